Source: an optimization exercise on an open RTL-to-GDS flow (aim: small area and a short achievable clock period). Production flows keep margins and buffers that such runs may drop. At most, simulation tests tie the RTL to the original design; equivalence was not proved. Runs are listed by start time; runs that overlapped did not see each other's results, and the first one shown may already differ from the original design. Some runs may be left out. An edit can pass the tests and still lose a function that they never use. No functional check of the RTL was part of runs 8 to 11.

--- design.v ---
module rec_axis_packer #(
    parameter int COL        = 640,
    parameter int ROW        = 480,
    parameter int FIFO_DEPTH = 64
) (
    input  logic        clk,
    input  logic        rst,
    input  logic        recvalid,
    input  logic [7:0]  recpixel,
    input  logic        reclast,
    output logic [31:0] m_tdata,
    output logic        m_tvalid,
    input  logic        m_tready,
    output logic        m_tlast,
    output logic        m_tuser,
    output logic        overflow,
    output logic        frame_done,
    output logic        frame_err
);
    localparam int CW = $clog2(COL);
    localparam int RW = (ROW > 1) ? $clog2(ROW) : 1;
    localparam int AW = $clog2(FIFO_DEPTH);
    logic [CW-1:0] col;
    logic [RW-1:0] row;
    logic [23:0]   lanes;
    logic          pk_valid;
    logic [33:0]   pk_word;
    logic [33:0]   mem [FIFO_DEPTH];
    logic [AW:0]   wptr;
    logic [AW:0]   rptr;
    logic          empty;
    logic          full;
    logic          rd;
    logic          wr;
    logic          at_end;
    logic          col_end;
    assign col_end = (col == CW'(COL - 1));
    assign at_end  = col_end && (row == RW'(ROW - 1));
    assign empty   = (wptr == rptr);
    assign full    = (wptr[AW] != rptr[AW]) &&
                     (wptr[AW-1:0] == rptr[AW-1:0]);
    assign rd      = !empty && m_tready;
    assign wr      = pk_valid && (!full || rd);
    always_ff @(posedge clk) begin
        if (rst) begin
            col        <= '0;
            row        <= '0;
            lanes      <= '0;
            pk_valid   <= 1'b0;
            pk_word    <= '0;
            frame_done <= 1'b0;
            frame_err  <= 1'b0;
        end else begin
            pk_valid   <= 1'b0;
            frame_done <= 1'b0;
            frame_err  <= 1'b0;
            if (recvalid) begin
                if (reclast && !at_end) begin
                    frame_err <= 1'b1;
                    col       <= '0;
                    row       <= '0;
                end else begin
                    case (col[1:0])
                        2'd0: lanes[7:0]   <= recpixel;
                        2'd1: lanes[15:8]  <= recpixel;
                        2'd2: lanes[23:16] <= recpixel;
                        2'd3: begin
                            pk_valid <= 1'b1;
                            pk_word  <= {(row == '0) && (col == CW'(3)),
                                         col_end, recpixel, lanes};
                        end
                    endcase
                    if (col_end) begin
                        col <= '0;
                        if (row == RW'(ROW - 1))
                            row <= '0;
                        else
                            row <= row + 1'b1;
                    end else begin
                        col <= col + 1'b1;
                    end
                    if (at_end) begin
                        if (reclast)
                            frame_done <= 1'b1;
                        else
                            frame_err <= 1'b1;
                    end
                end
            end
        end
    end
    always_ff @(posedge clk) begin
        if (wr)
            mem[wptr[AW-1:0]] <= pk_word;
    end
    always_ff @(posedge clk) begin
        if (rst) begin
            wptr     <= '0;
            rptr     <= '0;
            overflow <= 1'b0;
        end else begin
            if (wr)
                wptr <= wptr + 1'b1;
            if (rd)
                rptr <= rptr + 1'b1;
            if (pk_valid && full && !rd)
                overflow <= 1'b1;
        end
    end
    always_comb begin
        m_tvalid = !empty;
        {m_tuser, m_tlast, m_tdata} = '0;
        if (!empty)
            {m_tuser, m_tlast, m_tdata} = mem[rptr[AW-1:0]];
    end
endmodule
--- config.mk ---
export PLATFORM = sky130hd
export DESIGN_NAME = rec_axis_packer
export DESIGN_NICKNAME = rec_axis_packer
export VERILOG_FILES = /design/flow/design.v
export SDC_FILE = /design/flow/constraint.sdc
export NUM_CORES = 4
export LEC_CHECK = 0
export CAP_MARGIN = 20
export CORE_MARGIN = 2
export CORE_UTILIZATION = 40
export SLEW_MARGIN = 20
--- constraint.sdc ---
create_clock -name core_clock -period 5.5 [get_ports {clk}]
set_input_delay 1.1000 -clock core_clock [delete_from_list [all_inputs] [get_ports {clk}]]
set_output_delay 1.1000 -clock core_clock [all_outputs]
set_load 0.01 [all_outputs]
--- run.sh ---
#!/bin/bash
# synth_recipe.tcl (not shown) runs the flow's synth.tcl, then flattens the netlist and writes it again
# the make line also repeats each setting of config.mk as NAME=value (left out here)
make -C /OpenROAD-flow-scripts/flow DESIGN_CONFIG=/design/flow/config.mk WORK_HOME=/design/flow/orfs CLKGATE_MAP_FILE= SYNTH_SCRIPT=/design/flow/synth_recipe.tcl finish
==> results of run 1 <==
[state kept, by name (all words and copies together) (netlist names), named ones only]
signal and count:
mem 2176, pk_word 34, lanes 24, col 10, row 9, rptr 7
wptr 7, frame_done 1, frame_err 1, overflow 1, pk_valid 1
[worst reg2reg max path, delay by kind of cell, from the launching register on]
family,cells,cell delay (ns)
simple gates,3,1.40
buf+inv,1,0.61
flops,1,0.57
compound gates,1,0.47
xor+xnor,1,0.33
[layout by cell type (no fill, tap or decap), types with 66 or more instances in the layout]
master and instances:
a21oi_1 107, a22oi_1 102, buf_4 245, clkbuf_16 221, edfxtp_1 2176, mux2i_1 100, mux4_2 477, nand2_1 192
nand3_1 71, nor2_1 76, o22ai_1 66
[final cells by class]
type	count	area, µm²
Fill cell	17900	117000
Clock inverter	123	1230
Antenna cell	6	15.0
Sequential cell	2277	67400
Clock buffer	285	5800
Tap cell	2854	3570
Multi-Input combinational cell	1681	19300
Timing Repair Buffer	349	3410
Inverter	13	48.8
[per-stage QoR]
step	cell area (µm²)	std cells
6_report	101000	7588
5_1_grt	101000	7587
4_1_cts	101000	7578
3_5_place_dp	93600	7164
3_3_place_gp	93600	7163
2_1_floorplan	87800	4211
[worst max-delay path by stage]
stage / end
final: m_tdata[17]
after CTS: m_tdata[28]
after global routing: m_tdata[17]
after floorplan: mem[48][0]
after detailed placement: m_tdata[28]
after global placement: m_tdata[1]
[logic make-up after synthesis]
group / count (synthesis) / share of synthesized area (%)
flops: 2277 / 76.7
mux: 624 / 14.4
simple gates: 586 / 3.23
compound gates: 441 / 3.39
buf+inv: 253 / 1.88
xor+xnor: 21 / 0.210
fa+ha+maj: 9 / 0.128
[timing repair]
item | CTS | global route
cloned | 0 | 0
setup buffers | 6 | 4
resized for setup | 5 | 3
endpoints found under the setup margin | 20 | 7
[metal layers]
| metal | vias up | part of all wire (%) | wire, µm | GRT usage, % |
|---|---|---|---|---|
| met2 | 2648 | 46 | 122000 | 36.0 |
| met4 | 12 | 3.2 | 8380 | 7.33 |
| li1 | 18300 | - | - | - |
| met5 | - | 0.033 | 86 | 0 |
| met3 | 385 | 11 | 28300 | 5.43 |
| met1 | 24800 | 40 | 104000 | 32.9 |
==> metrics.md, run 1 <==
| Metric | Value |
|---|---|
| Reg2Reg Capture Point | mem[59][33] |
| FP Rows | between 150 and 200 |
| RSZ-0062 raised after global routing | false |
| Syn Inst Count | between 4000 and 5000 |
| Leading area contributor after synthesis | edfxtp_1 |
| GR Overflow Total | 0 |
| DRC | 0 |
| Clk latency of the worst-skew pair | about 0.89 ns |
| Hold WC Path Type | reg2reg |
| Primary FF master, synth | edfxtp_1 |
| Synth async-reset ratio | 0% |
| Levels on crit path | 7 |
| Final core occ | roughly 46% |
| Worst Setup End Kind | output pin |
| Starting density of the core | a little over 40% |
| Final Cycle Share | between 90% and 100% |
| Synth top cells by count | edfxtp_1, mux4_2, nand2_1 |
| Syn avg cell area | around 21 µm² |
| Core area | between 0.2 and 0.25 mm² |
| Top fanout value on the critical path | 15 |
| Vias | roughly 46000 |
| Initial antenna violation count | 23 |
| Final nets | around 4600 |
| Leading post-synthesis cells by cell area | edfxtp_1, mux4_2, dfxtp_1, mux2i_1, a22oi_1 |
| Post-CTS Hold Buffers | 0 |
| Slowest cell on crit path | dfxtp_4 |
| DP Wirelength | between 150 and 200 mm |
| Least-Margin Pin Slew | 1.11 ns |
| CP bufs+invs | 2 |
| Cell chain of the critical path | buf_4 -> or3b_2 -> o22ai_1 -> or4_1 -> nor2_1 -> o31a_1 -> clkdlybuf4s50_1 |
| Post-synthesis instance area | approximately 0.088 mm² |
| Final setup TNS | 0 ns |
| Routed wire length | roughly 260 mm |
| Max-cap violations | 0 |
| Synth top area share | between 70% and 80% |
| Skew final | about 0.096 ns |
| Startpoint types | flip-flop |
| Root Buffer | clkbuf_16 |
| RePlAce Congestion | ~0.85 |
| CP Data Required Time | roughly 4.4 ns |
| Clock tree buffer depth | 3 |
| Post-synthesis sequential area ratio | approximately 77% |
| Total track usage | around a quarter |
| Vias in the first global route | between 40000 and 50000 |
| Share of layout cells above drive strength 1 | approximately a quarter |
| Mapped Nets | around 4200 |
| First-iteration detailed-routing DRC count | just under 7000 |
| Place WS | around 0.51 ns |
| H-Tree Depth | 4 |
| Worst hold margin | 0.437 ns |
| Count leader, synth | edfxtp_1 |
| Largest net degree at the start of global routing | 66 |
| Die Wd | roughly 470 µm |
| WL per Instance | around 35 µm |
| Max_slew headroom | between 20% and 30% |
| Status | finished clean |
| EDFF count, synth | 2176 |
| TritonCTS clock tree | done |
| Final hold vios | 0 |
| Seq cells post-synth | between 2000 and 2500 |
| Clock transition at path regs | 0.06 ns |
| Hold Path Origin | pk_word[2] |
| Final setup violation count | 0 |
| Io pins | between 50 and 60 |
| Total clock sinks | 2277 |
| Number of vias per cell | about 6.1 |
| Area Growth Syn to Fin | 14.9% |
| Worst R2R Setup Slack | approximately 1.7 ns |
| Max frequency | roughly 0.18 GHz |
| Kind of critical path | reg2out |
| CP max stage delay | roughly 0.65 ns |
| Die Area | 0.223 mm² |
| Inserted Clock Buffers | 220 |
| YS warnings | 1 |
| Chip Height | about 470 µm |
| Worst hold path depth | 0 |
| Worst Slack Setup Final | 0.0186 ns |
| First-pass GRT wire length | approximately 360 mm |
| R2R depth | 6 |
| Count of unique library cells instantiated by Yosys | 84 |
| Post-DRT Antenna Nets | 0 |
| PortBufs | 50 |
| Worst Hold Path EP | mem[62][2] |
| Post-layout min period | roughly 5.5 ns |
| Drt pass-1 iters | 5 |
| Slew Limit Fails | 0 |
| CP top delay family | simple AND/OR/NAND/NOR gates |
| WP data arrival | between 4 and 5 ns |
| Worst R2R Start | wptr[4] |
Power of run 1 is not shown: the default activity estimate is doubtful for this run.
==> inputs of run 2 (changes only) <==
==> design.v (replaced) <==
module rec_axis_packer #(
    parameter int COL        = 640,
    parameter int ROW        = 480,
    parameter int FIFO_DEPTH = 64
) (
    input  logic        clk,
    input  logic        rst,
    input  logic        recvalid,
    input  logic [7:0]  recpixel,
    input  logic        reclast,
    output logic [31:0] m_tdata,
    output logic        m_tvalid,
    input  logic        m_tready,
    output logic        m_tlast,
    output logic        m_tuser,
    output logic        overflow,
    output logic        frame_done,
    output logic        frame_err
);
    localparam int CW = $clog2(COL);
    localparam int RW = (ROW > 1) ? $clog2(ROW) : 1;
    localparam int AW = $clog2(FIFO_DEPTH);
    logic [CW-1:0] col;
    logic [RW-1:0] row;
    logic [23:0]   lanes;
    logic          pk_valid;
    logic [33:0]   mem [FIFO_DEPTH];
    logic [AW-1:0] wptr;
    logic [AW-1:0] rptr;
    logic          out_valid;
    logic [33:0]   out_word;
    logic          col_end;
    logic          row_end;
    logic          at_end;
    logic          early;
    logic          int_empty;
    logic          int_full;
    logic          full;
    logic          rd;
    logic          commit;
    logic          out_free;
    logic          load;
    assign col_end   = (col == CW'(COL - 1));
    assign row_end   = (row == RW'(ROW - 1));
    assign at_end    = col_end && row_end;
    assign early     = reclast && !at_end;
    assign int_empty = (wptr == rptr);
    assign int_full  = (AW'(wptr + 1'b1) == rptr);
    assign full      = out_valid && int_full;
    assign rd        = out_valid && m_tready;
    assign commit    = pk_valid && (!full || rd);
    assign out_free  = !out_valid || m_tready;
    assign load      = out_free && (!int_empty || pk_valid);
    always_ff @(posedge clk) begin
        if (rst) begin
            col        <= '0;
            row        <= '0;
            pk_valid   <= 1'b0;
            frame_done <= 1'b0;
            frame_err  <= 1'b0;
        end else begin
            pk_valid   <= recvalid && (col[1:0] == 2'd3) && !early;
            frame_done <= recvalid && reclast && at_end;
            frame_err  <= recvalid && (reclast != at_end);
            if (recvalid) begin
                if (early) begin
                    col <= '0;
                    row <= '0;
                end else if (col_end) begin
                    col <= '0;
                    row <= row_end ? '0 : row + 1'b1;
                end else begin
                    col <= col + 1'b1;
                end
            end
        end
    end
    always_ff @(posedge clk) begin
        if (col[1:0] == 2'd0) lanes[7:0]   <= recpixel;
        if (col[1:0] == 2'd1) lanes[15:8]  <= recpixel;
        if (col[1:0] == 2'd2) lanes[23:16] <= recpixel;
    end
    always_ff @(posedge clk) begin
        if (col[1:0] == 2'd3)
            mem[wptr] <= {(row == '0) && (col == CW'(3)), col_end,
                          recpixel, lanes};
    end
    always_ff @(posedge clk) begin
        if (rst) begin
            wptr      <= '0;
            rptr      <= '0;
            out_valid <= 1'b0;
            out_word  <= '0;
            overflow  <= 1'b0;
        end else begin
            if (commit)
                wptr <= wptr + 1'b1;
            if (load)
                rptr <= rptr + 1'b1;
            out_valid <= load || (out_valid && !m_tready);
            if (load)
                out_word <= mem[rptr];
            else if (out_free)
                out_word <= '0;
            if (pk_valid && full && !rd)
                overflow <= 1'b1;
        end
    end
    assign m_tvalid = out_valid;
    assign {m_tuser, m_tlast, m_tdata} = out_word;
endmodule
==> metrics.md, run 2 <==
| Metric | Value |
|---|---|
| GR Overflow Total | 0 (unchanged) |
| Final setup TNS | 0 ns (unchanged) |
| Worst Slack Setup Final | 1.68 ns (+1.66 ns) |
| Synth async-reset ratio | 0% (unchanged) |
| Mapped Nets | 3956 (-6.5%) |
| CP max stage delay | 0.86 ns (+0.21 ns) |
| GRT met3 Usage | 4.43% (-1.0 points) |
| Total track usage | 20.3% (-3.0 points) |
| Clock tree buffer depth | 3 (unchanged) |
| Post-DRT Antenna Nets | 0 (unchanged) |
| Syn Inst Count | 3934 (-6.6%) |
| Die Wd | 470 µm (-0.57%) |
| Startpoint types | flip-flop |
| Status | finished clean |
| Slew Limit Fails | 0 (unchanged) |
| GR Layer Usage met1 | 27.9% (-5.0 points) |
| Final Cycle Share | 69.5% (-30 points) |
| Drt pass-1 iters | 8 (+3) |
| First-iteration detailed-routing DRC count | 4959 (-26%) |
| First-pass GRT wire length | 320 mm (-12%) |
| TritonCTS clock tree | done |
| Core area | 0.215 mm² (-1.2%) |
| Synth top area share | 76.1% (+1.7 points) |
| PortBufs | 50 (unchanged) |
| Vias | 42000 (-8.9%) |
| Root Buffer | clkbuf_16 |
| GR Util met2 | 32.9% (-3.1 points) |
| Leading area contributor after synthesis | edfxtp_1 |
| Top fanout value on the critical path | 106 (+91) |
| Primary FF master, synth | edfxtp_1 |
| Inserted Clock Buffers | 218 (-0.91%) |
| Least-Margin Pin Slew | 1.16 ns (+0.0495 ns) |
| Leading post-synthesis cells by cell area | edfxtp_1, mux4_2, dfxtp_1, o22ai_1, a22oi_1 |
| Share of layout cells above drive strength 1 | 26.1% (-0.12 points) |
| DP Wirelength | 127 mm (-16%) |
| Largest net degree at the start of global routing | 107 (+62%) |
| EDFF count, synth | 2200 (+1.1%) |
| Clk latency of the worst-skew pair | 0.86 ns (-0.03 ns) |
| WP data arrival | 4.53 ns (+0.15 ns) |
| Hold WC Path Type | reg2reg |
| Crit-path most repeated cell | a22oi_1 |
| Post-synthesis sequential area ratio | 77.9% (+1.1 points) |
| Setup bufs post-CTS | 0 (-6) |
| Skew final | 0.0381 ns (-0.0578 ns) |
| Count of unique library cells instantiated by Yosys | 76 (-9.5%) |
| Vias in the first global route | 42600 (-5.5%) |
| Count leader, synth | edfxtp_1 |
| Starting density of the core | 40.4% (about the same) |
| Routed wire length | 225 mm (-14%) |
| Max reg flops | 2176 (unchanged) |
| FP Rows | 170 (-0.58%) |
| Slowest cell on crit path | dfxtp_4 |
| Place WS | 1.67 ns (+1.16 ns) |
| Number of vias per cell | 5.86 (-3.7%) |
| Cell chain of the critical path | buf_12 -> buf_4 -> mux4_2 -> a22oi_1 -> nand2_1 -> a22oi_1 -> a221oi_2 |
| H-Tree Depth | 4 (unchanged) |
| Total clock sinks | 2276 (-0.044%) |
| Post-CTS Hold Buffers | 0 (unchanged) |
| Synth top cells by count | edfxtp_1, mux4_2, o22ai_1 |
| Most frequent cells in the layout | edfxtp_1, mux4_2, clkbuf_16, buf_4, o22ai_1 |
| Final hold vios | 0 (unchanged) |
| Clock transition at path regs | 0.06 ns (about the same) |
| RSZ-0062 raised after global routing | false |
| DRC | 0 (unchanged) |
| Max frequency | 0.262 GHz (+43%) |
| CP Data Required Time | 6.21 ns (+1.81 ns) |
| Worst Setup End Kind | flip-flop |
| Most Used Layer, Global Route | met2 |
| Max-cap violations | 0 (unchanged) |
| Final setup violation count | 0 (unchanged) |
| Most common cell after layout, fill and taps aside | edfxtp_1 |
| WL per Instance | 31.4 µm (-9.3%) |
| Syn avg cell area | 22.1 µm² (+5.8%) |
| Final nets | 4170 (-8.6%) |
| YS warnings | 1 (unchanged) |
| Max_slew headroom | 22.8% (-3.5 points) |
| Seq cells post-synth | 2276 (-0.044%) |
| Io pins | 51 (unchanged) |
| Kind of critical path | reg2reg |
| Post-synthesis instance area | 0.0868 mm² (-1.2%) |
| Post-CTS Resized | 0 (-5) |
| Chip Height | 470 µm (-0.57%) |
| Filler instances | 17600 (-1.9%) |
| Post-layout min period | 3.82 ns (-1.66 ns) |
| Die Area | 0.221 mm² (-1.1%) |
| Area Growth Syn to Fin | 13.3% |
| Initial antenna violation count | 4 (-83%) |
| RePlAce Congestion | 0.788 (-6.9%) |
run 2: cell types whose count changed after synthesis, moves of 26 or more:
cell / previous run / this run
nor2_1: 142 / 102
o21ai_0: 33 / 7
mux2i_1: 100 / 34
o22ai_1: 66 / 147
nand2_1: 192 / 64
nor3_1: 14 / 60
nor3b_1: 3 / 31
clkbuf_1: 58 / 91
mux4_1: 26 / 0
buf_2: 82 / 53
a21oi_1: 108 / 80
nand3_1: 71 / 15
mux4_2: 477 / 534
run 2: path summary, 6_finish.rpt:
path	slack, ns	cells past startpoint	startpoint	endpoint
setup / recovery	1.68	7	flip-flop	out_word[8]
hold / removal	0.49	2	row[1]	row[1]
setup reg to reg	1.68	7	flip-flop	out_word[8]
hold reg to reg	0.49	2	row[1]	row[1]
run 2: area by class of cell:
class | instances | area (µm²) | area share [%]
flip-flops and latches | 2276 | 67600 | 68.8
well taps | 2838 | 3550 | 3.61
repair buffers | 228 | 2010 | 2.04
clock inverters | 121 | 1090 | 1.11
clock buffers | 283 | 5760 | 5.86
multi-input cells | 1414 | 18300 | 18.6
diodes | 3 | 7.51 | 0.00764
inverters | 10 | 37.5 | 0.0382
run 2: critical path, delay by kind of cell, from the launching register on:
family                 cells  cell delay, ns
buffers and inverters      2            1.07
muxes                      1            0.38
AOI/OAI and AO/OA          3            1.02
DFF                        1            0.86
and+or+nand+nor            1            0.14
run 2: stage by stage:
stage	utilization, %	hold WS (ns)	cells	area, µm²
2_1_floorplan	-	0.449	3934	86800
4_1_cts	45.7	0.486	7168	98300
3_3_place_gp	42.5	0.496	6763	91400
5_1_grt	45.7	0.505	7171	98300
3_5_place_dp	42.5	0.478	6764	91400
6_report	45.7	0.491	7173	98300
run 2: cell families (layout without fill, tap and decap cells):
logic type / Yosys count / count (layout) / synth area share, %
flops: 2276 / 2276 / 77.9
mux: 581 / 581 / 14.4
compound gates: 419 / 419 / 3.30
simple gates: 380 / 380 / 2.30
buf+inv: 244 / 642 / 1.70
xor+xnor: 25 / 25 / 0.252
fa+ha+maj: 9 / 9 / 0.130
other cells: 0 / 3 / 0
run 2: per-layer routing:
layer / routed length, µm / up-vias / part of all wire (%)
met1: 91400 / 22700 / 41
met4: 4980 / 0 / 2.2
met5: 0 / - / 0
met2: 110000 / 1841 / 49
li1: - / 17200 / -
met3: 18800 / 298 / 8.4
Power of run 2 is not shown: the default activity estimate is doubtful for this run.
==> inputs of run 3 (changes only) <==
--- a/config.mk
+++ b/config.mk
@@ -9,3 +9,4 @@
 export CORE_MARGIN = 2
 export CORE_UTILIZATION = 40
+export SETUP_SLACK_MARGIN = 3.0
 export SLEW_MARGIN = 20
==> metrics.md, run 3 <==
| Metric | Value |
|---|---|
| Max frequency | 0.380 GHz (+45%) |
| Die Wd | 470 µm (unchanged) |
| Max_slew headroom | 29.1% (+6.3 points) |
| Syn avg cell area | 22.1 µm² (unchanged) |
| Vias | 43900 (+4.5%) |
| DRC | 0 (unchanged) |
| Most frequent cells in the layout | edfxtp_1, mux4_2, buf_4, clkbuf_16, o22ai_1 |
| WP data arrival | 3.39 ns (-1.14 ns) |
| Slew Limit Fails | 0 (unchanged) |
| Initial antenna violation count | 7 (+3) |
| Core area | 0.215 mm² (unchanged) |
| RSZ-0062 raised after global routing | true |
| Compound-Gate Fraction of Synth Area | 3.30% (unchanged) |
| Total clock sinks | 2276 (unchanged) |
| Syn Inst Count | 3934 (unchanged) |
| Status | finished clean |
| Total track usage | 21.4% (+1.1 points) |
| Startpoint types | flip-flop |
| Clk latency of the worst-skew pair | 0.86 ns (about the same) |
| Count leader, synth | edfxtp_1 |
| Share of layout cells above drive strength 1 | 33.9% (+7.8 points) |
| GR Overflow Total | 0 (unchanged) |
| Area Growth Syn to Fin | 17.5% |
| First-iteration detailed-routing DRC count | 6286 (+27%) |
| H-Tree Depth | 4 (unchanged) |
| Largest net degree at the start of global routing | 85 (-21%) |
| Hold WC Path Type | reg2reg |
| Inserted Clock Buffers | 214 (-1.8%) |
| Drt pass-1 iters | 8 (unchanged) |
| Post-layout min period | 2.63 ns (-1.19 ns) |
| Top fanout value on the critical path | 8 (-92%) |
| Final nets | 4343 (+4.1%) |
| YS warnings | 1 (unchanged) |
| Vias in the first global route | 42900 (+0.81%) |
| WL per Instance | 32.7 µm (+4.0%) |
| Starting density of the core | 40.4% (unchanged) |
| Number of vias per cell | 5.99 (+2.2%) |
| Leading area contributor after synthesis | edfxtp_1 |
| Synth top area share | 76.1% (unchanged) |
| Post-CTS Hold Buffers | 0 (unchanged) |
| Mux cell area share after synthesis | 14.4% (unchanged) |
| Synth async-reset ratio | 0% (unchanged) |
| Die Area | 0.221 mm² (unchanged) |
| Synth top cells by count | edfxtp_1, mux4_2, o22ai_1 |
| Worst Setup End Kind | flip-flop |
| TritonCTS clock tree | done |
| Mapped Nets | 3956 (unchanged) |
| Primary FF master, synth | edfxtp_1 |
| Main combinational cell family by area after synthesis | multiplexers |
| Kind of critical path | reg2reg |
| Post-synthesis xor/xnor area fraction | 0.252% (unchanged) |
| CP Data Required Time | 6.26 ns (+0.05 ns) |
| Io pins | 51 (unchanged) |
| Fin area | 0.102 mm² (+3.7%) |
| Adder-Cell Fraction of Synth Area | 0.130% (unchanged) |
| Area after DPL | 0.0914 mm² (about the same) |
| Seq cells post-synth | 2276 (unchanged) |
| FP Rows | 170 (unchanged) |
| Root Buffer | clkbuf_16 |
| Least-Margin Pin Slew | 1.06 ns (-0.0925 ns) |
| Leading post-synthesis cells by cell area | edfxtp_1, mux4_2, dfxtp_1, o22ai_1, a22oi_1 |
| PortBufs | 50 (unchanged) |
| Final hold vios | 0 (unchanged) |
| Final setup violation count | 0 (unchanged) |
| Routed wire length | 240 mm (+6.3%) |
| Skew final | 0.0535 ns (+0.0153 ns) |
| DP Wirelength | 133 mm (+4.9%) |
| EDFF count, synth | 2200 (unchanged) |
| Post-DRT Antenna Nets | 0 (unchanged) |
| Max-cap violations | 0 (unchanged) |
| Post-synthesis sequential area ratio | 77.9% (unchanged) |
| First-pass GRT wire length | 336 mm (+5.1%) |
| Final Cycle Share | 47.8% (-22 points) |
| Most common cell after layout, fill and taps aside | edfxtp_1 |
| Post-synthesis instance area | 0.0868 mm² (unchanged) |
| Clock transition at path regs | 0.06 ns (about the same) |
| RePlAce Congestion | 0.833 (+5.7%) |
| Chip Height | 470 µm (unchanged) |
| Simple-Gate Fraction of Synth Area | 2.30% (unchanged) |
| Final setup TNS | 0 ns (unchanged) |
| Max reg flops | 2176 (unchanged) |
| Count of unique library cells instantiated by Yosys | 76 (unchanged) |
| Clock tree buffer depth | 3 (unchanged) |
-- run 3: kinds of logic (layout without fill, tap and decap cells) --
| kind of cell | count (synthesis) | in the layout |
|---|---|---|
| XOR/XNOR | 25 | 25 |
| adder cells (fa/ha/maj) | 9 | 9 |
| multiplexers | 581 | 581 |
| other | 0 | 3 |
| buffers and inverters | 244 | 799 |
| AO/OA/AOI/OAI | 419 | 419 |
| flip-flops | 2276 | 2276 |
| AND/OR/NAND/NOR | 380 | 386 |
-- run 3: critical path, stage by stage, from the launching register on --
cell      delay (ns)
dfxtp_4         0.36
buf_12          0.13
buf_12          0.13
buf_12          0.14
buf_12          0.16
buf_6           0.13
buf_16          0.14
mux4_2          0.39
o22ai_2         0.08
or4_4           0.55
a221oi_2        0.29
-- run 3: final timing paths --
kind	from	endpoint	slack [ns]	cells past startpoint
max	flip-flop	out_word[31]	2.87	10
min	row[1]	row[1]	0.47	2
max reg2reg	flip-flop	out_word[31]	2.87	10
min reg2reg	row[1]	row[1]	0.47	2
-- run 3: layer usage --
layer	global-route usage [%]	share of wire [%]	wire length [µm]	vias to the layer above
met2	33.6	47	113000	2249
met4	7.19	3.5	8430	0
met1	30.5	40	96300	23700
li1	-	-	-	17600
met3	3.73	9.0	21600	358
met5	0	0	0	-
-- run 3: metrics by stage --
step | hold WS [ns] | util, % | cells | setup WS (ns)
6_report | 0.467 | 47.4 | 7336 | 2.87
4_1_cts | 0.473 | 47.2 | 7316 | 2.82
3_5_place_dp | 0.464 | 42.5 | 6746 | 1.77
3_3_place_gp | 0.461 | 42.5 | 6740 | 1.76
5_1_grt | 0.496 | 47.4 | 7334 | 2.83
2_1_floorplan | 0.449 | - | 3934 | 2.51
-- run 3: final cells by class --
type | count | area (µm²)
fillers | 17300 | 113000
flip-flops and latches | 2276 | 67700
multi-input cells | 1420 | 19100
clock buffers | 265 | 5680
repair buffers | 399 | 4520
well taps | 2838 | 3550
clock inverters | 125 | 1330
inverters | 10 | 37.5
diodes | 3 | 7.51
-- run 3: repair_timing --
| item | CTS | global route |
|---|---|---|
| setup buffers | 158 | 14 |
| gates cloned | 22 | 3 |
| pin swaps | 78 | 18 |
| endpoints found under the setup margin | 2401 | 695 |
| gates resized for setup | 448 | 75 |
Power of run 3 is not shown: the default activity estimate is doubtful for this run.
==> inputs of run 4 (changes only) <==
--- a/design.v
+++ b/design.v
@@ -27,5 +27,9 @@
     logic [33:0]   mem [FIFO_DEPTH];
     logic [AW-1:0] wptr;
-    logic [AW-1:0] rptr;
+    logic [FIFO_DEPTH-1:0] roh;       
+    logic [AW-1:0] cnt;               
+    logic          int_empty;
+    logic          int_full;
+    logic [33:0]   rdata;
     logic          out_valid;
     logic [33:0]   out_word;
@@ -34,6 +38,4 @@
     logic          at_end;
     logic          early;
-    logic          int_empty;
-    logic          int_full;
     logic          full;
     logic          rd;
@@ -45,6 +47,4 @@
     assign at_end    = col_end && row_end;
     assign early     = reclast && !at_end;
-    assign int_empty = (wptr == rptr);
-    assign int_full  = (AW'(wptr + 1'b1) == rptr);
     assign full      = out_valid && int_full;
     assign rd        = out_valid && m_tready;
@@ -86,8 +86,16 @@
                           recpixel, lanes};
     end
+    always_comb begin
+        rdata = '0;
+        for (int i = 0; i < FIFO_DEPTH; i++)
+            rdata = rdata | (mem[i] & {34{roh[i]}});
+    end
     always_ff @(posedge clk) begin
         if (rst) begin
             wptr      <= '0;
-            rptr      <= '0;
+            roh       <= FIFO_DEPTH'(1);
+            cnt       <= '0;
+            int_empty <= 1'b1;
+            int_full  <= 1'b0;
             out_valid <= 1'b0;
             out_word  <= '0;
@@ -97,8 +105,17 @@
                 wptr <= wptr + 1'b1;
             if (load)
-                rptr <= rptr + 1'b1;
+                roh <= {roh[FIFO_DEPTH-2:0], roh[FIFO_DEPTH-1]};
+            if (commit && !load) begin
+                cnt       <= cnt + 1'b1;
+                int_empty <= 1'b0;
+                int_full  <= (cnt == AW'(FIFO_DEPTH - 2));
+            end else if (load && !commit) begin
+                cnt       <= cnt - 1'b1;
+                int_empty <= (cnt == AW'(1));
+                int_full  <= 1'b0;
+            end
             out_valid <= load || (out_valid && !m_tready);
             if (load)
-                out_word <= mem[rptr];
+                out_word <= rdata;
             else if (out_free)
                 out_word <= '0;
--- a/config.mk
+++ b/config.mk
@@ -9,4 +9,3 @@
 export CORE_MARGIN = 2
 export CORE_UTILIZATION = 40
-export SETUP_SLACK_MARGIN = 3.0
 export SLEW_MARGIN = 20
==> metrics.md, run 4 <==
| Metric | Value |
|---|---|
| Initial antenna violation count | 17 (+10) |
| First-iteration detailed-routing DRC count | 9670 (+54%) |
| Leading area contributor after synthesis | edfxtp_1 |
| Chip Height | 460 µm (-2.0%) |
| Inserted Clock Buffers | 224 (+4.7%) |
| Hold WC Path Type | reg2reg |
| Post-CTS Resized | 0 (-100%) |
| RSZ-0062 raised after global routing | false |
| Slew Limit Fails | 0 (unchanged) |
| Top fanout value on the critical path | 18 (+10) |
| DRC | 0 (unchanged) |
| Area after DPL | 0.0884 mm² (-3.3%) |
| Startpoint types | flip-flop |
| Seq cells post-synth | 2336 (+2.6%) |
| Die Area | 0.212 mm² (-4.0%) |
| Starting density of the core | 40.2% (-0.14 points) |
| Final setup violation count | 0 (unchanged) |
| Kind of critical path | reg2reg |
| Post-DRT Antenna Nets | 0 (unchanged) |
| EDFF count, synth | 2200 (unchanged) |
| Die Wd | 460 µm (-2.0%) |
| Routed wire length | 304 mm (+27%) |
| Final setup TNS | 0 ns (unchanged) |
| Syn Inst Count | 4392 (+12%) |
| DP Cell Count | 7140 (+5.8%) |
| Skew final | 0.0531 ns (-0.000320 ns) |
| Io pins | 51 (unchanged) |
| Vias | 50400 (+15%) |
| Number of vias per cell | 6.67 (+11%) |
| Post-synthesis instance area | 0.0833 mm² (-4.0%) |
| Fin cells | 7562 (+3.1%) |
| Mapped Nets | 4418 (+12%) |
| WL per Instance | 40.2 µm (+23%) |
| Synth top area share | 79.3% (+3.2 points) |
| Synth async-reset ratio | 0% (unchanged) |
| Final Cycle Share | 71.1% (+23 points) |
| Count of unique library cells instantiated by Yosys | 45 (-41%) |
| Primary FF master, synth | edfxtp_1 |
| FP Rows | 167 (-1.8%) |
| Synth top cells by count | edfxtp_1, a22o_1, a221oi_1 |
| R2R depth | 5 (-5) |
| Syn avg cell area | 19.0 µm² (-14%) |
| Critical Path Source | col[0] |
| YS warnings | 1 (unchanged) |
| Post-CTS Hold Buffers | 0 (unchanged) |
| Clock tree buffer depth | 3 (unchanged) |
| Total track usage | 28.2% (+6.8 points) |
| M1 WL | 111 mm (+15%) |
| Worst Setup End Kind | flip-flop |
| Reg2Reg Capture Point | mem[59][12] |
| Uppermost routed layer | met5 |
| TritonCTS clock tree | done |
| Leading post-synthesis cells by cell area | edfxtp_1, a22o_1, a221oi_1, dfxtp_1, nand4_1 |
| Post-synthesis sequential area ratio | 82.6% (+4.7 points) |
| Most common cell after layout, fill and taps aside | edfxtp_1 |
| Share of layout cells above drive strength 1 | 14.4% (-20 points) |
| Clock transition at path regs | 0.06 ns (about the same) |
| GR Overflow Total | 0 (unchanged) |
| Final hold vios | 0 (unchanged) |
| Post-layout min period | 3.91 ns (+1.28 ns) |
| Drt pass-1 iters | 6 (-2) |
| Worst setup path endpoint | mem[59][12] |
| Status | finished clean |
| Max frequency | 0.256 GHz (-33%) |
| RePlAce Congestion | 0.869 (+4.2%) |
| CP Data Required Time | 5.99 ns (-0.27 ns) |
| Vias in the first global route | 47100 (+9.8%) |
| Least-Margin Pin Slew | 1.22 ns (+0.160 ns) |
| Largest net degree at the start of global routing | 87 (+2.4%) |
| Setup bufs post-CTS | 0 (-100%) |
| H-Tree Depth | 4 (unchanged) |
| Core area | 0.207 mm² (-3.7%) |
| Most frequent cells in the layout | edfxtp_1, a22o_1, a221oi_1, clkbuf_16, buf_4 |
| Fin area | 0.0957 mm² (-6.2%) |
| Worst R2R Setup Slack | 1.59 ns (-1.28 ns) |
| Area Growth Syn to Fin | 14.9% |
| Final core occ | 46.2% (-1.2 points) |
| Final nets | 4608 (+6.1%) |
| First-pass GRT wire length | 405 mm (+21%) |
| Max reg flops | 2176 (unchanged) |
| DR WL met3 | 43.6 mm (+100%) |
| DP Wirelength | 174 mm (+31%) |
| Root Buffer | clkbuf_16 |
| Met2 routed WL | 134 mm (+18%) |
| Total clock sinks | 2336 (+2.6%) |
| PortBufs | 50 (unchanged) |
| Max-cap violations | 0 (unchanged) |
| Count leader, synth | edfxtp_1 |
| Clk latency of the worst-skew pair | 0.87 ns (about the same) |
| WP data arrival | 4.41 ns (+1.02 ns) |
| Worst R2R Start | col[0] |
| Max_slew headroom | 18.2% (-11 points) |
run 4: worst max-delay path: stages (launching register included):
cell     delay [ns]
dfxtp_1        0.41
ha_1           0.58
nor2b_1        0.38
nand3_1        0.50
nor2_4         1.03
buf_4          0.57
run 4: how the worst min path moves through the flow:
stage	to	cells past startpoint	from	slack (ns)
final	roh[37]	2	roh[36]	0.48
after global routing	roh[36]	2	roh[36]	0.49
after CTS	roh[36]	2	roh[36]	0.48
after detailed placement	mem[50][23]	0	lanes[23]	0.46
after global placement	roh[37]	2	roh[36]	0.44
after floorplan	int_full	2	int_full	0.45
run 4: cell families (layout without fill, tap and decap cells):
| group | count (synthesis) | count (layout) | synth area share (%) |
|---|---|---|---|
| flip-flops | 2336 | 2336 | 82.6 |
| AO/OA/AOI/OAI | 1209 | 1209 | 12.4 |
| other | 0 | 5 | 0 |
| buffers and inverters | 312 | 689 | 1.49 |
| adder cells (fa/ha/maj) | 13 | 13 | 0.195 |
| XOR/XNOR | 23 | 23 | 0.242 |
| AND/OR/NAND/NOR | 497 | 497 | 3.06 |
| multiplexers | 2 | 2 | 0.0240 |
run 4: metal layers:
metal / GRT usage [%] / vias up
met1: 38.4 / 26200
met5: 0 / -
met3: 8.24 / 781
met4: 12.3 / 14
met2: 42.1 / 4259
li1: - / 19100
run 4: cell type report:
cell class                 instances  area (µm²)
timing repair buffer             266        2350
antenna                            5        12.5
tap                             2788        3490
multi-input combinational       1744       13700
clock inverter                   112        1080
sequential                      2336       68900
clock buffer                     301        6130
fill                           17200      111000
inverter                          10        37.5
run 4: per-stage QoR:
stage / hold WS [ns] / setup WS (ns)
2_1_floorplan: 0.445 / 0.137
3_3_place_gp: 0.444 / 1.68
3_5_place_dp: 0.464 / 1.66
4_1_cts: 0.476 / 1.77
5_1_grt: 0.491 / 1.63
6_report: 0.479 / 1.59
Power of run 4 is not shown: the default activity estimate is doubtful for this run.
==> inputs of run 5 (changes only) <==
--- a/config.mk
+++ b/config.mk
@@ -8,4 +8,5 @@
 export CAP_MARGIN = 20
 export CORE_MARGIN = 2
-export CORE_UTILIZATION = 40
+export CORE_UTILIZATION = 60
+export SETUP_SLACK_MARGIN = 3.3
 export SLEW_MARGIN = 20
==> metrics.md, run 5 <==
| Metric | Value |
|---|---|
| FP Rows | 136 (-19%) |
| Synth async-reset ratio | 0% (unchanged) |
| Syn Inst Count | 4392 (unchanged) |
| YS warnings | 1 (unchanged) |
| EDFF count, synth | 2200 (unchanged) |
| Post-synthesis instance area | 0.0833 mm² (unchanged) |
| Total track usage | 48.4% (+20 points) |
| Post-layout min period | 2.71 ns (-1.21 ns) |
| Max_slew headroom | 30.5% (+12 points) |
| Skew final | 0.0302 ns (-0.0229 ns) |
| TritonCTS clock tree | done |
| Area Growth Syn to Fin | 24.9% |
| Drt pass-1 iters | 9 (+3) |
| GR Overflow Total | 0 (unchanged) |
| Synth top cells by count | edfxtp_1, a22o_1, a221oi_1 |
| Clock tree buffer depth | 3 (unchanged) |
| Vias | 55100 (+9.3%) |
| Leading post-synthesis cells by cell area | edfxtp_1, a22o_1, a221oi_1, dfxtp_1, nand4_1 |
| Core area | 0.138 mm² (-34%) |
| First-iteration detailed-routing DRC count | 10900 (+13%) |
| Die Area | 0.142 mm² (-33%) |
| Final Cycle Share | 49.2% (-22 points) |
| PortBufs | 50 (unchanged) |
| Starting density of the core | 60.5% (+20 points) |
| RePlAce Congestion | 0.880 (+1.2%) |
| Fin area | 0.104 mm² (+8.7%) |
| Most frequent cells in the layout | edfxtp_1, a22o_1, buf_4, a221oi_1, clkbuf_16 |
| Clock transition at path regs | 0.06 ns (about the same) |
| Primary FF master, synth | edfxtp_1 |
| Worst Setup End Kind | flip-flop |
| Max frequency | 0.369 GHz (+45%) |
| Least-Margin Pin Slew | 1.04 ns (-0.181 ns) |
| Max reg flops | 2176 (unchanged) |
| Post-synthesis sequential area ratio | 82.6% (unchanged) |
| DP Wirelength | 178 mm (+2.4%) |
| Most common cell after layout, fill and taps aside | edfxtp_1 |
| Startpoint types | flip-flop |
| RSZ-0062 raised after global routing | true |
| Slew Limit Fails | 0 (unchanged) |
| Post-DRT Antenna Nets | 0 (unchanged) |
| Mapped Nets | 4418 (unchanged) |
| Die Wd | 377 µm (-18%) |
| Hold WC Path Type | reg2reg |
| Share of layout cells above drive strength 1 | 29.2% (+15 points) |
| WL per Instance | 49.7 µm (+24%) |
| Routed wire length | 350 mm (+15%) |
| Seq cells post-synth | 2336 (unchanged) |
| Clk latency of the worst-skew pair | 0.85 ns (-0.02 ns) |
| Max-cap violations | 0 (unchanged) |
| Total clock sinks | 2336 (unchanged) |
| Area after DPL | 0.0874 mm² (-1.2%) |
| Final nets | 5064 (+9.9%) |
| Inserted Clock Buffers | 222 (-0.89%) |
| Largest net degree at the start of global routing | 68 (-22%) |
| WP data arrival | 3.45 ns (-0.96 ns) |
| Chip Height | 377 µm (-18%) |
| Final hold vios | 0 (unchanged) |
| Leading area contributor after synthesis | edfxtp_1 |
| Count leader, synth | edfxtp_1 |
| Initial antenna violation count | 25 (+8) |
| Final setup TNS | 0 ns (unchanged) |
| First-pass GRT wire length | 448 mm (+11%) |
| Vias in the first global route | 50300 (+6.7%) |
| Kind of critical path | reg2reg |
| Number of vias per cell | 7.84 (+18%) |
| Io pins | 51 (unchanged) |
| Final setup violation count | 0 (unchanged) |
| H-Tree Depth | 4 (unchanged) |
| CP Data Required Time | 6.24 ns (+0.25 ns) |
| DRC | 0 (unchanged) |
| Post-CTS Hold Buffers | 0 (unchanged) |
| Top fanout value on the critical path | 8 (-10) |
| Root Buffer | clkbuf_16 |
| Count of unique library cells instantiated by Yosys | 45 (unchanged) |
| Status | finished clean |
| Syn avg cell area | 19.0 µm² (unchanged) |
| Synth top area share | 79.3% (unchanged) |
run 5: cell count changes in the layout (fill, tap and decap cells not counted), sizes merged, moves of 2 or more:
cell and delta:
bufbuf +7, and2 +2, bufinv -3, clkbuf +36, buf +470, diode +5, clkdlybuf4s50 -40, dlymetal6s2s +2
clkinv -21, inv -2, nor2 +4
run 5: final timing paths:
check / start / to / depth (start not counted) / slack [ns]
worst max-delay path: roh[21] / out_word[26] / 5 / 2.79
worst min-delay path: row[1] / row[1] / 2 / 0.48
worst max register to register: roh[21] / out_word[26] / 5 / 2.79
worst min register to register: row[1] / row[1] / 2 / 0.48
run 5: cell families (layout without fill, tap and decap cells):
group                    Yosys count  count (layout)  share of synthesized area, %
AO/OA/AOI/OAI                   1209            1209                          12.4
XOR/XNOR                          23              23                         0.242
adder cells (fa/ha/maj)           13              13                         0.195
buffers and inverters            312            1137                          1.49
flip-flops                      2336            2336                          82.6
multiplexers                       2               2                        0.0240
other                              0              10                             0
AND/OR/NAND/NOR                  497             503                          3.06
run 5: critical path, stage by stage (launching register included):
cell and delay [ns]:
dfxtp_4 0.48, buf_16 0.23, a221oi_2 0.29, nand4_1 0.66, or4_1 0.74, a22o_1 0.19
run 5: metal layers:
metal	routed length (µm)	GRT usage [%]
met4	31600	33.0
met1	111000	62.1
met2	145000	67.7
met5	492	0
met3	61100	20.0
run 5: repair_timing:
| item | CTS | global route |
|---|---|---|
| setup endpoints to repair | 2377 | 1376 |
| gates resized for setup | 859 | 179 |
| setup buffers | 315 | 104 |
| gates cloned | 34 | 12 |
| pin swaps | 157 | 101 |
run 5: area by class of cell:
cell class	instances	area, µm²
repair buffers	717	9300
inverters	10	45.0
fillers	7672	33600
clock buffers	325	6300
clock inverters	84	702
well taps	1794	2240
flip-flops and latches	2336	69100
repair inverters	1	6.26
diodes	10	25.0
multi-input cells	1750	16300
run 5: per-stage QoR:
stage / worst slack [ns] / std cells / util [%] / hold WS [ns]
4_1_cts: 3.04 / 6900 / 73.9 / 0.477
3_3_place_gp: 1.80 / 6128 / 63.2 / 0.451
3_5_place_dp: 1.86 / 6142 / 63.5 / 0.458
2_1_floorplan: 2.47 / 4392 / - / 0.449
6_report: 2.79 / 7027 / 75.6 / 0.475
5_1_grt: 2.92 / 7018 / 75.6 / 0.492
Power of run 5 is not shown: the default activity estimate is doubtful for this run.
==> inputs of run 6 (changes only) <==
--- a/config.mk
+++ b/config.mk
@@ -9,4 +9,6 @@
 export CORE_MARGIN = 2
 export CORE_UTILIZATION = 60
-export SETUP_SLACK_MARGIN = 3.3
+export CTS_CLUSTER_DIAMETER = 100
+export CTS_CLUSTER_SIZE = 30
+export SETUP_SLACK_MARGIN = 3.0
 export SLEW_MARGIN = 20
==> metrics.md, run 6 <==
| Metric | Value |
|---|---|
| Final nets | 4658 (-8.0%) |
| Leading post-synthesis cells by cell area | edfxtp_1, a22o_1, a221oi_1, dfxtp_1, nand4_1 |
| Status | finished clean |
| Slowest cell on crit path | or4_4 |
| Synth top cells by count | edfxtp_1, a22o_1, a221oi_1 |
| Fin area | 0.0931 mm² (-11%) |
| Top fanout value on the critical path | 16 (+8) |
| Die Wd | 377 µm (unchanged) |
| Die Area | 0.142 mm² (unchanged) |
| Vias | 51500 (-6.5%) |
| RSZ-0062 raised after global routing | true |
| Core area | 0.138 mm² (unchanged) |
| Post-DRT Antenna Nets | 0 (unchanged) |
| Cell chain of the critical path | buf_6 -> a22o_1 -> a221oi_2 -> nand4_1 -> or4_4 -> a22o_1 |
| WP data arrival | 3.24 ns (-0.21 ns) |
| Area after DPL | 0.0873 mm² (about the same) |
| Mapped Nets | 4418 (unchanged) |
| Slew Limit Fails | 0 (unchanged) |
| DP Wirelength | 176 mm (-1.4%) |
| Worst R2R Start | roh[3] |
| Max frequency | 0.389 GHz (+5.2%) |
| Seq cells post-synth | 2336 (unchanged) |
| Total track usage | 45.1% (-3.3 points) |
| Worst hold path depth | 2 (unchanged) |
| Place WS | 1.58 ns (-0.276 ns) |
| Largest net degree at the start of global routing | 68 (unchanged) |
| CP bufs+invs | 1 (unchanged) |
| Clk latency of the worst-skew pair | 0.79 ns (-0.06 ns) |
| Clock tree buffer depth | 3 (unchanged) |
| CP top delay family | simple AND/OR/NAND/NOR gates |
| Post-synthesis sequential area ratio | 82.6% (unchanged) |
| Least-Margin Pin Slew | 1.24 ns (+0.196 ns) |
| Area Growth Syn to Fin | 11.8% |
| Max-cap violations | 0 (unchanged) |
| Syn avg cell area | 19.0 µm² (unchanged) |
| R2R depth | 6 (+1) |
| Most frequent cells in the layout | edfxtp_1, a22o_1, a221oi_1, buf_4, nand2_1 |
| YS warnings | 1 (unchanged) |
| Chip Height | 377 µm (unchanged) |
| Total clock sinks | 2336 (unchanged) |
| Final setup TNS | 0 ns (unchanged) |
| Share of layout cells above drive strength 1 | 17.2% (-12 points) |
| Max_slew headroom | 17.5% (-13 points) |
| TritonCTS clock tree | done |
| FP Rows | 136 (unchanged) |
| Clock transition at path regs | 0.12 ns (+0.06 ns) |
| PortBufs | 50 (unchanged) |
| First-pass GRT wire length | 419 mm (-6.4%) |
| Hold WC Path Type | reg2reg |
| Routed wire length | 321 mm (-8.1%) |
| Drt pass-1 iters | 5 (-4) |
| H-Tree Depth | 3 (-1) |
| Vias in the first global route | 46600 (-7.3%) |
| CP Data Required Time | 6.16 ns (-0.08 ns) |
| Kind of critical path | reg2reg |
| EDFF count, synth | 2200 (unchanged) |
| Inserted Clock Buffers | 87 (-61%) |
| First-iteration detailed-routing DRC count | 10400 (-5.3%) |
| Count of unique library cells instantiated by Yosys | 45 (unchanged) |
| Post-synthesis instance area | 0.0833 mm² (unchanged) |
| GR Overflow Total | 0 (unchanged) |
| Worst R2R Setup Slack | 2.93 ns (+0.13 ns) |
| Max reg flops | 2176 (unchanged) |
| Syn Inst Count | 4392 (unchanged) |
| Post-layout min period | 2.57 ns (-0.134 ns) |
| Synth async-reset ratio | 0% (unchanged) |
| Final Cycle Share | 46.8% (-2.4 points) |
| RePlAce Congestion | 0.904 (+2.7%) |
| Final hold vios | 0 (unchanged) |
| Worst Hold Path EP | roh[56] |
| Primary FF master, synth | edfxtp_1 |
| Initial antenna violation count | 19 (-24%) |
| Starting density of the core | 60.5% (unchanged) |
| Number of vias per cell | 7.91 (+0.89%) |
| Leading area contributor after synthesis | edfxtp_1 |
| DRC | 0 (unchanged) |
| Reg2Reg Capture Point | out_word[12] |
| Worst Setup End Kind | flip-flop |
| WL per Instance | 49.3 µm (-0.86%) |
| Worst Slack Setup Final | 2.93 ns (+0.134 ns) |
| CP max stage delay | 0.61 ns (-0.13 ns) |
| Most common cell after layout, fill and taps aside | edfxtp_1 |
| Io pins | 51 (unchanged) |
| Synth top area share | 79.3% (unchanged) |
| Hold Path Origin | roh[55] |
| Count leader, synth | edfxtp_1 |
| Crit-path most repeated cell | a22o_1 |
| Startpoint types | flip-flop |
| Final setup violation count | 0 (unchanged) |
| Skew final | 0.0353 ns (+0.00502 ns) |
| Root Buffer | clkbuf_16 |
==> run 6: worst min-delay path: stages (launching register included) <==
cell     delay (ns)
dfxtp_2        0.35
nand2_1        0.05
a21oi_1        0.05
==> run 6: cells by family (layout without fill, tap and decap cells) <==
family                     count (synthesis)  after routing  share of synthesized area (%)
buffers and inverters                    312            624                           1.49
AOI/OAI and AO/OA                       1209           1209                           12.4
DFF                                     2336           2336                           82.6
adders and majority gates                 13             13                          0.195
xor gates and xnor gates                  23             23                          0.242
muxes                                      2              2                         0.0240
and+or+nand+nor                          497            498                           3.06
other                                      0             14                              0
==> run 6: routing by layer <==
layer | GRT usage (%) | routed length, µm | vias to the layer above
met2 | 65.3 | 139000 | 4816
li1 | - | - | 19100
met5 | 0 | 122 | -
met3 | 14.3 | 51600 | 983
met1 | 61.7 | 108000 | 26600
met4 | 24.4 | 22100 | 18
==> run 6: through the flow <==
step | hold WS [ns] | instances | util (%)
detailed placement | 0.452 | 6140 | 63.4
finish | 0.472 | 6513 | 67.6
CTS | 0.476 | 6462 | 67.1
global route | 0.505 | 6499 | 67.6
floorplan | 0.449 | 4392 | -
global placement | 0.443 | 6133 | 63.3
==> run 6: area by class of cell <==
cell class | count | area, µm²
diodes | 14 | 35.0
clock buffers | 157 | 2480
clock inverters | 5 | 65.1
fillers | 9064 | 44600
inverters | 10 | 45.0
multi-input cells | 1745 | 14400
flip-flops and latches | 2336 | 69000
well taps | 1794 | 2240
repair buffers | 452 | 4740
==> run 6: timing repair <==
action                                  4_1_cts  5_1_grt
hold buffers                                  0        0
pin swaps                                    81       24
hold endpoints to repair                      0        0
gates cloned                                  1        0
setup buffers                               159       37
gates resized for setup                     298       93
endpoints found under the setup margin     2060      794
==> run 6: worst max path at each step <==
stage,endpoint,depth (start not counted),slack (ns),from
floorplan,row[6],8,2.47,col[1]
global placement,out_word[33],8,1.62,m_tready
detailed placement,out_word[29],8,1.58,m_tready
CTS,mem[16][16],5,2.96,col[1]
global route,out_word[12],6,2.96,roh[3]
finish,out_word[12],6,2.93,roh[3]
Power of run 6 is not shown: the default activity estimate is doubtful for this run.
==> inputs of run 7 (changes only) <==
--- a/config.mk
+++ b/config.mk
@@ -8,7 +8,7 @@
 export CAP_MARGIN = 20
 export CORE_MARGIN = 2
-export CORE_UTILIZATION = 60
+export CORE_UTILIZATION = 72
 export CTS_CLUSTER_DIAMETER = 100
-export CTS_CLUSTER_SIZE = 30
-export SETUP_SLACK_MARGIN = 3.0
+export CTS_CLUSTER_SIZE = 25
+export SETUP_SLACK_MARGIN = 3.1
 export SLEW_MARGIN = 20
==> metrics.md, run 7 <==
| Metric | Value |
|---|---|
| Hold Path Origin | out_word[1] |
| Startpoint types | flip-flop |
| CP top delay family | simple AND/OR/NAND/NOR gates |
| Clock tree buffer depth | 3 (unchanged) |
| Number of vias per cell | 8.60 (+8.7%) |
| YS warnings | 1 (unchanged) |
| Root Buffer | clkbuf_16 |
| Die Wd | 344 µm (-8.6%) |
| Drt pass-1 iters | 8 (+3) |
| Initial antenna violation count | 24 (+5) |
| Worst R2R Start | roh[61] |
| Max reg flops | 2176 (unchanged) |
| Total track usage | 52.0% (+6.8 points) |
| DP Wirelength | 166 mm (-5.7%) |
| Worst hold path depth | 1 (-1) |
| DRC | 0 (unchanged) |
| Core area | 0.115 mm² (-17%) |
| Syn avg cell area | 19.0 µm² (unchanged) |
| Post-CTS Hold Buffers | 0 (unchanged) |
| Slowest cell on crit path | or4_4 |
| Critical Path Source | roh[61] |
| Status | finished clean |
| Most frequent cells in the layout | edfxtp_1, a22o_1, a221oi_1, buf_4 |
| Synth top area share | 79.3% (unchanged) |
| Worst R2R Setup Slack | 2.87 ns (-0.05 ns) |
| Share of layout cells above drive strength 1 | 19.9% (+2.7 points) |
| Die Area | 0.118 mm² (-16%) |
| PortBufs | 50 (unchanged) |
| GR Layer Usage met1 | 66.0% (+4.3 points) |
| Max frequency | 0.381 GHz (-2.0%) |
| Levels on crit path | 6 (unchanged) |
| H-Tree Depth | 3 (unchanged) |
| Final core occ | 82.3% (+15 points) |
| Max-cap violations | 0 (unchanged) |
| CP Data Required Time | 6.15 ns (about the same) |
| Cell chain of the critical path | buf_12 -> a22o_1 -> a221oi_1 -> nand4_1 -> or4_4 -> a22o_1 |
| Count of unique library cells instantiated by Yosys | 45 (unchanged) |
| Count leader, synth | edfxtp_1 |
| Most common cell after layout, fill and taps aside | edfxtp_1 |
| TritonCTS clock tree | done |
| Io pins | 51 (unchanged) |
| Hold WC Path Type | reg2reg |
| Vias | 54200 (+5.2%) |
| Largest net degree at the start of global routing | 68 (unchanged) |
| CP max stage delay | 0.61 ns (about the same) |
| Top fanout value on the critical path | 27 (+11) |
| Final nets | 4715 (+1.2%) |
| Final Cycle Share | 47.7% (+0.96 points) |
| Final setup TNS | 0 ns (unchanged) |
| Slew Limit Fails | 0 (unchanged) |
| Leading area contributor after synthesis | edfxtp_1 |
| Final hold vios | 0 (unchanged) |
| RSZ-0062 raised after global routing | true |
| CP bufs+invs | 1 (unchanged) |
| Leading post-synthesis cells by cell area | edfxtp_1, a22o_1, a221oi_1, dfxtp_1, nand4_1 |
| Seq cells post-synth | 2336 (unchanged) |
| Worst Setup End Kind | flip-flop |
| Post-synthesis sequential area ratio | 82.6% (unchanged) |
| Inserted Clock Buffers | 103 (+18%) |
| EDFF count, synth | 2200 (unchanged) |
| GR Overflow Total | 0 (unchanged) |
| R2R depth | 6 (unchanged) |
| Final setup violation count | 0 (unchanged) |
| Clock transition at path regs | 0.10 ns (-0.02 ns) |
| GRT met3 Usage | 24.4% (+10 points) |
| GR Util met2 | 70.9% (+5.6 points) |
| Max_slew headroom | 11.8% (-5.7 points) |
| Chip Height | 344 µm (-8.6%) |
| Post-layout min period | 2.63 ns (+0.0526 ns) |
| Syn Inst Count | 4392 (unchanged) |
| Vias in the first global route | 48800 (+4.7%) |
| Total clock sinks | 2336 (unchanged) |
| Clk latency of the worst-skew pair | 0.78 ns (about the same) |
| First-iteration detailed-routing DRC count | 12200 (+18%) |
| Primary FF master, synth | edfxtp_1 |
| Kind of critical path | reg2reg |
| Skew final | 0.0347 ns (-0.000566 ns) |
| Starting density of the core | 72.7% (+12 points) |
| Area Growth Syn to Fin | 13.1% |
| Routed wire length | 316 mm (-1.5%) |
| Most Used Layer, Global Route | met2 |
| Synth async-reset ratio | 0% (unchanged) |
| WP data arrival | 3.28 ns (+0.04 ns) |
| WL per Instance | 50.2 µm (+1.9%) |
| Least-Margin Pin Slew | 1.32 ns (+0.0851 ns) |
| RePlAce Congestion | 0.936 (+3.6%) |
| Post-DRT Antenna Nets | 0 (unchanged) |
| Post-synthesis instance area | 0.0833 mm² (unchanged) |
| First-pass GRT wire length | 404 mm (-3.8%) |
| Synth top cells by count | edfxtp_1, a22o_1, a221oi_1 |
| Filler instances | 5328 (-41%) |
| Crit-path most repeated cell | a22o_1 |
| Mapped Nets | 4418 (unchanged) |
| FP Rows | 124 (-8.8%) |
run 7: cell counts after synthesis:
No cell type changed its count.
run 7: what timing repair did:
| item | CTS | global route |
|---|---|---|
| setup endpoints to repair | 2104 | 773 |
| setup buffers | 154 | 82 |
| endpoints found under the hold margin | 0 | 0 |
| resized for setup | 462 | 185 |
| pin swaps | 82 | 47 |
| cloned | 7 | 8 |
run 7: worst paths after layout:
check            endpoint
max          out_word[33]
min           out_word[1]
max reg2reg  out_word[33]
min reg2reg   out_word[1]
run 7: area by class of cell:
cell class	count	area (µm²)	share of cell area, %
timing repair buffer	488	5140	5.45
clock buffer	179	2950	3.13
multi-input combinational	1750	15100	16.0
antenna	20	50.0	0.0531
inverter	10	37.5	0.0398
tap	1512	1890	2.01
clock inverter	4	42.5	0.0452
sequential	2336	69000	73.3
run 7: layer usage:
metal  vias up  wire (µm)
met1     26200      89300
met2      6853     127000
met4        28      32400
met3      1884      66700
li1      19200          -
met5         -        631
run 7: stage by stage:
step                      cells  cell area [µm²]  worst slack, ns  hold slack [ns]
after CTS                  6189            92300             2.84            0.472
after floorplan            4392            83700             2.47            0.449
after detailed placement   5845            86600             2.06            0.452
after global placement     5842            86500             2.07            0.442
final                      6299            94200             2.87            0.473
after global routing       6280            94200             2.96            0.480
run 7: cell families after synthesis:
group,Yosys count,share of synthesized area [%]
adders and majority gates,13,0.195
AOI/OAI and AO/OA,1209,12.4
muxes,2,0.0240
xor gates and xnor gates,23,0.242
DFF,2336,82.6
and+or+nand+nor,497,3.06
buffers and inverters,312,1.49
run 7: worst reg2reg max path: cells and delay by family, from the launching register on:
family          cells  cell delay [ns]
simple gates        2             1.00
compound gates      3             0.81
buf+inv             1             0.26
flops               1             0.44
Power of run 7 is not shown: the default activity estimate is doubtful for this run.
==> inputs of run 8 (changes only) <==
--- a/design.v
+++ b/design.v
@@ -20,4 +20,5 @@
     localparam int CW = $clog2(COL);
     localparam int RW = (ROW > 1) ? $clog2(ROW) : 1;
+    localparam int SD = FIFO_DEPTH - 1;           
     localparam int AW = $clog2(FIFO_DEPTH);
     logic [CW-1:0] col;
@@ -25,13 +26,16 @@
     logic [23:0]   lanes;
     logic          pk_valid;
-    logic [33:0]   mem [FIFO_DEPTH];
-    logic [AW-1:0] wptr;
-    logic [FIFO_DEPTH-1:0] roh;       
-    logic [AW-1:0] cnt;               
+    logic [9:0]    pk_hi;                         
+    logic [33:0]   pk_word;
+    logic [33:0]   mem [SD];
+    logic [AW-1:0] wptr;                          
+    logic [SD-1:0] roh;                           
+    logic [AW-1:0] cnt;                           
     logic          int_empty;
     logic          int_full;
-    logic [33:0]   rdata;
     logic          out_valid;
     logic [33:0]   out_word;
+    logic [33:0]   rdata;
+    logic [33:0]   nxt;
     logic          col_end;
     logic          row_end;
@@ -43,8 +47,11 @@
     logic          out_free;
     logic          load;
+    logic          push;                          
+    logic          pop;                           
     assign col_end   = (col == CW'(COL - 1));
     assign row_end   = (row == RW'(ROW - 1));
     assign at_end    = col_end && row_end;
     assign early     = reclast && !at_end;
+    assign pk_word   = {pk_hi, lanes};
     assign full      = out_valid && int_full;
     assign rd        = out_valid && m_tready;
@@ -52,4 +59,6 @@
     assign out_free  = !out_valid || m_tready;
     assign load      = out_free && (!int_empty || pk_valid);
+    assign pop       = out_free && !int_empty;
+    assign push      = commit && !(out_free && int_empty);
     always_ff @(posedge clk) begin
         if (rst) begin
@@ -80,19 +89,21 @@
         if (col[1:0] == 2'd1) lanes[15:8]  <= recpixel;
         if (col[1:0] == 2'd2) lanes[23:16] <= recpixel;
+        if (col[1:0] == 2'd3)
+            pk_hi <= {(row == '0) && (col == CW'(3)), col_end, recpixel};
     end
     always_ff @(posedge clk) begin
-        if (col[1:0] == 2'd3)
-            mem[wptr] <= {(row == '0) && (col == CW'(3)), col_end,
-                          recpixel, lanes};
+        if (push)
+            mem[wptr] <= pk_word;
     end
     always_comb begin
         rdata = '0;
-        for (int i = 0; i < FIFO_DEPTH; i++)
+        for (int i = 0; i < SD; i++)
             rdata = rdata | (mem[i] & {34{roh[i]}});
     end
+    assign nxt = int_empty ? (pk_valid ? pk_word : '0) : rdata;
     always_ff @(posedge clk) begin
         if (rst) begin
             wptr      <= '0;
-            roh       <= FIFO_DEPTH'(1);
+            roh       <= SD'(1);
             cnt       <= '0;
             int_empty <= 1'b1;
@@ -102,13 +113,13 @@
             overflow  <= 1'b0;
         end else begin
-            if (commit)
-                wptr <= wptr + 1'b1;
-            if (load)
-                roh <= {roh[FIFO_DEPTH-2:0], roh[FIFO_DEPTH-1]};
-            if (commit && !load) begin
+            if (push)
+                wptr <= (wptr == AW'(SD - 1)) ? '0 : wptr + 1'b1;
+            if (pop)
+                roh <= {roh[SD-2:0], roh[SD-1]};
+            if (push && !pop) begin
                 cnt       <= cnt + 1'b1;
                 int_empty <= 1'b0;
-                int_full  <= (cnt == AW'(FIFO_DEPTH - 2));
-            end else if (load && !commit) begin
+                int_full  <= (cnt == AW'(SD - 1));
+            end else if (pop && !push) begin
                 cnt       <= cnt - 1'b1;
                 int_empty <= (cnt == AW'(1));
@@ -116,8 +127,6 @@
             end
             out_valid <= load || (out_valid && !m_tready);
-            if (load)
-                out_word <= rdata;
-            else if (out_free)
-                out_word <= '0;
+            if (out_free)
+                out_word <= nxt;
             if (pk_valid && full && !rd)
                 overflow <= 1'b1;
--- a/config.mk
+++ b/config.mk
@@ -8,7 +8,7 @@
 export CAP_MARGIN = 20
 export CORE_MARGIN = 2
-export CORE_UTILIZATION = 72
+export CORE_UTILIZATION = 60
 export CTS_CLUSTER_DIAMETER = 100
 export CTS_CLUSTER_SIZE = 25
-export SETUP_SLACK_MARGIN = 3.1
+export SETUP_SLACK_MARGIN = 3.0
 export SLEW_MARGIN = 20
==> metrics.md, run 8 <==
| Metric | Value |
|---|---|
| Status | finished clean |
| Skew final | 0.0293 ns (-0.00538 ns) |
| Critical Path Source | roh[8] |
| First-iteration detailed-routing DRC count | 12900 (+5.9%) |
| Post-synthesis sequential area ratio | 82.7% (about the same) |
| GR Util met2 | 69.4% (-1.5 points) |
| Most frequent cells in the layout | edfxtp_1, a22o_1, a221oi_1, buf_4, nand4_1 |
| Startpoint types | flip-flop |
| Least-Margin Pin Slew | 1.18 ns (-0.146 ns) |
| Final hold vios | 0 (unchanged) |
| Die Area | 0.140 mm² (+18%) |
| DRC | 0 (unchanged) |
| Reg2Reg Capture Point | out_word[23] |
| H-Tree Depth | 3 (unchanged) |
| Vias in the first global route | 48600 (-0.31%) |
| Place WS | 0.975 ns (-1.08 ns) |
| Final Cycle Share | 47.6% (-0.11 points) |
| Worst R2R Setup Slack | 2.88 ns (about the same) |
| Worst R2R Start | roh[8] |
| R2R depth | 6 (unchanged) |
| Worst hold path depth | 2 (+1) |
| Worst Slack Setup Final | 2.88 ns (+0.00629 ns) |
| Final setup TNS | 0 ns (unchanged) |
| RSZ-0062 raised after global routing | true |
| Sequential cell area | 0.0683 mm² (-1.1%) |
| First-pass GRT wire length | 453 mm (+12%) |
| TritonCTS clock tree | done |
| Chip Height | 374 µm (+8.8%) |
| Number of vias per cell | 8.27 (-3.8%) |
| Synth async-reset ratio | 0% (unchanged) |
| Initial antenna violation count | 15 (-38%) |
| Starting density of the core | 60.6% (-12 points) |
| Leading area contributor after synthesis | edfxtp_1 |
| GR Overflow Total | 0 (unchanged) |
| EDFF count, synth | 2176 (-1.1%) |
| Core area | 0.136 mm² (+19%) |
| Hold WC Path Type | reg2reg |
| Seq cells post-synth | 2311 (-1.1%) |
| Die Wd | 374 µm (+8.8%) |
| Io pins | 51 (unchanged) |
| WP data arrival | 3.25 ns (-0.03 ns) |
| Worst setup path endpoint | out_word[23] |
| Post-synthesis instance area | 0.0823 mm² (-1.1%) |
| Filler instances | 8856 (+66%) |
| Clock tree buffer depth | 3 (unchanged) |
| Leading post-synthesis cells by cell area | edfxtp_1, a221oi_1, a22o_1, dfxtp_1, clkbuf_1 |
| Post-layout min period | 2.62 ns (-0.00629 ns) |
| Most Used Layer, Global Route | met2 |
| Synth top area share | 79.4% (about the same) |
| Mapped Nets | 4389 (-0.66%) |
| YS warnings | 1 (unchanged) |
| Max_slew headroom | 21.5% (+9.7 points) |
| Count leader, synth | edfxtp_1 |
| Final core occ | 68.5% (-14 points) |
| Primary FF master, synth | edfxtp_1 |
| Max-cap violations | 0 (unchanged) |
| Clk latency of the worst-skew pair | 0.79 ns (about the same) |
| Largest net degree at the start of global routing | 65 (-4.4%) |
| Slew Limit Fails | 0 (unchanged) |
| Syn avg cell area | 18.9 µm² (-0.47%) |
| Syn Inst Count | 4362 (-0.68%) |
| GRT met3 Usage | 19.8% (-4.6 points) |
| RePlAce Congestion | 0.923 (-1.4%) |
| Post-CTS Hold Buffers | 0 (unchanged) |
| FP Rows | 135 (+8.9%) |
| Share of layout cells above drive strength 1 | 17.1% (-2.8 points) |
| Synth top cells by count | edfxtp_1, a221oi_1, a22o_1 |
| Kind of critical path | reg2reg |
| Max reg flops | 2142 (-1.6%) |
| Worst Setup End Kind | flip-flop |
| Root Buffer | clkbuf_16 |
| PortBufs | 50 (unchanged) |
| Final nets | 4640 (-1.6%) |
| WL per Instance | 53.9 µm (+7.2%) |
| Count of unique library cells instantiated by Yosys | 49 (+8.9%) |
| Vias | 53800 (-0.72%) |
| CP Data Required Time | 6.13 ns (-0.02 ns) |
| Total track usage | 49.6% (-2.3 points) |
| GR Layer Usage met1 | 65.9% (-0.17 points) |
| Routed wire length | 350 mm (+11%) |
| Post-DRT Antenna Nets | 0 (unchanged) |
| Multi-input gate area | 0.0144 mm² (-4.5%) |
| Drt pass-1 iters | 6 (-2) |
| Worst hold margin | 0.490 ns (+0.0170 ns) |
| Area Growth Syn to Fin | 12.9% |
| Top fanout value on the critical path | 21 (-22%) |
| Most common cell after layout, fill and taps aside | edfxtp_1 |
| Inserted Clock Buffers | 102 (-0.97%) |
| DP Wirelength | 193 mm (+16%) |
| Total clock sinks | 2311 (-1.1%) |
| Max frequency | 0.382 GHz (+0.24%) |
| Final setup violation count | 0 (unchanged) |
| Clock transition at path regs | 0.11 ns (about the same) |
## run 8: repair_timing
item                                    in CTS  in global routing
setup buffers                              107                 43
gates resized for setup                    310                 81
gates cloned                                 5                  0
endpoints found under the setup margin    2290                397
pin swaps                                   50                 23
## run 8: per-stage QoR
stage / instances / area (µm²)
floorplan: 4362 / 82800
global placement: 6135 / 87000
detailed placement: 6135 / 87000
CTS: 6440 / 92300
global route: 6483 / 92900
finish: 6501 / 93000
## run 8: worst min-delay path by stage
stage | start | endpoint | slack, ns
final | roh[28] | roh[28] | 0.49
after global routing | roh[28] | roh[28] | 0.50
after detailed placement | roh[28] | roh[28] | 0.46
after floorplan | row[1] | row[1] | 0.47
after CTS | roh[28] | roh[28] | 0.47
after global placement | roh[28] | roh[28] | 0.46
## run 8: final cells by class
class,count,area share [%]
Antenna cell,18,0.0485
Clock buffer,190,3.22
Clock inverter,3,0.0485
Inverter,14,0.0646
Multi-Input combinational cell,1732,15.5
Sequential cell,2311,73.5
Tap cell,1781,2.40
Timing Repair Buffer,452,5.28
## run 8: logic make-up (layout without fill, tap and decap cells)
family          after synthesis  in the layout  synth area share [%]
other cells                   0             18                     0
simple gates                480            480                  2.92
flops                      2311           2311                  82.7
fa+ha+maj                    14             14                 0.213
xor+xnor                     21             21                 0.223
compound gates             1216           1216                  12.5
mux                           1              1                0.0122
buf+inv                     319            659                  1.46
## run 8: critical path, cell delays in order (launching register included)
cell      delay [ns]
dfxtp_4         0.54
buf_8           0.31
a22o_1          0.29
a221oi_4        0.42
nand4_1         0.31
nor4_4          0.44
o22ai_1         0.14
## run 8: metal layers
| layer | up-vias | part of all wire (%) |
|---|---|---|
| met5 | - | 0.15 |
| met4 | 25 | 7.5 |
| met3 | 1302 | 18 |
| met2 | 6225 | 42 |
| met1 | 27200 | 32 |
| li1 | 19100 | - |
Power of run 8 is not shown: the default activity estimate is doubtful for this run.
==> inputs of run 9 (changes only) <==
--- a/config.mk
+++ b/config.mk
@@ -6,9 +6,9 @@
 export NUM_CORES = 4
 export LEC_CHECK = 0
-export CAP_MARGIN = 20
+export CAP_MARGIN = 5
 export CORE_MARGIN = 2
-export CORE_UTILIZATION = 60
+export CORE_UTILIZATION = 55
 export CTS_CLUSTER_DIAMETER = 100
 export CTS_CLUSTER_SIZE = 25
-export SETUP_SLACK_MARGIN = 3.0
-export SLEW_MARGIN = 20
+export SETUP_SLACK_MARGIN = 2.8
+export SLEW_MARGIN = 5
==> metrics.md, run 9 <==
| Metric | Value |
|---|---|
| Status | finished clean |
| Count leader, synth | edfxtp_1 |
| Synth top cells by count | edfxtp_1, a221oi_1, a22o_1 |
| Seq cells post-synth | 2311 (unchanged) |
| Adder-Cell Fraction of Synth Area | 0.213% (unchanged) |
| Die Area | 0.153 mm² (+9.0%) |
| Final nets | 4524 (-2.5%) |
| Kind of critical path | reg2reg |
| Slew Limit Fails | 0 (unchanged) |
| Most common cell after layout, fill and taps aside | edfxtp_1 |
| WP data arrival | 3.40 ns (+0.15 ns) |
| YS warnings | 1 (unchanged) |
| Leading post-synthesis cells by cell area | edfxtp_1, a221oi_1, a22o_1, dfxtp_1, clkbuf_1 |
| Number of vias per cell | 8.15 (-1.5%) |
| Final Cycle Share | 50.9% (+3.2 points) |
| First-iteration detailed-routing DRC count | 12700 (-2.0%) |
| Vias | 52900 (-1.7%) |
| Max_slew headroom | 22.6% (+1.1 points) |
| Routed wire length | 340 mm (-2.9%) |
| RePlAce Congestion | 0.881 (-4.6%) |
| Drt pass-1 iters | 10 (+4) |
| Chip Height | 391 µm (+4.4%) |
| RSZ-0062 raised after global routing | true |
| Reg2Reg Capture Point | out_word[12] |
| Clock tree buffer depth | 3 (unchanged) |
| Least-Margin Pin Slew | 1.16 ns (-0.0166 ns) |
| Worst R2R Start | roh[55] |
| Hold WC Path Type | reg2reg |
| Worst hold margin | 0.478 ns (-0.0115 ns) |
| GR Overflow Total | 0 (unchanged) |
| FP Rows | 141 (+4.4%) |
| Final hold vios | 0 (unchanged) |
| Io pins | 51 (unchanged) |
| Final setup violation count | 0 (unchanged) |
| Max reg flops | 2142 (unchanged) |
| Worst Setup End Kind | flip-flop |
| Post-synthesis instance area | 0.0823 mm² (unchanged) |
| Post-layout min period | 2.80 ns (+0.177 ns) |
| Count of unique library cells instantiated by Yosys | 49 (unchanged) |
| Main combinational cell family by area after synthesis | compound AO/OA/AOI/OAI gates |
| Hold Path Origin | roh[41] |
| Compound-Gate Fraction of Synth Area | 12.5% (unchanged) |
| Mapped Nets | 4389 (unchanged) |
| Syn Inst Count | 4362 (unchanged) |
| DRC | 0 (unchanged) |
| Total clock sinks | 2311 (unchanged) |
| Share of layout cells above drive strength 1 | 13.2% (-3.9 points) |
| Total track usage | 44.3% (-5.3 points) |
| Post-synthesis xor/xnor area fraction | 0.223% (unchanged) |
| Vias in the first global route | 47600 (-2.2%) |
| PortBufs | 50 (unchanged) |
| Worst hold path depth | 2 (unchanged) |
| Final setup TNS | 0 ns (unchanged) |
| H-Tree Depth | 3 (unchanged) |
| DP Wirelength | 181 mm (-5.9%) |
| Simple-Gate Fraction of Synth Area | 2.92% (unchanged) |
| Worst Hold Path EP | roh[42] |
| Syn avg cell area | 18.9 µm² (unchanged) |
| Post-DRT Antenna Nets | 0 (unchanged) |
| Area Growth Syn to Fin | 10.9% |
| Max frequency | 0.358 GHz (-6.3%) |
| Leading area contributor after synthesis | edfxtp_1 |
| Core area | 0.148 mm² (+9.1%) |
| First-pass GRT wire length | 443 mm (-2.2%) |
| Skew final | 0.0442 ns (+0.0149 ns) |
| Inserted Clock Buffers | 102 (unchanged) |
| Initial antenna violation count | 21 (+6) |
| Starting density of the core | 55.5% (-5.1 points) |
| Most frequent cells in the layout | edfxtp_1, a22o_1, a221oi_1, buf_4, nand4_1 |
| Mux cell area share after synthesis | 0.0122% (unchanged) |
| TritonCTS clock tree | done |
| Startpoint types | flip-flop |
| Max-cap violations | 0 (unchanged) |
| Die Wd | 391 µm (+4.4%) |
| Post-synthesis sequential area ratio | 82.7% (unchanged) |
| Primary FF master, synth | edfxtp_1 |
| Synth top area share | 79.4% (unchanged) |
| Worst R2R Setup Slack | 2.70 ns (-0.18 ns) |
| Synth async-reset ratio | 0% (unchanged) |
| Clock transition at path regs | 0.10 ns (about the same) |
| Clk latency of the worst-skew pair | 0.77 ns (-0.02 ns) |
| WL per Instance | 52.4 µm (-2.8%) |
| CP Data Required Time | 6.10 ns (-0.03 ns) |
| Largest net degree at the start of global routing | 70 (+7.7%) |
| Post-CTS Hold Buffers | 0 (unchanged) |
| R2R depth | 6 (unchanged) |
| EDFF count, synth | 2176 (unchanged) |
| Top fanout value on the critical path | 24 (+14%) |
| Root Buffer | clkbuf_16 |
-- run 9: area by class of cell --
type / instances / area, µm²
Inverter: 14 / 57.6
Clock inverter: 2 / 32.5
Antenna cell: 13 / 32.5
Sequential cell: 2311 / 68300
Timing Repair Buffer: 336 / 3610
Multi-Input combinational cell: 1732 / 14100
Fill cell: 10500 / 56900
Tap cell: 1930 / 2410
Clock buffer: 155 / 2750
-- run 9: how the worst max path moves through the flow --
stage	start	end	slack, ns	cells after the start
floorplan	m_tready	mem[14][0]	2.17	6
global placement	m_tready	mem[40][25]	1.17	7
detailed placement	m_tready	mem[40][23]	1.14	7
CTS	roh[5]	out_word[22]	2.80	7
global route	roh[5]	out_word[3]	2.77	6
finish	roh[55]	out_word[12]	2.70	6
-- run 9: timing repair --
action	CTS	global route
resized for setup	155	49
pin swaps	31	19
endpoints found under the setup margin	1788	379
setup buffers	47	15
cloned	4	0
-- run 9: metal layers --
| metal | track usage, % | up-vias | share of wire, % |
|---|---|---|---|
| met5 | 0 | - | 0.035 |
| met4 | 22.9 | 16 | 6.4 |
| met3 | 15.1 | 1056 | 18 |
| met2 | 62.7 | 5907 | 42 |
| met1 | 61.2 | 27100 | 33 |
| li1 | - | 18800 | - |
-- run 9: metrics by stage --
stage / cell area, µm² / worst slack (ns) / util (%) / instances
2_1_floorplan: 82800 / 2.17 / - / 4362
3_3_place_gp: 86900 / 1.17 / 58.6 / 6257
3_5_place_dp: 86900 / 1.14 / 58.6 / 6257
4_1_cts: 90900 / 2.80 / 61.3 / 6465
5_1_grt: 91200 / 2.77 / 61.6 / 6480
6_report: 91300 / 2.70 / 61.6 / 6493
-- run 9: logic make-up after synthesis --
family | Yosys count
compound gates | 1216
xor+xnor | 21
fa+ha+maj | 14
buf+inv | 319
flops | 2311
mux | 1
simple gates | 480
-- run 9: worst max-delay path, stage by stage (launching register included) --
cell and delay [ns]:
dfxtp_4 0.58, buf_4 0.35, a22o_1 0.24, a221oi_1 0.60, nand4_1 0.17, nor4_1 0.52
o22ai_1 0.18
Power of run 9 is not shown: the default activity estimate is doubtful for this run.
==> inputs of run 10 (changes only) <==
==> config.mk (replaced) <==
export PLATFORM = sky130hd
export DESIGN_NAME = rec_axis_packer
export DESIGN_NICKNAME = rec_axis_packer
export VERILOG_FILES = /design/flow/design.v
export SDC_FILE = /design/flow/constraint.sdc
export NUM_CORES = 4
export LEC_CHECK = 0
export ABC_AREA = 1
export CAP_MARGIN = 20
export CORE_MARGIN = 2
export CORE_UTILIZATION = 60
export CTS_CLUSTER_DIAMETER = 100
export CTS_CLUSTER_SIZE = 28
export SETUP_SLACK_MARGIN = 3.0
export SLEW_MARGIN = 20
==> metrics.md, run 10 <==
| Metric | Value |
|---|---|
| Max reg flops | 2142 (unchanged) |
| Primary FF master, synth | edfxtp_1 |
| Worst Setup End Kind | flip-flop |
| Die Wd | 389 µm (-0.56%) |
| Final nets | 7767 (+72%) |
| Total track usage | 46.4% (+2.1 points) |
| Starting density of the core | 60.3% (+4.7 points) |
| Vias in the first global route | 55900 (+18%) |
| Leading area contributor after synthesis | edfxtp_1 |
| GRT met3 Usage | 16.5% (+1.3 points) |
| H-Tree Depth | 3 (unchanged) |
| Synth top cells by count | nand2_1, edfxtp_1, nor2_1 |
| Clock transition at path regs | 0.11 ns (about the same) |
| Syn Inst Count | 7578 (+74%) |
| Core area | 0.147 mm² (-0.60%) |
| Slew Limit Fails | 0 (unchanged) |
| Final Cycle Share | 47.3% (-3.6 points) |
| Share of layout cells above drive strength 1 | 8.10% (-5.1 points) |
| Total clock sinks | 2311 (unchanged) |
| Vias | 61700 (+17%) |
| CP max stage delay | 0.71 ns (+0.11 ns) |
| RePlAce Congestion | 0.935 (+6.1%) |
| Max_slew headroom | 15.3% (-7.3 points) |
| First-pass GRT wire length | 467 mm (+5.5%) |
| Synth top area share | 73.6% (-5.8 points) |
| FP Rows | 141 (unchanged) |
| Hold WC Path Type | reg2reg |
| Drt pass-1 iters | 6 (-4) |
| PortBufs | 50 (unchanged) |
| Io pins | 51 (unchanged) |
| Leading post-synthesis cells by cell area | edfxtp_1, nand2_1, nor2_1, dfxtp_1, buf_2 |
| RSZ-0062 raised after global routing | true |
| TritonCTS clock tree | done |
| Inserted Clock Buffers | 92 (-9.8%) |
| Most common cell after layout, fill and taps aside | nand2_1 |
| GR Layer Usage met1 | 63.6% (+2.4 points) |
| EDFF count, synth | 2176 (unchanged) |
| WL per Instance | 36.4 µm (-31%) |
| Seq cells post-synth | 2311 (unchanged) |
| Least-Margin Pin Slew | 1.27 ns (+0.109 ns) |
| Initial antenna violation count | 20 (-4.8%) |
| Max frequency | 0.385 GHz (+7.6%) |
| Crit-path most repeated cell | nand2_1 |
| Most Used Layer, Global Route | met2 |
| Most frequent cells in the layout | nand2_1, edfxtp_1, nor2_1, buf_4, inv_1 |
| Post-synthesis sequential area ratio | 76.6% (-6.0 points) |
| GR Overflow Total | 0 (unchanged) |
| Cell chain of the critical path | buf_4 -> nand2_1 -> nand2_1 -> nor2_1 -> nand2_1 -> nor2_1 -> nand2_1 -> o21ai_0 -> a21oi_1 |
| Count leader, synth | nand2_1 |
| Die Area | 0.151 mm² (-1.1%) |
| Post-CTS Hold Buffers | 0 (unchanged) |
| Status | finished clean |
| Number of vias per cell | 6.35 (-22%) |
| CP Data Required Time | 6.18 ns (+0.08 ns) |
| Clk latency of the worst-skew pair | 0.79 ns (+0.02 ns) |
| Final setup TNS | 0 ns (unchanged) |
| GR Util met2 | 65.7% (+3.0 points) |
| Routed wire length | 353 mm (+4.0%) |
| Startpoint types | flip-flop |
| Kind of critical path | reg2reg |
| Final setup violation count | 0 (unchanged) |
| Count of unique library cells instantiated by Yosys | 31 (-37%) |
| WP data arrival | 3.28 ns (-0.12 ns) |
| DP Wirelength | 207 mm (+14%) |
| Root Buffer | clkbuf_16 |
| Post-DRT Antenna Nets | 0 (unchanged) |
| Worst R2R Setup Slack | 2.90 ns (+0.20 ns) |
| YS warnings | 1 (unchanged) |
| Top fanout value on the critical path | 24 (unchanged) |
| Area Growth Syn to Fin | 9.59% |
| Post-layout min period | 2.60 ns (-0.196 ns) |
| Max-cap violations | 0 (unchanged) |
| Final hold vios | 0 (unchanged) |
| Largest net degree at the start of global routing | 66 (-5.7%) |
| Mapped Nets | 7605 (+73%) |
| Synth async-reset ratio | 0% (unchanged) |
| First-iteration detailed-routing DRC count | 12300 (-3.2%) |
| Skew final | 0.0424 ns (-0.00177 ns) |
| Post-synthesis instance area | 0.0888 mm² (+7.9%) |
| Slowest cell on crit path | dfxtp_2 |
| DRC | 0 (unchanged) |
| Syn avg cell area | 11.7 µm² (-38%) |
| Chip Height | 389 µm (-0.56%) |
| Clock tree buffer depth | 3 (unchanged) |
## run 10: routing by layer
metal	share of wire (%)	vias up	wire length (µm)
li1	-	25300	-
met1	34	29500	119000
met2	42	5957	148000
met3	18	1022	63700
met4	6.6	22	23300
met5	0.043	-	152
## run 10: repair_timing
action / 4_1_cts / 5_1_grt
gates resized for setup: 244 / 38
cloned: 14 / 6
pin swaps: 31 / 4
setup endpoints to repair: 2282 / 950
setup buffers: 64 / 10
## run 10: final timing paths
| kind | startpoint | end | cells after the start |
|---|---|---|---|
| worst max-delay path | roh[41] | out_word[8] | 9 |
| worst min-delay path | pk_hi[9] | mem[6][33] | 0 |
| worst min register to register | pk_hi[9] | mem[6][33] | 0 |
| worst max register to register | roh[41] | out_word[8] | 9 |
## run 10: worst max-delay path, delay by kind of cell (launching register included)
kind            cells  cell delay (ns)
compound gates      2             0.39
buf+inv             1             0.65
flops               1             0.71
simple gates        6             0.68
## run 10: cell type report
type / instances / area [µm²]
Fill cell: 11200 / 50000
Multi-Input combinational cell: 4853 / 19400
Inverter: 120 / 453
Timing Repair Buffer: 362 / 4170
Tap cell: 1930 / 2410
Clock buffer: 139 / 2560
Sequential cell: 2311 / 68200
Clock inverter: 4 / 65.1
Antenna cell: 4 / 10.0
## run 10: metrics by stage
| stage | instances | worst slack, ns | instance area (µm²) | hold WS (ns) | util [%] |
|---|---|---|---|---|---|
| 2_1_floorplan | 7578 | 2.20 | 89100 | 0.469 | - |
| 3_3_place_gp | 9482 | 1.11 | 92900 | 0.452 | 63.0 |
| 3_5_place_dp | 9482 | 1.03 | 92900 | 0.449 | 63.0 |
| 4_1_cts | 9703 | 3.00 | 97000 | 0.471 | 65.8 |
| 5_1_grt | 9719 | 3.00 | 97300 | 0.491 | 66.0 |
| 6_report | 9723 | 2.90 | 97300 | 0.457 | 66.0 |
## run 10: kinds of logic after synthesis
group,share of synthesized area (%)
DFF,76.6
adders and majority gates,0.197
xor gates and xnor gates,0.0592
and+or+nand+nor,19.9
AOI/OAI and AO/OA,0.992
buffers and inverters,2.16
Power of run 10 is not shown: the default activity estimate is doubtful for this run.
==> inputs of run 11 (changes only) <==
--- a/config.mk
+++ b/config.mk
@@ -6,5 +6,4 @@
 export NUM_CORES = 4
 export LEC_CHECK = 0
-export ABC_AREA = 1
 export CAP_MARGIN = 20
 export CORE_MARGIN = 2
==> metrics.md, run 11 <==
| Metric | Value |
|---|---|
| Reg2Reg Capture Point | out_word[16] |
| Clock transition at path regs | 0.11 ns (about the same) |
| Synth async-reset ratio | 0% (unchanged) |
| Met2 routed WL | 146 mm (-0.92%) |
| Count of unique library cells instantiated by Yosys | 49 (+58%) |
| Synth top cells by count | edfxtp_1, a221oi_1, a22o_1 |
| Cell chain of the critical path | buf_8 -> a22o_1 -> a221oi_1 -> nand4_1 -> nor4_4 -> o22ai_1 |
| Primary FF master, synth | edfxtp_1 |
| Post-synthesis instance area | 0.0823 mm² (-7.3%) |
| Post-layout min period | 2.62 ns (+0.0187 ns) |
| First-pass GRT wire length | 454 mm (-2.7%) |
| Worst setup path endpoint | out_word[16] |
| Critical Path Source | roh[2] |
| WP data arrival | 3.26 ns (-0.02 ns) |
| Leading area contributor after synthesis | edfxtp_1 |
| Worst R2R Setup Slack | 2.88 ns (-0.02 ns) |
| CP Data Required Time | 6.14 ns (-0.04 ns) |
| Skew final | 0.0270 ns (-0.0154 ns) |
| Core area | 0.136 mm² (-7.8%) |
| Starting density of the core | 60.6% (+0.35 points) |
| Clock tree buffer depth | 3 (unchanged) |
| FP Rows | 135 (-4.3%) |
| WL per Instance | 54.4 µm (+50%) |
| Top fanout value on the critical path | 20 (-17%) |
| Startpoint types | flip-flop |
| Max-cap violations | 0 (unchanged) |
| Final setup TNS | 0 ns (unchanged) |
| Max_slew headroom | 18.9% (+3.6 points) |
| Worst Setup End Kind | flip-flop |
| Fin area | 0.0924 mm² (-5.0%) |
| Number of vias per cell | 8.32 (+31%) |
| Seq cells post-synth | 2311 (unchanged) |
| First-iteration detailed-routing DRC count | 13200 (+7.7%) |
| Post-synthesis sequential area ratio | 82.7% (+6.0 points) |
| Final hold vios | 0 (unchanged) |
| Inserted Clock Buffers | 92 (unchanged) |
| GR Overflow Total | 0 (unchanged) |
| Worst hold margin | 0.488 ns (+0.0304 ns) |
| Least-Margin Pin Slew | 1.22 ns (-0.0533 ns) |
| YS warnings | 1 (unchanged) |
| Uppermost routed layer | met5 |
| Io pins | 51 (unchanged) |
| Vias in the first global route | 48300 (-14%) |
| Syn Inst Count | 4362 (-42%) |
| Final setup violation count | 0 (unchanged) |
| Drt pass-1 iters | 8 (+2) |
| Total track usage | 49.9% (+3.5 points) |
| Post-CTS Hold Buffers | 0 (unchanged) |
| Vias | 53800 (-13%) |
| Final nets | 4621 (-41%) |
| Syn avg cell area | 18.9 µm² (+61%) |
| Worst R2R Start | roh[2] |
| DP Cell Count | 6135 (-35%) |
| Post-DRT Antenna Nets | 0 (unchanged) |
| Clk latency of the worst-skew pair | 0.79 ns (about the same) |
| DRC | 0 (unchanged) |
| Final Cycle Share | 47.6% (+0.34 points) |
| Mapped Nets | 4389 (-42%) |
| Leading post-synthesis cells by cell area | edfxtp_1, a221oi_1, a22o_1, dfxtp_1, clkbuf_1 |
| Routed wire length | 352 mm (-0.38%) |
| Share of layout cells above drive strength 1 | 17.1% (+9.0 points) |
| Slew Limit Fails | 0 (unchanged) |
| Total clock sinks | 2311 (unchanged) |
| Initial antenna violation count | 20 (unchanged) |
| M1 WL | 113 mm (-4.8%) |
| RePlAce Congestion | 0.923 (-1.2%) |
| PortBufs | 50 (unchanged) |
| Largest net degree at the start of global routing | 65 (-1.5%) |
| R2R depth | 6 (-3) |
| Max frequency | 0.382 GHz (-0.71%) |
| Die Wd | 374 µm (-3.7%) |
| Count leader, synth | edfxtp_1 |
| CP max stage delay | 0.53 ns (-0.18 ns) |
| Hold WC Path Type | reg2reg |
| Fin cells | 6469 (-33%) |
| EDFF count, synth | 2176 (unchanged) |
| Chip Height | 374 µm (-3.7%) |
| Most common cell after layout, fill and taps aside | edfxtp_1 |
| Kind of critical path | reg2reg |
| RSZ-0062 raised after global routing | true |
| TritonCTS clock tree | done |
| DP Wirelength | 193 mm (-7.0%) |
| Synth top area share | 79.4% (+5.8 points) |
| Most frequent cells in the layout | edfxtp_1, a22o_1, a221oi_1, buf_4, nand4_1 |
| Root Buffer | clkbuf_16 |
| Die Area | 0.140 mm² (-7.2%) |
| Filler instances | 8926 (-20%) |
| Max reg flops | 2142 (unchanged) |
| Area after DPL | 0.0870 mm² (-6.4%) |
| DR WL met3 | 65.8 mm (+3.2%) |
| Slowest cell on crit path | dfxtp_4 |
| Status | finished clean |
| Area Growth Syn to Fin | 12.3% |
| H-Tree Depth | 3 (unchanged) |
## run 11: per-layer routing
metal | global-route usage (%) | vias up
li1 | - | 19000
met1 | 66.5 | 27400
met2 | 69.1 | 6120
met3 | 20.0 | 1292
met4 | 30.4 | 24
met5 | 0 | -
## run 11: how the worst min path moves through the flow
stage / depth (start not counted) / to / from / slack [ns]
final: 2 / roh[28] / roh[28] / 0.49
after global routing: 2 / roh[28] / roh[28] / 0.50
after CTS: 2 / roh[28] / roh[28] / 0.47
after detailed placement: 2 / roh[28] / roh[28] / 0.46
after global placement: 2 / roh[28] / roh[28] / 0.46
after floorplan: 2 / row[1] / row[1] / 0.47
## run 11: timing repair
item,CTS,global route
gates resized for setup,295,94
setup endpoints to repair,2290,435
setup buffers,113,28
gates cloned,4,1
pin swaps,55,20
## run 11: kinds of logic after synthesis
family                     synth area share, %
adders and majority gates                0.213
buffers and inverters                     1.46
muxes                                   0.0122
and+or+nand+nor                           2.92
AOI/OAI and AO/OA                         12.5
DFF                                       82.7
xor gates and xnor gates                 0.223
## run 11: final cells by class
type	instances	area, µm²	area share, %
Sequential cell	2311	68300	73.9
Tap cell	1781	2230	2.41
Clock inverter	7	68.8	0.0745
Timing Repair Buffer	443	4680	5.06
Clock buffer	166	2620	2.84
Multi-Input combinational cell	1732	14400	15.6
Inverter	14	57.6	0.0623
Antenna cell	15	37.5	0.0406
## run 11: worst max-delay path, delay by kind of cell, from the launching register on
family	cells	cell delay (ns)
compound gates	3	0.66
simple gates	2	0.95
flops	1	0.53
buf+inv	1	0.30
## run 11: stage by stage
| stage | setup WS [ns] | utilization (%) |
|---|---|---|
| 2_1_floorplan | 2.17 | - |
| 3_3_place_gp | 0.995 | 64.0 |
| 3_5_place_dp | 0.975 | 64.0 |
| 4_1_cts | 3.00 | 67.7 |
| 5_1_grt | 2.93 | 68.0 |
| 6_report | 2.88 | 68.0 |
Power of run 11 is not shown: the default activity estimate is doubtful for this run.

-- static timing again, ports no longer ideal --
How much do the figures lean on ideal ports? The routed layouts below were timed once more, with nothing changed but the port constraints. Step 1 (the two cells are an assumption about what drives the block):
set clk [get_ports {clk}]
set_driving_cell -lib_cell sky130_fd_sc_hd__clkbuf_16 $clk
set_driving_cell -lib_cell sky130_fd_sc_hd__buf_2 [delete_from_list [all_inputs] $clk]
Step 2 moves the port delays by t, midway between the first and last clock arrival at a register: inputs arrive t later, outputs are due t later. That takes back most of the time a late clock gives input paths. a / b / c = no drivers / after step 1 / after step 2; a / b = the first two.
run	t, ns	setup slack, ns	hold WS [ns]	pins driven straight from the clock port
run 1	0.935	0.019 / -0.070 / 0.818	0.437 / 0.437 / 0.437	1
run 2	0.931	1.680 / 1.680 / 1.680	0.491 / 0.491 / 0.491	1
run 3	0.907	2.870 / 2.870 / 2.195	0.467 / 0.467 / 0.467	1
run 4	0.933	1.587 / 1.587 / 1.525	0.479 / 0.469 / 0.479	1
run 5	0.924	2.793 / 2.793 / 2.580	0.475 / 0.460 / 0.475	1
run 6	0.859	2.927 / 2.927 / 2.322	0.472 / 0.472 / 0.472	1
run 7	0.853	2.874 / 2.874 / 2.335	0.473 / 0.473 / 0.473	1
run 8	0.861	2.880 / 2.880 / 2.106	0.490 / 0.490 / 0.490	1
run 9	0.836	2.703 / 2.703 / 2.033	0.478 / 0.478 / 0.478	1
run 10	0.851	2.900 / 2.900 / 2.226	0.457 / 0.457 / 0.457	1
run 11	0.860	2.881 / 2.881 / 2.136	0.488 / 0.488 / 0.488	1
After both steps every run listed still meets setup and hold. For run 8, which loses most, drivers alone change the setup slack by 0.000 ns; drivers and shift together by -0.774 ns.
